This design comes from an exercise in tuning for a short achievable clock period and few clock cycles per item on the open sky130 flow, not from production work. At most, simulation tests tie the RTL to the original design; equivalence was not proved. Runs are listed by start time; runs that overlapped did not see each other's results, and the first one shown may already differ from the original design. Not every run is shown, and edits may drop behaviour that the tests do not exercise. No functional check of the RTL was part of runs 1 to 3.

==> design/flow/design.v <==
`default_nettype none
package div_pkg;
    localparam int OP_LN = 32;           
    localparam int RB    = 4;            
    localparam int NK    = 1 << RB;      
    localparam int XW    = OP_LN + RB;   
endpackage
`default_nettype wire
`timescale 1ns/1ps
`default_nettype none
import div_pkg::*;
module div_unit (
    input  wire [XW-1:0]       x,
    input  wire [NK*XW-1:0]    mul,    
    output logic [RB-1:0]      k,
    output logic [OP_LN-1:0]   r,      
    output logic [OP_LN-1:0]   nr      
);
    logic [NK:0]      ge;              
    logic [OP_LN-1:0] d  [NK];
    logic [OP_LN-1:0] dn [NK];
    assign ge[0]  = 1'b1;
    assign ge[NK] = 1'b0;
    assign d[0]   = x[OP_LN-1:0];
    assign dn[0]  = -x[OP_LN-1:0];
    for (genvar j = 1; j < NK; j++) begin : g_cmp
        logic [XW:0] df;
        assign df    = {1'b0, x} - {1'b0, mul[j*XW +: XW]};
        assign ge[j] = ~df[XW];
        assign d[j]  = df[OP_LN-1:0];
        assign dn[j] = mul[j*XW +: OP_LN] - x[OP_LN-1:0];
    end
    always_comb begin
        k  = '0;
        r  = '0;
        nr = '0;
        for (int j = 0; j < NK; j++) begin
            if (ge[j] && !ge[j+1]) begin
                k  = k  | RB'(j);
                r  = r  | d[j];
                nr = nr | dn[j];
            end
        end
    end
endmodule
`default_nettype wire
`timescale 1ns/1ps
`default_nettype none
import div_pkg::*;
module div_top (
    input  wire              clk,
    input  wire              rst_n,
    input  wire [OP_LN-1:0]  op1,     
    input  wire [OP_LN-1:0]  op2,     
    input  wire [2:0]        funct3,
    input  wire              start,
    input  wire              ack,
    output logic [OP_LN-1:0] result,
    output logic             done
);
    function automatic [5:0] blen(input [31:0] v);
        logic [4:0] lz;
        logic [31:0] t;
        t     = v;
        lz[4] = ~|t[31:16]; t = lz[4] ? {t[15:0], 16'b0} : t;
        lz[3] = ~|t[31:24]; t = lz[3] ? {t[23:0],  8'b0} : t;
        lz[2] = ~|t[31:28]; t = lz[2] ? {t[27:0],  4'b0} : t;
        lz[1] = ~|t[31:30]; t = lz[1] ? {t[29:0],  2'b0} : t;
        lz[0] = ~t[31];
        blen  = (v == '0) ? 6'd0 : 6'd32 - {1'b0, lz};
    endfunction
    logic st_prep, st_iter;    
    logic [2:0] cnt;           
    logic busy, accept;
    assign busy   = st_prep | st_iter;
    assign accept = start & ~busy & (~done | ack);
    logic             sg, is_rem, a_neg, b_neg;
    logic [OP_LN-1:0] ap, bp;            
    logic             div0, ovfl, lt_p, eq_c2, eq_c3, mag_lt, fast;
    logic [OP_LN-1:0] fast_res;
    assign sg     = ~funct3[0];
    assign is_rem = funct3[1];
    assign a_neg  = sg & op1[OP_LN-1];
    assign b_neg  = sg & op2[OP_LN-1];
    assign ap     = op1 ^ {OP_LN{a_neg}};
    assign bp     = op2 ^ {OP_LN{b_neg}};
    assign div0  = (op2 == '0);
    assign ovfl  = sg & (op1 == {1'b1, {(OP_LN-1){1'b0}}}) & (op2 == '1);
    assign lt_p  = ap < bp;
    assign eq_c2 = ((op1 ^ op2) == '1);                                    
    assign eq_c3 = ((op1 ^ op2) == {(op1[OP_LN-2:0] | op2[OP_LN-2:0]), 1'b0});  
    assign mag_lt = (lt_p & ~(a_neg & ~b_neg & eq_c3)) | (~a_neg & b_neg & eq_c2);
    assign fast  = div0 | ovfl | mag_lt;
    always_comb begin
        if (is_rem) fast_res = ovfl ? '0 : op1;
        else        fast_res = div0 ? '1 : (ovfl ? op1 : '0);
    end
    logic [OP_LN-1:0] a_q, b_q;      
    logic [5:0]       la_q, lb_q;    
    logic             a_neg_q, q_neg_q, is_rem_q;
    always_ff @(posedge clk) begin
        if (!busy) begin
            a_q      <= a_neg ? -op1 : op1;
            b_q      <= b_neg ? -op2 : op2;
            la_q     <= blen(ap) + {5'b0, a_neg};
            lb_q     <= blen(bp | 32'd1);        
            a_neg_q  <= a_neg;
            q_neg_q  <= a_neg ^ b_neg;
            is_rem_q <= is_rem;
        end
    end
    logic [5:0]       dl;
    logic [2:0]       m;             
    logic [XW-1:0]    x0;
    logic [OP_LN-1:0] dsh0;          
    logic [NK*XW-1:0] mul_c;         
    logic [XW-1:0]    m11s, m11c, m13s, m13c;
    logic [RB-1:0]    k0;
    logic [OP_LN-1:0] r0, nr0;
    assign dl = la_q - lb_q;
    always_comb begin
        if (dl[5])            m = 3'd0;   
        else if (dl < 6'd4)   m = 3'd0;
        else if (dl < 6'd12)  m = 3'd1;
        else if (dl < 6'd20)  m = 3'd2;
        else if (dl < 6'd28)  m = 3'd3;
        else                  m = 3'd4;
    end
    always_comb begin
        case (m)
            3'd0:    begin x0 = XW'(a_q);          dsh0 = a_q;         end
            3'd1:    begin x0 = XW'(a_q >> 8);     dsh0 = a_q << 24;   end
            3'd2:    begin x0 = XW'(a_q >> 16);    dsh0 = a_q << 16;   end
            3'd3:    begin x0 = XW'(a_q >> 24);    dsh0 = a_q << 8;    end
            default: begin x0 = '0;                dsh0 = a_q;         end
        endcase
    end
    assign m11s = XW'(b_q) ^ (XW'(b_q) << 1) ^ (XW'(b_q) << 3);
    assign m11c = ((XW'(b_q) & (XW'(b_q) << 1)) | (XW'(b_q) & (XW'(b_q) << 3)) |
                   ((XW'(b_q) << 1) & (XW'(b_q) << 3))) << 1;
    assign m13s = XW'(b_q) ^ (XW'(b_q) << 2) ^ (XW'(b_q) << 3);
    assign m13c = ((XW'(b_q) & (XW'(b_q) << 2)) | (XW'(b_q) & (XW'(b_q) << 3)) |
                   ((XW'(b_q) << 2) & (XW'(b_q) << 3))) << 1;
    logic [XW-1:0] bq;
    assign bq = XW'(b_q);
    always_comb begin
        mul_c[0*XW  +: XW] = '0;
        mul_c[1*XW  +: XW] = bq;
        mul_c[3*XW  +: XW] = bq + (bq << 1);
        mul_c[5*XW  +: XW] = bq + (bq << 2);
        mul_c[7*XW  +: XW] = (bq << 3) - bq;
        mul_c[9*XW  +: XW] = (bq << 3) + bq;
        mul_c[11*XW +: XW] = m11s + m11c;
        mul_c[13*XW +: XW] = m13s + m13c;
        mul_c[15*XW +: XW] = (bq << 4) - bq;
        for (int j = 2; j < NK; j += 2) mul_c[j*XW +: XW] = mul_c[(j/2)*XW +: XW] << 1;
    end
    div_unit u_d0 (.x(x0), .mul(mul_c), .k(k0), .r(r0), .nr(nr0));
    logic [NK*XW-1:0] mul_q, mul_i;
    logic [OP_LN-1:0] rem_q, dsh_q, quo_q, quom_q;
    logic [XW-1:0]    x1, x2;
    logic [RB-1:0]    k1, k2;
    logic [OP_LN-1:0] r1, nr1, r2, nr2;
    logic [2*RB-1:0]  dig;
    logic [OP_LN-1:0] quo_n, quom_n;
    always_comb begin
        mul_i = mul_q;
        mul_i[0 +: XW] = '0;
        for (int j = 2; j < NK; j += 2) mul_i[j*XW +: XW] = mul_i[(j/2)*XW +: XW] << 1;
    end
    assign x1 = {rem_q, dsh_q[OP_LN-1 -: RB]};
    div_unit u_d1 (.x(x1), .mul(mul_i), .k(k1), .r(r1), .nr(nr1));
    assign x2 = {r1, dsh_q[OP_LN-RB-1 -: RB]};
    div_unit u_d2 (.x(x2), .mul(mul_i), .k(k2), .r(r2), .nr(nr2));
    assign dig    = {k1, k2};
    assign quo_n  = {quo_q[OP_LN-2*RB-1:0], dig};
    assign quom_n = (dig != '0) ? {quo_q[OP_LN-2*RB-1:0], dig - 1'b1}
                                : {quom_q[OP_LN-2*RB-1:0], {(2*RB){1'b1}}};
    always_ff @(posedge clk) begin
        if (st_prep) begin
            for (int j = 1; j < NK; j += 2) mul_q[j*XW +: XW] <= mul_c[j*XW +: XW];
            rem_q  <= r0;
            dsh_q  <= dsh0;
            quo_q  <= OP_LN'(k0);
            quom_q <= OP_LN'(k0) - 1'b1;
        end else if (st_iter) begin
            rem_q  <= r2;
            dsh_q  <= dsh_q << (2*RB);
            quo_q  <= quo_n;
            quom_q <= quom_n;
        end
    end
    logic [OP_LN-1:0] fin_p, fin_i;
    assign fin_p = is_rem_q ? (a_neg_q ? nr0 : r0) : (q_neg_q ? ~(OP_LN'(k0) - 1'b1) : OP_LN'(k0));
    assign fin_i = is_rem_q ? (a_neg_q ? nr2 : r2) : (q_neg_q ? ~quom_n : quo_n);
    always_ff @(posedge clk) begin
        if (accept && fast)                      result <= fast_res;
        else if (st_prep && (m == 3'd0))         result <= fin_p;
        else if (st_iter && (cnt == 3'd1))       result <= fin_i;
    end
    always_ff @(posedge clk or negedge rst_n) begin
        if (!rst_n) begin
            st_prep <= 1'b0;
            st_iter <= 1'b0;
            cnt     <= '0;
            done    <= 1'b0;
        end else begin
            if (accept) begin
                done    <= fast;
                st_prep <= ~fast;
            end else if (ack) begin
                done    <= 1'b0;
            end
            if (st_prep) begin
                st_prep <= 1'b0;
                if (m == 3'd0) begin
                    done <= 1'b1;
                end else begin
                    st_iter <= 1'b1;
                    cnt     <= m;
                end
            end
            if (st_iter) begin
                cnt <= cnt - 1'b1;
                if (cnt == 3'd1) begin
                    st_iter <= 1'b0;
                    done    <= 1'b1;
                end
            end
        end
    end
endmodule
`default_nettype wire
==> design/flow/run.sh <==
#!/bin/bash
# synth_recipe.tcl (not shown) runs the flow's synth.tcl, then flattens the netlist and writes it again
# the make line also repeats each setting of config.mk as NAME=value (left out here)
make -C /OpenROAD-flow-scripts/flow DESIGN_CONFIG=/design/flow/config.mk WORK_HOME=/design/flow/orfs CLKGATE_MAP_FILE= SYNTH_SCRIPT=/design/flow/synth_recipe.tcl finish
==> design/flow/config.mk <==
export PLATFORM = sky130hd
export DESIGN_NAME = div_top
export DESIGN_NICKNAME = div_top
export VERILOG_FILES = /design/flow/design.v
export SDC_FILE = /design/flow/constraint.sdc
export NUM_CORES = 4
export LEC_CHECK = 0
export ABC_CLOCK_PERIOD_IN_PS = 4000
export CAP_MARGIN = 20
export CORE_MARGIN = 2
export CORE_UTILIZATION = 40
export SLEW_MARGIN = 20
==> design/flow/constraint.sdc <==
create_clock -name core_clock -period 17.5 [get_ports {clk}]
set_input_delay 3.5000 -clock core_clock [delete_from_list [all_inputs] [get_ports {clk}]]
set_output_delay 3.5000 -clock core_clock [all_outputs]
set_load 0.01 [all_outputs]
==> results.cfg, run 1 <==
[logic_synthesis]
synth_top_area_cell = ha_1
netlist_area_mm2 = 0.168
yosysTopAreaCellShare = 0.193
netlist_top_cells_area = ha_1, edfxtp_1, xnor2_1
synth.most_common_cell = ha_1
synthArstFlopShare = 0.0122
synth_commonest_cells = ha_1, a21oi_1, nor2_1
yosys.cell_types.count = 110
syn_nets = 25762
synth.avg_cell_area_um2 = 7.29
ys_dominant_reg_cell = edfxtp_1
ys_ff_latch = 493
syn_inst = 23009
yosysSeqAreaShare = 0.0869
yosysWarnings = 4
synth_edf_count = 467

[global_routing]
grt_pass1_wl_mm = 1810
grt_usage = 0.615
grt_remaining_overflow = 73
first_global_vias = 208007
grt_max_degree = 135

[floorplan]
start_util = 0.402
ioPinCount = 104
die_h_um = 651
die_w_um = 651
rows = 237

[clock_network]
clockBufferDepth = 4
htree_levels = 3
cts_resized = 0
cts_buffers = 71
holdBufCountCts = 0
cts_setup_buffers = 0
cts_root_buffer = clkbuf_16
cts.sinks = 493

[status]
outcome = aborted with a tool error
stop_stage = global routing (5_1_grt)
error = [ERROR GRT-0116] Global routing finished with congestion. Check the congestion regions in the DRC Viewer.

[placed_design]
place.gp.congestion = 1.23
dp_hpwl_mm = 1050
port_buffers = 102
worst max path at each step:
| stage | endpoint | slack (ps) | cells past startpoint |
|---|---|---|---|
| after floorplan | dsh_q[0] | 6010 | 3 |
| after CTS | result[23] | 3040 | 37 |
| after detailed placement | result[23] | 3100 | 37 |
| after global placement | result[14] | 3080 | 34 |
per-stage QoR:
stage,hold WS (ps),setup slack [ps],utilization,cells,cell area (um^2)
3_3_place_gp,496,3080,0.427,28205,178000
3_5_place_dp,500,3100,0.428,28211,178000
4_1_cts,509,3040,0.433,28333,181000
2_1_floorplan,475,6010,-,23009,168000
layer usage:
layer	track usage	overflow
met1	0.625	0
met2	0.856	35
met3	0.326	2
met4	0.658	36
met5	0.0758	0
cell families after synthesis:
group,count (synthesis),synth area share
simple gates,6252,0.183
buf+inv,2412,0.0543
compound gates,8759,0.345
fa+ha+maj,2682,0.204
mux,84,0.00516
xor+xnor,2327,0.122
flops,493,0.0869
==> run 2: changes to the inputs <==
==> design/flow/flow/run.sh (new file) <==
#!/bin/bash
# The standard layout, with timing repair aimed well below the clock period:
# the constraints (clock period, input/output delays, loads) are the standard flow's unchanged;
# only the slack margin that repair_timing aims for is raised
set -euo pipefail
bash standard.sh SETUP_SLACK_MARGIN=11.5 finish > flow_make.log 2>&1
==> design/flow/standard.sh (new file) <==
#!/bin/bash
# synth_recipe.tcl (not shown) runs the flow's synth.tcl, then flattens the netlist and writes it again
# the make line also repeats each setting of config.mk as NAME=value (left out here)
make -C /OpenROAD-flow-scripts/flow DESIGN_CONFIG=/design/flow/config.mk WORK_HOME=/design/flow/orfs CLKGATE_MAP_FILE= SYNTH_SCRIPT=/design/flow/synth_recipe.tcl "${@:-finish}"
--- a/design/flow/config.mk
+++ b/design/flow/config.mk
@@ -5,7 +5,6 @@
 export SDC_FILE = /design/flow/constraint.sdc
 export NUM_CORES = 4
 export LEC_CHECK = 0
-export ABC_CLOCK_PERIOD_IN_PS = 4000
 export CAP_MARGIN = 20
 export CORE_MARGIN = 2
 export CORE_UTILIZATION = 40
removed: design/flow/run.sh
==> run 2 against run 1 <==
Area after synthesis unchanged. Synthesized cell count stayed put. The flow again stops in global routing (5_1_grt).
==> results.cfg, run 2 <==
[logic_synthesis]
yosysWarnings = 4
ys_ff_latch = 493
ys_dominant_reg_cell = edfxtp_1
synth.most_common_cell = ha_1
yosys.area_share.simple = 0.183
synthArstFlopShare = 0.0122
netlist_top_cells_area = ha_1, edfxtp_1, xnor2_1
synth_fa_ha_area_frac = 0.204
synth_xor_area_frac = 0.122
syn_nets = 25762
yosysTopAreaCellShare = 0.193
yosysSeqAreaShare = 0.0869
synth.avg_cell_area_um2 = 7.29
syn_inst = 23009
synth_mux_area_frac = 0.00516
synth_compound_area_frac = 0.345
synth_edf_count = 467
synth_top_area_cell = ha_1
synth_commonest_cells = ha_1, a21oi_1, nor2_1
netlist_area_mm2 = 0.168
yosys.cell_types.count = 110
synth_comb_area_leader = compound AO/OA/AOI/OAI gates

[global_routing]
grt_remaining_overflow = 1648
first_global_vias = 227578
grt_usage = 0.687
grt_max_degree = 94
grt_pass1_wl_mm = 2080

[placed_design]
place.gp.congestion = 1.27
port_buffers = 102
dp_hpwl_mm = 1020
preCtsSetupSlack_ps = 3810
dp.cells = 28105

[clock_network]
clockBufferDepth = 3
cts_root_buffer = clkbuf_16
cts_buffers = 69
htree_levels = 3
cts.sinks = 493

[status]
stop_stage = global routing (5_1_grt)
error = [ERROR GRT-0116] Global routing finished with congestion. Check the congestion regions in the DRC Viewer.
outcome = aborted with a tool error

[floorplan]
start_util = 0.402
rows = 237
die_h_um = 651
ioPinCount = 104
die_w_um = 651
==> run 2: cell counts after synthesis <==
No cell type changed its count.
==> run 2: per-layer routing <==
metal	global-route usage	overflow
met5	0.218	0
met1	0.710	7
met3	0.505	8
met2	0.865	933
met4	0.641	700
==> run 2: kinds of logic after synthesis <==
family	Yosys count
AND/OR/NAND/NOR	6252
multiplexers	84
adder cells (fa/ha/maj)	2682
flip-flops	493
AO/OA/AOI/OAI	8759
XOR/XNOR	2327
buffers and inverters	2412
==> run 2: through the flow <==
stage	area [um^2]	utilization	hold slack (ps)
floorplan	170000	-	475
global placement	179000	0.430	497
detailed placement	179000	0.430	512
CTS	200000	0.479	519
==> run 2: what timing repair did <==
action | 4_1_cts
setup endpoints to repair | 149
gates cloned | 35
setup buffers | 794
pin swaps | 536
gates resized for setup | 2330
hold buffers | 0
==> run 2: worst min-delay path by stage <==
| stage | slack, ps | cells past startpoint | to |
|---|---|---|---|
| CTS | 520 | 1 | cnt[0] |
| detailed placement | 510 | 1 | cnt[0] |
| global placement | 500 | 1 | cnt[0] |
| floorplan | 470 | 1 | cnt[0] |
==> run 3: changes to the inputs <==
==> design/flow/design.v (replaced) <==
`default_nettype none
package div_pkg;
    localparam int OP_LN = 32;           
endpackage
`default_nettype wire
`timescale 1ns/1ps
`default_nettype none
import div_pkg::*;
module div_unit #(
    parameter int RB = 4,
    parameter int XW = OP_LN + RB,
    parameter int NK = 1 << RB
) (
    input  wire [XW-1:0]       x,
    input  wire [NK*XW-1:0]    mul,    
    output logic [RB-1:0]      k,
    output logic [OP_LN-1:0]   r       
);
    logic [NK:0]      ge;              
    logic [OP_LN-1:0] d [NK];
    assign ge[0]  = 1'b1;
    assign ge[NK] = 1'b0;
    assign d[0]   = x[OP_LN-1:0];
    for (genvar j = 1; j < NK; j++) begin : g_cmp
        logic [XW:0] df;
        assign df    = {1'b0, x} - {1'b0, mul[j*XW +: XW]};
        assign ge[j] = ~df[XW];
        assign d[j]  = df[OP_LN-1:0];
    end
    always_comb begin
        k = '0;
        r = '0;
        for (int j = 0; j < NK; j++) begin
            if (ge[j] && !ge[j+1]) begin
                k = k | RB'(j);
                r = r | d[j];
            end
        end
    end
endmodule
`default_nettype wire
`timescale 1ns/1ps
`default_nettype none
import div_pkg::*;
module div_top (
    input  wire              clk,
    input  wire              rst_n,
    input  wire [OP_LN-1:0]  op1,     
    input  wire [OP_LN-1:0]  op2,     
    input  wire [2:0]        funct3,
    input  wire              start,
    input  wire              ack,
    output logic [OP_LN-1:0] result,
    output logic             done
);
    localparam int R0   = 3;                           
    localparam int RB   = 5;                           
    localparam int NK   = 1 << RB;
    localparam int NK0  = 1 << R0;
    localparam int XW   = OP_LN + RB;                  
    localparam int X0W  = OP_LN + R0;                  
    localparam int MMAX = (OP_LN - R0 + RB - 1) / RB;  
    localparam int CW   = 3;                           
    logic          st_prep, st_iter, st_neg;   
    logic [CW-1:0] cnt;                        
    logic          busy, accept;
    assign busy   = st_prep | st_iter | st_neg;
    assign accept = start & ~busy & (~done | ack);
    logic             sg, is_rem, a_neg, b_neg;
    logic [OP_LN-1:0] ap, bp;            
    logic             div0, ovfl, lt_p, eq_c2, eq_c3, mag_lt, fast;
    logic [OP_LN-1:0] fast_res;
    assign sg     = ~funct3[0];
    assign is_rem = funct3[1];
    assign a_neg  = sg & op1[OP_LN-1];
    assign b_neg  = sg & op2[OP_LN-1];
    assign ap     = op1 ^ {OP_LN{a_neg}};
    assign bp     = op2 ^ {OP_LN{b_neg}};
    assign div0   = (op2 == '0);
    assign ovfl   = sg & (op1 == {1'b1, {(OP_LN-1){1'b0}}}) & (op2 == '1);
    assign lt_p   = ap < bp;
    assign eq_c2  = ((op1 ^ op2) == '1);                                         
    assign eq_c3  = ((op1 ^ op2) == {(op1[OP_LN-2:0] | op2[OP_LN-2:0]), 1'b0});  
    assign mag_lt = (lt_p & ~(a_neg & ~b_neg & eq_c3)) | (~a_neg & b_neg & eq_c2);
    assign fast   = div0 | ovfl | mag_lt;
    always_comb begin
        if (is_rem) fast_res = ovfl ? '0 : op1;
        else        fast_res = div0 ? '1 : (ovfl ? op1 : '0);
    end
    logic [OP_LN-1:0] yb;
    logic [MMAX-1:0]  cfit;
    logic [CW-1:0]    m;
    logic [MMAX:0]    msel;              
    assign yb = (a_neg & ~b_neg) ? (bp >> 1) : bp;
    for (genvar j = 0; j < MMAX; j++) begin : g_fit
        assign cfit[j] = (ap >> (R0 + RB * j)) < yb;
    end
    always_comb begin
        m    = CW'(MMAX);
        msel = '0;
        for (int j = MMAX - 1; j >= 0; j--) begin
            if (cfit[j]) m = CW'(j);
        end
        msel[m] = 1'b1;
    end
    function automatic [X0W-1:0] csa_add(input [X0W-1:0] p, input [X0W-1:0] q, input [X0W-1:0] s);
        logic [X0W-1:0] sm, cy;
        sm      = p ^ q ^ s;
        cy      = ((p & q) | (p & s) | (q & s)) << 1;
        csa_add = sm + cy;
    endfunction
    logic [X0W-1:0] bpx, bnx;
    assign bpx = X0W'(bp);
    assign bnx = X0W'(b_neg);
    logic [OP_LN-1:0] a_q, b_q;          
    logic [X0W-1:0]   b3_q, b5_q, b7_q;  
    logic [CW-1:0]    m_q;
    logic [MMAX:0]    msel_q;
    logic             a_neg_q, q_neg_q, is_rem_q, fsel_q;
    logic [OP_LN-1:0] fres_q;
    always_ff @(posedge clk) begin
        if (!busy) begin
            a_q    <= a_neg ? -op1 : op1;
            b_q    <= b_neg ? -op2 : op2;
            b3_q   <= csa_add(bpx << 1, bpx, bnx * 3);
            b5_q   <= csa_add(bpx << 2, bpx, bnx * 5);
            b7_q   <= csa_add(bpx << 3, ~bpx, 1 + bnx * 7);    
            m_q    <= m;
            msel_q <= msel;
        end
        if (accept) begin                        
            a_neg_q  <= a_neg;
            q_neg_q  <= a_neg ^ b_neg;
            is_rem_q <= is_rem;
            fsel_q   <= fast;
            fres_q   <= fast_res;
        end
    end
    logic [X0W-1:0]     x0;
    logic [OP_LN-1:0]   dsh0;            
    logic [NK*XW-1:0]   mul_c;           
    logic [XW-1:0]      bq;
    logic [NK0*X0W-1:0] mul0;
    logic [R0-1:0]      k0;
    logic [OP_LN-1:0]   r0;
    always_comb begin
        x0   = '0;
        dsh0 = '0;
        for (int j = 0; j <= MMAX; j++) begin
            if (msel_q[j]) begin
                x0   = x0   | X0W'(a_q >> (RB * j));
                dsh0 = dsh0 | OP_LN'(a_q << (OP_LN - RB * j));
            end
        end
    end
    assign mul0 = {b7_q, b3_q << 1, b5_q, X0W'(b_q) << 2, b3_q, X0W'(b_q) << 1, X0W'(b_q), X0W'(0)};
    div_unit #(.RB(R0)) u_d0 (.x(x0), .mul(mul0), .k(k0), .r(r0));
    assign bq = XW'(b_q);
    always_comb begin
        mul_c = '0;
        for (int j = 1; j < NK; j += 2) begin
            case (j)
                1:       mul_c[j*XW +: XW] = bq;
                3:       mul_c[j*XW +: XW] = XW'(b3_q);
                5:       mul_c[j*XW +: XW] = XW'(b5_q);
                7:       mul_c[j*XW +: XW] = XW'(b7_q);
                default: mul_c[j*XW +: XW] = bq * XW'(j);
            endcase
        end
    end
    logic [NK*XW-1:0] mul_q, mul_i;
    logic [OP_LN-1:0] rem_q, dsh_q, quo_q, quom_q, fin_rem_q;
    logic [XW-1:0]    x1;
    logic [RB-1:0]    k1;
    logic [OP_LN-1:0] r1, rem_n;
    logic [OP_LN-1:0] quo_n, quom_n;
    logic             last;
    always_comb begin
        mul_i = mul_q;
        mul_i[0 +: XW] = '0;
        for (int j = 2; j < NK; j += 2) mul_i[j*XW +: XW] = mul_i[(j/2)*XW +: XW] << 1;
    end
    assign x1 = {rem_q, dsh_q[OP_LN-1 -: RB]};
    div_unit #(.RB(RB)) u_d1 (.x(x1), .mul(mul_i), .k(k1), .r(r1));
    assign quo_n  = {quo_q[OP_LN-RB-1:0], k1};
    assign quom_n = (k1 != '0) ? {quo_q[OP_LN-RB-1:0], k1 - 1'b1}
                               : {quom_q[OP_LN-RB-1:0], {RB{1'b1}}};
    assign rem_n = st_prep ? r0 : r1;
    assign last  = (st_prep & msel_q[0]) | (st_iter & (cnt == CW'(1)));
    always_ff @(posedge clk) begin
        if (st_prep) begin
            for (int j = 1; j < NK; j += 2) mul_q[j*XW +: XW] <= mul_c[j*XW +: XW];
            dsh_q  <= dsh0;
            quo_q  <= OP_LN'(k0);
            quom_q <= OP_LN'(k0) - 1'b1;
        end else if (st_iter) begin
            dsh_q  <= dsh_q << RB;
            quo_q  <= quo_n;
            quom_q <= quom_n;
        end
        if (st_prep | st_iter) rem_q <= rem_n;
        if (last)              fin_rem_q <= rem_n;
        else if (st_neg)       fin_rem_q <= -fin_rem_q;
    end
    always_comb begin
        if (fsel_q)        result = fres_q;
        else if (is_rem_q) result = fin_rem_q;
        else               result = q_neg_q ? ~quom_q : quo_q;
    end
    always_ff @(posedge clk or negedge rst_n) begin
        if (!rst_n) begin
            st_prep <= 1'b0;
            st_iter <= 1'b0;
            st_neg  <= 1'b0;
            cnt     <= '0;
            done    <= 1'b0;
        end else begin
            if (accept) begin
                done    <= fast;
                st_prep <= ~fast;
            end else if (ack) begin
                done    <= 1'b0;
            end
            if (st_prep) begin
                st_prep <= 1'b0;
                if (!msel_q[0]) begin
                    st_iter <= 1'b1;
                    cnt     <= m_q;
                end
            end
            if (st_iter) begin
                cnt <= cnt - 1'b1;
                if (cnt == CW'(1)) st_iter <= 1'b0;
            end
            if (last) begin
                if (is_rem_q & a_neg_q) st_neg <= 1'b1;
                else                    done   <= 1'b1;
            end
            if (st_neg) begin
                st_neg <= 1'b0;
                done   <= 1'b1;
            end
        end
    end
endmodule
`default_nettype wire
==> design/flow/flow/run.sh (replaced) <==
#!/bin/bash
# The standard layout with stronger timing repair: the constraints (clock period,
# input/output delays, loads) are the standard flow's unchanged; repair_timing aims for a larger
# slack margin and may resize cells to other footprints
set -euo pipefail
bash standard.sh SETUP_SLACK_MARGIN=11.5 MATCH_CELL_FOOTPRINT=0 finish > flow_make.log 2>&1
--- a/design/flow/config.mk
+++ b/design/flow/config.mk
@@ -7,5 +7,5 @@
 export LEC_CHECK = 0
 export CAP_MARGIN = 20
 export CORE_MARGIN = 2
-export CORE_UTILIZATION = 40
+export CORE_UTILIZATION = 25
 export SLEW_MARGIN = 20
==> run 3 against run 2 <==
The run now finishes clean. Area after synthesis decreased by 18%. Synthesized cell count decreased by 30%.
==> results.cfg, run 3 <==
[status]
outcome = timing/DRC/antenna clean

[layout]
largest_register_ffs = 537
multi_input_area_mm2 = 0.110
syn_to_final_growth_pct = 22.0
reg_top3 = mul_q x537, b7_q x35, b5_q x34
final_cell_mix = ha_1, inv_1, a21oi_1, xnor2_1, nor2_1
layout-drive-gt1-share = 0.139
regArea_mm2 = 0.0271
largest_register = mul_q
nNetsFinal = 19663
final_common_cell = ha_1
fill_cells = 57575

[setup_path]
ff2ff_path_depth = 24
crit_family = compound AO/OA/AOI/OAI gates
r2r-start = dsh_q[28]
path_class = input pin to register
crit_slowest_cell = a2111oi_4
cp.required_ps = 18230
cp.depth = 24
crit_start = op2[31]
critPathMaxFanout = 5
cpPeakStageDelay_ps = 480
path_cells = buf_6 -> buf_8 -> nand2b_4 -> clkinv_8 -> buf_16 -> xnor2_4 -> and2_4 -> ha_4 -> a21o_1 -> a21o_1 -> a31oi_4 -> o211ai_1 -> a2111oi_4 -> o31a_1 -> o211a_1 -> o31ai_2 -> buf_4 -> a311oi_4 -> nor2b_2 -> o21a_1 -> nor3_2 -> o21ai_1 -> a21oi_1 -> xor2_1
crit_path_frequent_cell = a21o_1
cp-end-kind = register
path_buf_inv = 5
cp.arrival_ps = 8060
start_kind = input pin

[sta]
tns_ps = 0
setup_viol = 0
fin_crit_ps = 7330
finalCritPeriodShare = 0.419
final_hold_viol_count = 0
rsz0062_at_grt = true
slew_headroom = 0.136
fin_skew_ps = 150
drv_slew = 0
fmax_mhz = 136
tightest_slew_ps = 1280

[clock_network]
cts_root_buffer = clkbuf_16
cts.clk_slew.worst_paths_ps = 70
cts.sinks = 914
clk_latency_ps = 1000
htree_levels = 3
clockBufferDepth = 4
holdBufCountCts = 0
cts_buffers = 123
cts_tree = done

[logic_synthesis]
synth.most_common_cell = ha_1
synth_comb_area_leader = adder cells
yosysTopAreaCellShare = 0.198
synthArstFlopShare = 0.00766
synth_fa_ha_area_frac = 0.249
synth_xor_area_frac = 0.103
yosys.cell_types.count = 104
yosys.area_share.simple = 0.136
netlist_top_cells_area = ha_1, edfxtp_1, xnor2_1
yosysSeqAreaShare = 0.198
synth.avg_cell_area_um2 = 8.46
yosysWarnings = 5
synth_edf_count = 878
synth_top_area_cell = ha_1
syn_inst = 16193
ys_dominant_reg_cell = edfxtp_1
synth_mux_area_frac = 0.0113
ys_ff_latch = 914
netlist_area_mm2 = 0.137
syn_nets = 18781
synth_commonest_cells = ha_1, inv_1, a21oi_1
synth_compound_area_frac = 0.244

[placed_design]
place.gp.congestion = 1.04
dp_hpwl_mm = 597
port_buffers = 102

[floorplan]
start_util = 0.251
die_w_um = 744
rows = 271
core_area_mm2 = 0.545
die_area_mm2 = 0.554
ioPinCount = 104
die_h_um = 744

[global_routing]
grt_pass1_wl_mm = 1010
grt_usage = 0.257
grt_remaining_overflow = 0
first_global_vias = 131689
antenna_found_initial = 63
grt_max_degree = 162

[flow_run]
max_cap_violations = 0

[detailed_routing]
drt_wl_total_mm = 750
via_count = 136305
drc = 0
wire_per_inst_um = 30.7
viasPerCell = 5.58
ant_nets = 0
first_pass_iters = 7
drtIter0Drc = 14784

[min_path]
holdPathStages = 0
worstHoldPathType = register to register
min_from = b5_q[18]
==> run 3: cell types whose count changed after synthesis, sizes merged, moves of 261 or more <==
cell / previous run / this run
fa: 91 / 352
inv: 1168 / 1823
ha: 2591 / 2165
nor2: 1594 / 1044
nand2: 1533 / 895
o21ai: 1478 / 868
edfxtp: 467 / 878
a21o: 1175 / 692
a21oi: 2482 / 1369
clkbuf: 1126 / 246
xnor2: 1556 / 1102
==> run 3: metal layers <==
metal	vias up	GRT usage	share of wire
met5	-	0	0.00035
met4	38	0.136	0.070
met3	1602	0.0417	0.082
met2	6136	0.412	0.44
met1	67452	0.332	0.41
li1	61077	-	-
==> run 3: path summary, 6_finish.rpt <==
path | endpoint | slack (ps)
worst max-delay path | b7_q[33] | 10170
max in group asynchronous | st_iter | 14370
worst min register to register | mul_q[203] | 320
worst max register to register | quom_q[26] | 11100
worst min-delay path | mul_q[203] | 320
min in group asynchronous | st_prep | 2800
==> run 3: worst register-to-register path, delay by kind of cell (launching register included) <==
kind | cells | cell delay (ps)
adder cells (fa/ha/maj) | 2 | 410
AO/OA/AOI/OAI | 6 | 1580
AND/OR/NAND/NOR | 6 | 2010
flip-flops | 1 | 500
buffers and inverters | 9 | 1540
multiplexers | 1 | 180
==> run 3: cell families after synthesis <==
| logic type | Yosys count |
|---|---|
| AO/OA/AOI/OAI | 5050 |
| XOR/XNOR | 1617 |
| adder cells (fa/ha/maj) | 2517 |
| buffers and inverters | 2126 |
| flip-flops | 914 |
| multiplexers | 149 |
| AND/OR/NAND/NOR | 3820 |
==> run 3: repair_timing <==
item	4_1_cts	5_1_grt
gates cloned	21	9
setup buffers	338	217
pin swaps	272	391
setup endpoints to repair	390	264
resized for setup	1301	674
==> run 3: area by class of cell <==
cell class	instances	area share
well taps	7234	0.0541
clock inverters	85	0.00510
repair buffers	1054	0.0617
repair inverters	1	0.0000524
inverters	1825	0.0415
flip-flops and latches	914	0.162
clock buffers	140	0.0193
diodes	12	0.000180
multi-input cells	13156	0.656
==> run 3: stage by stage <==
stage           util  area [um^2]  instances  hold WS, ps  setup WS (ps)
2_1_floorplan      -       137000      16193          426           9570
3_3_place_gp   0.274       149000      23598          436           6810
3_5_place_dp   0.274       149000      23598          435           6890
4_1_cts        0.297       162000      24182          339          10190
5_1_grt        0.307       167000      24409          369          10060
6_report       0.307       167000      24421          325          10170
Power of run 3 is left out: the tool's default activity adds up to more than one toggle a clock period on the data nets, which glitch-free logic cannot reach.
==> run 4: changes to the inputs <==
--- a/design/flow/design.v
+++ b/design/flow/design.v
@@ -14,6 +14,8 @@
     input  wire [XW-1:0]       x,
     input  wire [NK*XW-1:0]    mul,    
     output logic [RB-1:0]      k,
+    output logic [RB-1:0]      km1,    
+    output logic               knz,    
     output logic [OP_LN-1:0]   r       
 );
     logic [NK:0]      ge;              
@@ -21,6 +23,7 @@
     assign ge[0]  = 1'b1;
     assign ge[NK] = 1'b0;
     assign d[0]   = x[OP_LN-1:0];
+    assign knz    = ge[1];
     for (genvar j = 1; j < NK; j++) begin : g_cmp
         logic [XW:0] df;
         assign df    = {1'b0, x} - {1'b0, mul[j*XW +: XW]};
@@ -28,12 +31,61 @@
         assign d[j]  = df[OP_LN-1:0];
     end
     always_comb begin
-        k = '0;
-        r = '0;
+        k   = '0;
+        km1 = '0;
+        r   = '0;
         for (int j = 0; j < NK; j++) begin
             if (ge[j] && !ge[j+1]) begin
-                k = k | RB'(j);
-                r = r | d[j];
+                k   = k   | RB'(j);
+                km1 = km1 | RB'(j - 1);
+                r   = r   | d[j];
+            end
+        end
+    end
+endmodule
+`default_nettype wire
+`default_nettype none
+module div_unit_cs #(
+    parameter int RB = 3,
+    parameter int XW = OP_LN + RB,
+    parameter int NK = 1 << RB
+) (
+    input  wire [XW-1:0]       x,
+    input  wire [NK*XW-1:0]    ms,     
+    input  wire [NK*XW-1:0]    mc,
+    output logic [RB-1:0]      k,
+    output logic [RB-1:0]      km1,    
+    output logic               knz,    
+    output logic [OP_LN-1:0]   r       
+);
+    localparam int W = XW + 2;         
+    logic [NK:0]      ge;              
+    logic [OP_LN-1:0] d [NK];
+    assign ge[0]  = 1'b1;
+    assign ge[NK] = 1'b0;
+    assign d[0]   = x[OP_LN-1:0];
+    assign knz    = ge[1];
+    for (genvar j = 1; j < NK; j++) begin : g_cmp
+        logic [W-1:0] xs, ns, nc, u, mj, v, df;
+        assign xs    = {2'b00, x};
+        assign ns    = ~{2'b00, ms[j*XW +: XW]};
+        assign nc    = ~{2'b00, mc[j*XW +: XW]};
+        assign u     = xs ^ ns ^ nc;
+        assign mj    = (xs & ns) | (xs & nc) | (ns & nc);
+        assign v     = {mj[W-2:0], 1'b1};
+        assign df    = u - ~v;
+        assign ge[j] = ~df[W-1];
+        assign d[j]  = df[OP_LN-1:0];
+    end
+    always_comb begin
+        k   = '0;
+        km1 = '0;
+        r   = '0;
+        for (int j = 0; j < NK; j++) begin
+            if (ge[j] && !ge[j+1]) begin
+                k   = k   | RB'(j);
+                km1 = km1 | RB'(j - 1);
+                r   = r   | d[j];
             end
         end
     end
@@ -68,17 +120,27 @@
     assign accept = start & ~busy & (~done | ack);
     logic             sg, is_rem, a_neg, b_neg;
     logic [OP_LN-1:0] ap, bp;            
+    logic [OP_LN-1:0] op1_n, op2_n;
     logic             div0, ovfl, lt_p, eq_c2, eq_c3, mag_lt, fast;
     logic [OP_LN-1:0] fast_res;
     assign sg     = ~funct3[0];
     assign is_rem = funct3[1];
     assign a_neg  = sg & op1[OP_LN-1];
     assign b_neg  = sg & op2[OP_LN-1];
+    assign op1_n  = ~op1;
+    assign op2_n  = ~op2;
     assign ap     = op1 ^ {OP_LN{a_neg}};
     assign bp     = op2 ^ {OP_LN{b_neg}};
     assign div0   = (op2 == '0);
     assign ovfl   = sg & (op1 == {1'b1, {(OP_LN-1){1'b0}}}) & (op2 == '1);
-    assign lt_p   = ap < bp;
+    always_comb begin
+        case ({a_neg, b_neg})
+            2'b00:   lt_p = op1 < op2;
+            2'b01:   lt_p = op1 < op2_n;
+            2'b10:   lt_p = op1_n < op2;
+            default: lt_p = op1_n < op2_n;
+        endcase
+    end
     assign eq_c2  = ((op1 ^ op2) == '1);                                         
     assign eq_c3  = ((op1 ^ op2) == {(op1[OP_LN-2:0] | op2[OP_LN-2:0]), 1'b0});  
     assign mag_lt = (lt_p & ~(a_neg & ~b_neg & eq_c3)) | (~a_neg & b_neg & eq_c2);
@@ -87,44 +149,53 @@
         if (is_rem) fast_res = ovfl ? '0 : op1;
         else        fast_res = div0 ? '1 : (ovfl ? op1 : '0);
     end
-    logic [OP_LN-1:0] yb;
-    logic [MMAX-1:0]  cfit;
+    logic [MMAX-1:0]  cf_pp, cf_pn, cf_np, cf_nn, cfit;
     logic [CW-1:0]    m;
     logic [MMAX:0]    msel;              
-    assign yb = (a_neg & ~b_neg) ? (bp >> 1) : bp;
     for (genvar j = 0; j < MMAX; j++) begin : g_fit
-        assign cfit[j] = (ap >> (R0 + RB * j)) < yb;
-    end
-    always_comb begin
-        m    = CW'(MMAX);
-        msel = '0;
-        for (int j = MMAX - 1; j >= 0; j--) begin
-            if (cfit[j]) m = CW'(j);
-        end
-        msel[m] = 1'b1;
-    end
-    function automatic [X0W-1:0] csa_add(input [X0W-1:0] p, input [X0W-1:0] q, input [X0W-1:0] s);
-        logic [X0W-1:0] sm, cy;
-        sm      = p ^ q ^ s;
-        cy      = ((p & q) | (p & s) | (q & s)) << 1;
-        csa_add = sm + cy;
+        assign cf_pp[j] = (op1   >> (R0 + RB * j)) < op2;
+        assign cf_pn[j] = (op1   >> (R0 + RB * j)) < op2_n;
+        assign cf_np[j] = (op1_n >> (R0 + RB * j)) < (op2 >> 1);
+        assign cf_nn[j] = (op1_n >> (R0 + RB * j)) < op2_n;
+    end
+    always_comb begin
+        case ({a_neg, b_neg})
+            2'b00:   cfit = cf_pp;
+            2'b01:   cfit = cf_pn;
+            2'b10:   cfit = cf_np;
+            default: cfit = cf_nn;
+        endcase
+        msel[0] = cfit[0];
+        for (int j = 1; j < MMAX; j++) msel[j] = cfit[j] & ~cfit[j-1];
+        msel[MMAX] = ~cfit[MMAX-1];
+        m = '0;
+        for (int j = 0; j <= MMAX; j++) if (msel[j]) m = m | CW'(j);
+    end
+    function automatic [2*X0W-1:0] csa(input [X0W-1:0] p, input [X0W-1:0] q, input [X0W-1:0] s);
+        csa = {p ^ q ^ s, ((p & q) | (p & s) | (q & s)) << 1};
     endfunction
-    logic [X0W-1:0] bpx, bnx;
-    assign bpx = X0W'(bp);
-    assign bnx = X0W'(b_neg);
+    logic [X0W-1:0]   bpx, bnx;
+    logic [2*X0W-1:0] b3, b5, b7, b7n;
+    assign bpx = X0W'(op2);
+    assign bnx = X0W'(op2_n);
+    assign b7n = csa(bnx << 2, bnx << 1, bnx);
+    assign b3  = b_neg ? csa(bnx << 1, bnx, X0W'(3)) : csa(bpx << 1, bpx, '0);
+    assign b5  = b_neg ? csa(bnx << 2, bnx, X0W'(5)) : csa(bpx << 2, bpx, '0);
+    assign b7  = b_neg ? csa(b7n[2*X0W-1:X0W], b7n[X0W-1:0], X0W'(7)) : csa(bpx << 2, bpx << 1, bpx);
     logic [OP_LN-1:0] a_q, b_q;          
-    logic [X0W-1:0]   b3_q, b5_q, b7_q;  
+    logic [2*X0W-1:0] b3_q, b5_q, b7_q;  
     logic [CW-1:0]    m_q;
     logic [MMAX:0]    msel_q;
-    logic             a_neg_q, q_neg_q, is_rem_q, fsel_q;
+    logic             a_neg_q, q_neg_q, is_rem_q;
+    logic             sel_f_q, sel_r_q, sel_qm_q, sel_q_q;    
     logic [OP_LN-1:0] fres_q;
     always_ff @(posedge clk) begin
         if (!busy) begin
             a_q    <= a_neg ? -op1 : op1;
             b_q    <= b_neg ? -op2 : op2;
-            b3_q   <= csa_add(bpx << 1, bpx, bnx * 3);
-            b5_q   <= csa_add(bpx << 2, bpx, bnx * 5);
-            b7_q   <= csa_add(bpx << 3, ~bpx, 1 + bnx * 7);    
+            b3_q   <= b3;
+            b5_q   <= b5;
+            b7_q   <= b7;
             m_q    <= m;
             msel_q <= msel;
         end
@@ -132,7 +203,10 @@
             a_neg_q  <= a_neg;
             q_neg_q  <= a_neg ^ b_neg;
             is_rem_q <= is_rem;
-            fsel_q   <= fast;
+            sel_f_q  <= fast;
+            sel_r_q  <= ~fast & is_rem;
+            sel_qm_q <= ~fast & ~is_rem & (a_neg ^ b_neg);
+            sel_q_q  <= ~fast & ~is_rem & ~(a_neg ^ b_neg);
             fres_q   <= fast_res;
         end
     end
@@ -141,7 +215,8 @@
     logic [NK*XW-1:0]   mul_c;           
     logic [XW-1:0]      bq;
     logic [NK0*X0W-1:0] mul0;
-    logic [R0-1:0]      k0;
+    logic [R0-1:0]      k0, k0m1;
+    logic               k0nz;
     logic [OP_LN-1:0]   r0;
     always_comb begin
         x0   = '0;
@@ -153,17 +228,23 @@
             end
         end
     end
-    assign mul0 = {b7_q, b3_q << 1, b5_q, X0W'(b_q) << 2, b3_q, X0W'(b_q) << 1, X0W'(b_q), X0W'(0)};
-    div_unit #(.RB(R0)) u_d0 (.x(x0), .mul(mul0), .k(k0), .r(r0));
+    logic [X0W-1:0]     s3, c3, s5, c5, s7, c7;
+    logic [NK0*X0W-1:0] mul0c;
+    assign {s3, c3} = b3_q;
+    assign {s5, c5} = b5_q;
+    assign {s7, c7} = b7_q;
+    assign mul0  = {s7, s3 << 1, s5, X0W'(b_q) << 2, s3, X0W'(b_q) << 1, X0W'(b_q), X0W'(0)};
+    assign mul0c = {c7, c3 << 1, c5, X0W'(0),        c3, X0W'(0),        X0W'(0),    X0W'(0)};
+    div_unit_cs #(.RB(R0)) u_d0 (.x(x0), .ms(mul0), .mc(mul0c), .k(k0), .km1(k0m1), .knz(k0nz), .r(r0));
     assign bq = XW'(b_q);
     always_comb begin
         mul_c = '0;
         for (int j = 1; j < NK; j += 2) begin
             case (j)
                 1:       mul_c[j*XW +: XW] = bq;
-                3:       mul_c[j*XW +: XW] = XW'(b3_q);
-                5:       mul_c[j*XW +: XW] = XW'(b5_q);
-                7:       mul_c[j*XW +: XW] = XW'(b7_q);
+                3:       mul_c[j*XW +: XW] = XW'(s3 + c3);
+                5:       mul_c[j*XW +: XW] = XW'(s5 + c5);
+                7:       mul_c[j*XW +: XW] = XW'(s7 + c7);
                 default: mul_c[j*XW +: XW] = bq * XW'(j);
             endcase
         end
@@ -171,7 +252,8 @@
     logic [NK*XW-1:0] mul_q, mul_i;
     logic [OP_LN-1:0] rem_q, dsh_q, quo_q, quom_q, fin_rem_q;
     logic [XW-1:0]    x1;
-    logic [RB-1:0]    k1;
+    logic [RB-1:0]    k1, k1m1;
+    logic             k1nz;
     logic [OP_LN-1:0] r1, rem_n;
     logic [OP_LN-1:0] quo_n, quom_n;
     logic             last;
@@ -181,10 +263,10 @@
         for (int j = 2; j < NK; j += 2) mul_i[j*XW +: XW] = mul_i[(j/2)*XW +: XW] << 1;
     end
     assign x1 = {rem_q, dsh_q[OP_LN-1 -: RB]};
-    div_unit #(.RB(RB)) u_d1 (.x(x1), .mul(mul_i), .k(k1), .r(r1));
+    div_unit #(.RB(RB)) u_d1 (.x(x1), .mul(mul_i), .k(k1), .km1(k1m1), .knz(k1nz), .r(r1));
     assign quo_n  = {quo_q[OP_LN-RB-1:0], k1};
-    assign quom_n = (k1 != '0) ? {quo_q[OP_LN-RB-1:0], k1 - 1'b1}
-                               : {quom_q[OP_LN-RB-1:0], {RB{1'b1}}};
+    assign quom_n = k1nz ? {quo_q[OP_LN-RB-1:0], k1m1}
+                         : {quom_q[OP_LN-RB-1:0], {RB{1'b1}}};
     assign rem_n = st_prep ? r0 : r1;
     assign last  = (st_prep & msel_q[0]) | (st_iter & (cnt == CW'(1)));
     always_ff @(posedge clk) begin
@@ -192,7 +274,7 @@
             for (int j = 1; j < NK; j += 2) mul_q[j*XW +: XW] <= mul_c[j*XW +: XW];
             dsh_q  <= dsh0;
             quo_q  <= OP_LN'(k0);
-            quom_q <= OP_LN'(k0) - 1'b1;
+            quom_q <= k0nz ? OP_LN'(k0m1) : '1;
         end else if (st_iter) begin
             dsh_q  <= dsh_q << RB;
             quo_q  <= quo_n;
@@ -202,11 +284,8 @@
         if (last)              fin_rem_q <= rem_n;
         else if (st_neg)       fin_rem_q <= -fin_rem_q;
     end
-    always_comb begin
-        if (fsel_q)        result = fres_q;
-        else if (is_rem_q) result = fin_rem_q;
-        else               result = q_neg_q ? ~quom_q : quo_q;
-    end
+    assign result = ({OP_LN{sel_f_q}}  & fres_q)    | ({OP_LN{sel_r_q}} & fin_rem_q) |
+                    ({OP_LN{sel_qm_q}} & ~quom_q)   | ({OP_LN{sel_q_q}} & quo_q);
     always_ff @(posedge clk or negedge rst_n) begin
         if (!rst_n) begin
             st_prep <= 1'b0;
==> run 4 against run 3 <==
Global-route usage fell by 1.7 points. Setup slack improved by 920 ps. Routed wire length increased by 7.9%. Sequential cell count grew 90. Register-to-register slack about the same. Non-clock buffer count is 57 higher. Sequential share of layout area decreased by 0.48 points. Clock-buffer cell count rose by 28.
==> results.cfg, run 4 <==
[logic_synthesis]
netlist_area_mm2 = 0.157
yosysWarnings = 5
synth.avg_cell_area_um2 = 8.50
yosysSeqAreaShare = 0.189
synth_edf_count = 968
synth.most_common_cell = ha_1
synthArstFlopShare = 0.00697
netlist_top_cells_area = ha_1, edfxtp_1, fa_1
yosys.cell_types.count = 107
ys_ff_latch = 1004
synth_commonest_cells = ha_1, inv_1, a21oi_1
syn_nets = 21922
synth_top_area_cell = ha_1
yosysTopAreaCellShare = 0.223
syn_inst = 18530
ys_dominant_reg_cell = edfxtp_1

[global_routing]
first_global_vias = 148278
antenna_found_initial = 86
grt_usage = 0.240
grt_remaining_overflow = 0
grt_pass1_wl_mm = 1100
grt_max_degree = 167

[setup_path]
crit_path_frequent_cell = buf_4
crit_family = compound AO/OA/AOI/OAI gates
start_kind = register
path_class = register to register
cp.required_ps = 18130
critPathMaxFanout = 7
cp-end-kind = register
cp.arrival_ps = 7040
crit_slowest_cell = nand4_1
cpPeakStageDelay_ps = 570
path_buf_inv = 7
path_cells = inv_2 -> ha_4 -> clkinvlp_4 -> buf_4 -> buf_4 -> fa_1 -> buf_4 -> a211oi_4 -> o21bai_2 -> o41ai_4 -> buf_4 -> o22ai_2 -> o21ai_2 -> o21ai_1 -> buf_6 -> a21oi_4 -> xor2_2 -> o32ai_4 -> a2111oi_4 -> nand4_1 -> o22a_1 -> mux2_2
crit_start = dsh_q[27]
r2r-start = dsh_q[27]

[detailed_routing]
drt_wl_total_mm = 810
ant_nets = 0
drtIter0Drc = 19591
wire_per_inst_um = 28.9
via_count = 157177
drc = 0
viasPerCell = 5.62
first_pass_iters = 11

[sta]
final_hold_viol_count = 0
tightest_slew_ps = 1280
fin_skew_ps = 125
setup_viol = 0
drv_slew = 0
fin_crit_ps = 6410
slew_headroom = 0.144
finalCritPeriodShare = 0.366
tns_ps = 0
rsz0062_at_grt = true
fmax_mhz = 156

[layout]
reg_top3 = mul_q x536, b7_q x66, b5_q x63
fill_cells = 66285
final_common_cell = ha_1
final_cell_mix = ha_1, inv_1, a21oi_1, nor2_1, nand2_1
postLayoutCoreUtil = 0.302
syn_to_final_growth_pct = 20.3
largest_register = mul_q
nNetsFinal = 22887
largest_register_ffs = 536
layout-drive-gt1-share = 0.118

[placed_design]
place.gp.congestion = 1.10
port_buffers = 102
dp_hpwl_mm = 633

[floorplan]
rows = 291
start_util = 0.251
ioPinCount = 104
die_w_um = 798
die_area_mm2 = 0.636
die_h_um = 798
core_area_mm2 = 0.628

[clock_network]
cts_tree = done
clk_latency_ps = 990
cts.clk_slew.worst_paths_ps = 60
holdBufCountCts = 0
clockBufferDepth = 4
cts.sinks = 1004
cts_root_buffer = clkbuf_16
cts_buffers = 142
htree_levels = 4

[flow_run]
max_cap_violations = 0

[min_path]
min_from = quo_q[31]
worstHoldPathType = register to register

[status]
outcome = timing/DRC/antenna clean
run 4: logic make-up (layout without fill, tap and decap cells):
group | count (synthesis) | count (layout) | synth area share
flops | 1004 | 1004 | 0.189
mux | 102 | 102 | 0.00671
xor+xnor | 1415 | 1415 | 0.0787
buf+inv | 2640 | 3714 | 0.0631
other cells | 0 | 19 | 0
fa+ha+maj | 3321 | 3321 | 0.289
compound gates | 5627 | 5627 | 0.238
simple gates | 4421 | 4423 | 0.135
run 4: what timing repair did:
action,4_1_cts,5_1_grt
endpoints found under the setup margin,276,164
cloned,14,12
setup buffers,346,208
gates resized for setup,1167,636
pin swaps,172,263
run 4: metal layers:
layer | vias up | global-route usage | part of all wire | wire, um
met1 | 77032 | 0.312 | 0.40 | 323000
met4 | 36 | 0.135 | 0.071 | 57900
met5 | - | 0 | 0.00075 | 611
met3 | 1969 | 0.0567 | 0.11 | 89600
met2 | 8860 | 0.364 | 0.42 | 338000
li1 | 69280 | - | - | -
run 4: worst paths after layout:
| kind | cells past startpoint | slack [ps] | to |
|---|---|---|---|
| min in group asynchronous | 1 | 2870 | st_prep |
| worst min register to register | 2 | 500 | quo_q[31] |
| worst max register to register | 22 | 11090 | fin_rem_q[26] |
| max in group asynchronous | 1 | 14220 | st_prep |
| worst max-delay path | 22 | 11090 | fin_rem_q[26] |
| worst min-delay path | 2 | 500 | quo_q[31] |
run 4: layout make-up:
cell class | count | area, um^2 | share of cell area
repair buffers | 1111 | 11300 | 0.0594
flip-flops and latches | 1004 | 29800 | 0.157
multi-input cells | 14888 | 124000 | 0.655
clock buffers | 168 | 3790 | 0.0200
clock inverters | 87 | 1030 | 0.00542
repair inverters | 1 | 7.51 | 0.0000396
inverters | 2347 | 9060 | 0.0478
diodes | 19 | 47.5 | 0.000251
well taps | 8350 | 10400 | 0.0551
run 4: stage by stage:
stage | hold WS (ps) | area (um^2) | worst slack, ps | cells
detailed placement | 484 | 171000 | 8400 | 27121
global placement | 476 | 171000 | 8350 | 27118
CTS | 499 | 185000 | 11150 | 27736
finish | 497 | 189000 | 11090 | 27975
global route | 513 | 189000 | 11260 | 27961
floorplan | 460 | 158000 | 8090 | 18530
run 4: worst register-to-register path: stages (launching register included):
cell	delay, ps
edfxtp_1	540
inv_2	130
ha_4	220
clkinvlp_4	210
buf_4	190
buf_4	120
fa_1	350
buf_4	210
a211oi_4	350
o21bai_2	150
o41ai_4	290
buf_4	190
o22ai_2	130
o21ai_2	250
o21ai_1	110
buf_6	170
a21oi_4	200
xor2_2	370
o32ai_4	240
a2111oi_4	430
nand4_1	570
o22a_1	400
mux2_2	260
Testbench counts for the RTL of run 4, summed over its fixed seeds: cycles 5,750, items 2,400.
Power of run 4 is left out for the same reason.
==> run 5: changes to the inputs <==
--- a/design/flow/design.v
+++ b/design/flow/design.v
@@ -150,7 +150,6 @@
         else        fast_res = div0 ? '1 : (ovfl ? op1 : '0);
     end
     logic [MMAX-1:0]  cf_pp, cf_pn, cf_np, cf_nn, cfit;
-    logic [CW-1:0]    m;
     logic [MMAX:0]    msel;              
     for (genvar j = 0; j < MMAX; j++) begin : g_fit
         assign cf_pp[j] = (op1   >> (R0 + RB * j)) < op2;
@@ -168,8 +167,6 @@
         msel[0] = cfit[0];
         for (int j = 1; j < MMAX; j++) msel[j] = cfit[j] & ~cfit[j-1];
         msel[MMAX] = ~cfit[MMAX-1];
-        m = '0;
-        for (int j = 0; j <= MMAX; j++) if (msel[j]) m = m | CW'(j);
     end
     function automatic [2*X0W-1:0] csa(input [X0W-1:0] p, input [X0W-1:0] q, input [X0W-1:0] s);
         csa = {p ^ q ^ s, ((p & q) | (p & s) | (q & s)) << 1};
@@ -184,10 +181,9 @@
     assign b7  = b_neg ? csa(b7n[2*X0W-1:X0W], b7n[X0W-1:0], X0W'(7)) : csa(bpx << 2, bpx << 1, bpx);
     logic [OP_LN-1:0] a_q, b_q;          
     logic [2*X0W-1:0] b3_q, b5_q, b7_q;  
-    logic [CW-1:0]    m_q;
+    logic [CW-1:0]    m_q;               
     logic [MMAX:0]    msel_q;
     logic             a_neg_q, q_neg_q, is_rem_q;
-    logic             sel_f_q, sel_r_q, sel_qm_q, sel_q_q;    
     logic [OP_LN-1:0] fres_q;
     always_ff @(posedge clk) begin
         if (!busy) begin
@@ -196,18 +192,13 @@
             b3_q   <= b3;
             b5_q   <= b5;
             b7_q   <= b7;
-            m_q    <= m;
             msel_q <= msel;
         end
         if (accept) begin                        
             a_neg_q  <= a_neg;
             q_neg_q  <= a_neg ^ b_neg;
             is_rem_q <= is_rem;
-            sel_f_q  <= fast;
-            sel_r_q  <= ~fast & is_rem;
-            sel_qm_q <= ~fast & ~is_rem & (a_neg ^ b_neg);
-            sel_q_q  <= ~fast & ~is_rem & ~(a_neg ^ b_neg);
-            fres_q   <= fast_res;
+            fres_q   <= fast ? fast_res : '0;
         end
     end
     logic [X0W-1:0]     x0;
@@ -219,6 +210,10 @@
     logic               k0nz;
     logic [OP_LN-1:0]   r0;
     always_comb begin
+        m_q = '0;
+        for (int j = 0; j <= MMAX; j++) if (msel_q[j]) m_q = m_q | CW'(j);
+    end
+    always_comb begin
         x0   = '0;
         dsh0 = '0;
         for (int j = 0; j <= MMAX; j++) begin
@@ -237,6 +232,43 @@
     assign mul0c = {c7, c3 << 1, c5, X0W'(0),        c3, X0W'(0),        X0W'(0),    X0W'(0)};
     div_unit_cs #(.RB(R0)) u_d0 (.x(x0), .ms(mul0), .mc(mul0c), .k(k0), .km1(k0m1), .knz(k0nz), .r(r0));
     assign bq = XW'(b_q);
+    function automatic [XW-1:0] m_ppp(input [XW-1:0] p, input [XW-1:0] q, input [XW-1:0] r);
+        logic [XW-1:0] sm, cy;
+        sm    = p ^ q ^ r;
+        cy    = ((p & q) | (p & r) | (q & r)) << 1;
+        m_ppp = sm + cy;                         
+    endfunction
+    function automatic [XW-1:0] m_pnp(input [XW-1:0] p, input [XW-1:0] q, input [XW-1:0] r);
+        logic [XW-1:0] sm, cy, nq;
+        nq    = ~q;
+        sm    = p ^ nq ^ r;
+        cy    = (((p & nq) | (p & r) | (nq & r)) << 1) | XW'(1);
+        m_pnp = sm + cy;                         
+    endfunction
+    function automatic [XW-1:0] m_pnn(input [XW-1:0] p, input [XW-1:0] q, input [XW-1:0] r);
+        logic [XW-1:0] sm, cy, nq, nr;
+        nq    = ~q;
+        nr    = ~r;
+        sm    = p ^ nq ^ nr;
+        cy    = (((p & nq) | (p & nr) | (nq & nr)) << 1) | XW'(1);
+        m_pnn = sm - ~cy;                        
+    endfunction
+    logic [XW-1:0] mhi [NK];                     
+    always_comb begin
+        for (int j = 0; j < NK; j++) mhi[j] = '0;
+        mhi[9]  = (bq << 3) + bq;
+        mhi[11] = m_ppp(bq << 3, bq << 1, bq);
+        mhi[13] = m_pnn(bq << 4, bq << 1, bq);
+        mhi[15] = (bq << 4) - bq;
+        mhi[17] = (bq << 4) + bq;
+        mhi[19] = m_ppp(bq << 4, bq << 1, bq);
+        mhi[21] = m_ppp(bq << 4, bq << 2, bq);
+        mhi[23] = m_pnn(bq << 5, bq << 3, bq);
+        mhi[25] = m_pnp(bq << 5, bq << 3, bq);
+        mhi[27] = m_pnn(bq << 5, bq << 2, bq);
+        mhi[29] = m_pnn(bq << 5, bq << 1, bq);
+        mhi[31] = (bq << 5) - bq;
+    end
     always_comb begin
         mul_c = '0;
         for (int j = 1; j < NK; j += 2) begin
@@ -245,12 +277,13 @@
                 3:       mul_c[j*XW +: XW] = XW'(s3 + c3);
                 5:       mul_c[j*XW +: XW] = XW'(s5 + c5);
                 7:       mul_c[j*XW +: XW] = XW'(s7 + c7);
-                default: mul_c[j*XW +: XW] = bq * XW'(j);
+                default: mul_c[j*XW +: XW] = mhi[j];
             endcase
         end
     end
     logic [NK*XW-1:0] mul_q, mul_i;
-    logic [OP_LN-1:0] rem_q, dsh_q, quo_q, quom_q, fin_rem_q;
+    logic [OP_LN-1:0] rem_q, dsh_q, quo_q, quom_q, fin_rem_q, fin_quo_q;
+    logic [OP_LN-1:0] quo_f, quo_s;
     logic [XW-1:0]    x1;
     logic [RB-1:0]    k1, k1m1;
     logic             k1nz;
@@ -281,11 +314,19 @@
             quom_q <= quom_n;
         end
         if (st_prep | st_iter) rem_q <= rem_n;
-        if (last)              fin_rem_q <= rem_n;
-        else if (st_neg)       fin_rem_q <= -fin_rem_q;
+        if (accept) begin
+            fin_rem_q <= '0;
+            fin_quo_q <= '0;
+        end else if (last) begin
+            fin_rem_q <= is_rem_q ? rem_n : '0;
+            fin_quo_q <= is_rem_q ? '0 : quo_s;
+        end else if (st_neg) begin
+            fin_rem_q <= -fin_rem_q;
+        end
     end
-    assign result = ({OP_LN{sel_f_q}}  & fres_q)    | ({OP_LN{sel_r_q}} & fin_rem_q) |
-                    ({OP_LN{sel_qm_q}} & ~quom_q)   | ({OP_LN{sel_q_q}} & quo_q);
+    assign quo_f = st_prep ? OP_LN'(k0) : quo_n;
+    assign quo_s = q_neg_q ? ~(st_prep ? (k0nz ? OP_LN'(k0m1) : '1) : quom_n) : quo_f;
+    assign result = fres_q | fin_rem_q | fin_quo_q;
     always_ff @(posedge clk or negedge rst_n) begin
         if (!rst_n) begin
             st_prep <= 1'b0;
==> run 5 against run 4 <==
Still clean. Core utilization shrank 0.10 points. Clock-buffer cell count is 1 higher. Register-to-register slack gained 150 ps. Clock skew shrank 67 ps. Final cell count fell by 4.4%. Global-route usage increased by 1.3 points. Highest routed layer unchanged.
==> results.cfg, run 5 <==
[status]
outcome = timing/DRC/antenna clean

[min_path]
min_to = fin_quo_q[3]
holdPathStages = 2
worstHoldPathType = register to register
min_from = fin_quo_q[3]

[logic_synthesis]
netlist_top_cells_area = ha_1, edfxtp_1, xnor2_1
synth.avg_cell_area_um2 = 8.55
synthArstFlopShare = 0.00680
netlist_area_mm2 = 0.151
synth_edf_count = 935
ys_ff_latch = 1030
synth.most_common_cell = ha_1
synth_top_area_cell = ha_1
syn_inst = 17662
yosysSeqAreaShare = 0.199
syn_nets = 20800
synth_commonest_cells = ha_1, inv_1, a21oi_1
yosysWarnings = 6
yosysTopAreaCellShare = 0.219
yosys.cell_types.count = 92
ys_dominant_reg_cell = edfxtp_1

[detailed_routing]
drt_wl_total_mm = 818
highest_layer = met5
drc = 0
via_count = 150562
wl_met3_mm = 79.6
wl_met1_mm = 334
first_pass_iters = 12
wire_per_inst_um = 30.6
ant_nets = 0
viasPerCell = 5.63
wl_met2_mm = 351
drtIter0Drc = 18043

[global_routing]
grt_remaining_overflow = 0
first_global_vias = 142953
grt_pass1_wl_mm = 1100
grt_usage = 0.253
grt_max_degree = 152
antenna_found_initial = 71

[clock_network]
clockBufferDepth = 4
cts.sinks = 1030
clk_latency_ps = 900
holdBufCountCts = 0
cts.clk_slew.worst_paths_ps = 60
cts_root_buffer = clkbuf_16
htree_levels = 4
cts_buffers = 144
cts_tree = done

[layout]
nNetsFinal = 21695
final_cell_mix = ha_1, inv_1, a21oi_1, nand2_1, nor2_1
reg_top3 = mul_q x546, b7_q x66, b5_q x63
largest_register_ffs = 546
syn_to_final_growth_pct = 19.9
layout-drive-gt1-share = 0.118
final_common_cell = ha_1
largest_register = mul_q

[setup_path]
ff2ff_setup_slack_ps = 11240
regToRegEndpoint = fin_rem_q[4]
crit_slowest_cell = a2111oi_4
cp.arrival_ps = 7030
path_cells = buf_4 -> buf_8 -> ha_1 -> nand4_1 -> nor2_2 -> nand3_2 -> a2111oi_4 -> nor3_2 -> o21a_2 -> buf_6 -> buf_4 -> a32oi_1 -> o211ai_1 -> nor4_4 -> nand4_1 -> a221oi_4 -> a31oi_1 -> a22o_1
cp.required_ps = 18270
critPathMaxFanout = 23
cp-end-kind = register
ff2ff_path_depth = 18
cpPeakStageDelay_ps = 730
path_class = register to register
r2r-start = rem_q[19]
start_kind = register

[sta]
final_hold_viol_count = 0
fin_crit_ps = 6260
tns_ps = 0
fmax_mhz = 160
tightest_slew_ps = 1370
finalCritPeriodShare = 0.358
drv_slew = 0
slew_headroom = 0.0796
setup_viol = 0
fin_skew_ps = 57.3
rsz0062_at_grt = true

[flow_run]
max_cap_violations = 0

[placed_design]
port_buffers = 102
place.gp.congestion = 1.06
dp_hpwl_mm = 641

[floorplan]
rows = 285
start_util = 0.251
core_area_mm2 = 0.602
die_w_um = 781
ioPinCount = 104
die_h_um = 781
die_area_mm2 = 0.610
-- run 5: cell types whose count changed in the layout (fill, tap and decap cells not counted), sizes merged, moves of 44 or more --
cell	previous run	this run
a211oi	224	180
nor3	386	292
inv	2297	1750
fa	517	422
nand2b	242	297
a2111oi	106	62
dfxtp	29	88
nor2	1166	1109
xnor2	929	979
a221oi	86	132
ha	2804	2645
-- run 5: per-layer routing --
layer	track usage	vias to the layer above
met1	0.330	74554
met4	0.127	26
met5	0	-
li1	-	66534
met3	0.0543	1678
met2	0.395	7770
-- run 5: metrics by stage --
step,hold WS (ps),utilization,std cells,cell area [um^2],setup WS [ps]
after floorplan,419,-,17662,151000,5500
after global placement,440,0.274,25960,165000,8200
after detailed placement,444,0.274,25961,165000,8290
after CTS,467,0.293,26472,176000,11400
after global routing,492,0.301,26712,181000,11300
final,469,0.301,26737,181000,11240
-- run 5: worst max path at each step --
| stage | startpoint | to | cells past startpoint |
|---|---|---|---|
| 3_5_place_dp | op2[1] | fres_q[7] | 19 |
| 5_1_grt | msel_q[1] | fin_rem_q[1] | 26 |
| 2_1_floorplan | st_prep | a_q[0] | 5 |
| 6_report | rem_q[19] | fin_rem_q[4] | 18 |
| 3_3_place_gp | mul_q[1147] | rem_q[28] | 19 |
| 4_1_cts | op2[28] | fres_q[22] | 13 |
-- run 5: cell type report --
| type | count | area, um^2 |
|---|---|---|
| antenna | 35 | 87.6 |
| clock buffer | 169 | 3760 |
| clock inverter | 86 | 977 |
| fill | 63846 | 421000 |
| inverter | 1785 | 6870 |
| multi-input combinational | 14510 | 118000 |
| sequential | 1030 | 30000 |
| tap | 8036 | 10100 |
| timing repair buffer | 1086 | 10800 |
-- run 5: repair_timing --
| action | in CTS | in global routing |
|---|---|---|
| gates resized for setup | 1038 | 550 |
| pin swaps | 152 | 211 |
| setup buffers | 242 | 217 |
| hold endpoints to repair | 0 | 0 |
| endpoints found under the setup margin | 289 | 148 |
| gates cloned | 14 | 13 |
-- run 5: logic make-up after synthesis --
| group | Yosys count | synth area share |
|---|---|---|
| AND/OR/NAND/NOR | 4276 | 0.137 |
| flip-flops | 1030 | 0.199 |
| buffers and inverters | 2124 | 0.0528 |
| XOR/XNOR | 1466 | 0.0850 |
| AO/OA/AOI/OAI | 5665 | 0.249 |
| multiplexers | 34 | 0.00227 |
| adder cells (fa/ha/maj) | 3067 | 0.275 |
-- run 5: worst max-delay path, delay by kind of cell, from the launching register on --
family | cells | cell delay [ps]
and+or+nand+nor | 6 | 1740
DFF | 1 | 330
buffers and inverters | 4 | 1270
adders and majority gates | 1 | 280
AOI/OAI and AO/OA | 7 | 2410
Testbench counts for the RTL of run 5, summed over its fixed seeds: cycles 5,750, items 2,400.
Power of run 5 is left out for the same reason.
==> run 6: changes to the inputs <==
--- a/design/flow/design.v
+++ b/design/flow/design.v
@@ -198,7 +198,9 @@
             a_neg_q  <= a_neg;
             q_neg_q  <= a_neg ^ b_neg;
             is_rem_q <= is_rem;
-            fres_q   <= fast ? fast_res : '0;
+            fres_q   <= fast_res;
+        end else if (st_prep) begin
+            fres_q   <= '0;                      
         end
     end
     logic [X0W-1:0]     x0;
==> run 6 against run 5 <==
Sequential share of layout area rose by 0.14 points. Highest routed layer unchanged. Via count grew 1.8%. Global-route usage hardly changed. Critical endpoint is now fin_quo_q[2].
==> results.cfg, run 6 <==
[clock_network]
holdBufCountCts = 0
cts_buffers = 147
clk_latency_ps = 940
cts_tree = done
htree_levels = 4
cts.sinks = 1030
cts.clk_slew.worst_paths_ps = 50
cts_root_buffer = clkbuf_16
clockBufferDepth = 4

[layout]
nNetsFinal = 21768
largest_register = mul_q
layout-drive-gt1-share = 0.101
syn_to_final_growth_pct = 17.7
largest_register_ffs = 546
final_common_cell = ha_1
final_cell_mix = ha_1, inv_1, a21oi_1, nor2_1, nand2_1
layout.cells.non_filler = 26828
reg_top3 = mul_q x546, b7_q x66, b5_q x63

[floorplan]
die_w_um = 785
core_area_mm2 = 0.607
rows = 286
ioPinCount = 104
die_h_um = 785
die_area_mm2 = 0.617
start_util = 0.251

[setup_path]
regToRegEndpoint = fin_quo_q[2]
r2r-start = mul_q[1074]
ff2ff_setup_slack_ps = 11260
ff2ff_path_depth = 17
crit_path_frequent_cell = buf_4
cp.arrival_ps = 7050
start_kind = register
cpPeakStageDelay_ps = 700
path_cells = inv_1 -> ha_1 -> nor2b_1 -> o31a_1 -> o41ai_1 -> a21oi_2 -> o21ai_2 -> a31oi_2 -> nand3_1 -> a221oi_4 -> buf_4 -> buf_4 -> a211oi_4 -> nand4_1 -> nor2_1 -> a31oi_1 -> a221o_1
path_class = register to register
cp.required_ps = 18310
critPathMaxFanout = 16
cp-end-kind = register
crit_slowest_cell = o41ai_1

[logic_synthesis]
synth_commonest_cells = ha_1, inv_1, a21oi_1
syn_inst = 17848
synth_top_area_cell = ha_1
yosysTopAreaCellShare = 0.217
netlist_area_mm2 = 0.153
netlist_top_cells_area = ha_1, edfxtp_1, fa_1
synth.most_common_cell = ha_1
ys_ff_latch = 1030
synthArstFlopShare = 0.00680
yosysWarnings = 6
yosys.cell_types.count = 108
syn_nets = 20987
synth_edf_count = 935
yosysSeqAreaShare = 0.197
ys_dominant_reg_cell = edfxtp_1
synth.avg_cell_area_um2 = 8.55

[sta]
final_hold_viol_count = 0
rsz0062_at_grt = true
fmax_mhz = 160
finalCritPeriodShare = 0.357
slew_headroom = 0.111
tightest_slew_ps = 1330
setup_viol = 0
fin_crit_ps = 6240
fin_skew_ps = 79.3
tns_ps = 0
drv_slew = 0

[placed_design]
dp_hpwl_mm = 651
place.gp.congestion = 1.10
dp.cells = 26177
port_buffers = 102

[global_routing]
antenna_found_initial = 106
grt_pass1_wl_mm = 1110
grt_max_degree = 99
first_global_vias = 145225
grt_remaining_overflow = 0
grt_usage = 0.253

[detailed_routing]
viasPerCell = 5.71
wire_per_inst_um = 30.6
via_count = 153203
drtIter0Drc = 19847
drc = 0
drt_wl_total_mm = 820
first_pass_iters = 9
ant_nets = 0

[flow_run]
max_cap_violations = 0

[min_path]
holdPathStages = 2
min_to = fin_quo_q[0]
worstHoldPathType = register to register
min_from = fin_quo_q[0]

[status]
outcome = timing/DRC/antenna clean
-- run 6: changes by cell type in the layout (fill, tap and decap cells not counted), sizes merged, moves of 33 or more --
cell,delta
buf,-133
nor2,+55
a21oi,-49
a22oi,-40
o21a,+39
a21boi,+38
xnor2,-38
o21ai,-33
-- run 6: worst max-delay path, delay by kind of cell (launching register included) --
family / cells / cell delay, ps
adder cells (fa/ha/maj): 1 / 290
AO/OA/AOI/OAI: 9 / 3100
buffers and inverters: 3 / 870
flip-flops: 1 / 470
AND/OR/NAND/NOR: 4 / 1380
-- run 6: kinds of logic (layout without fill, tap and decap cells) --
| family | count (synthesis) | in the layout | share of synthesized area |
|---|---|---|---|
| flops | 1030 | 1030 | 0.197 |
| mux | 64 | 64 | 0.00422 |
| xor+xnor | 1414 | 1414 | 0.0812 |
| buf+inv | 2125 | 3018 | 0.0525 |
| compound gates | 5747 | 5747 | 0.253 |
| fa+ha+maj | 3068 | 3068 | 0.272 |
| other cells | 0 | 21 | 0 |
| simple gates | 4400 | 4402 | 0.140 |
-- run 6: worst max-delay path by stage --
stage | from | cells after the start | slack (ps) | to
after floorplan | st_prep | 5 | 5540 | a_q[0]
after global placement | op2[2] | 17 | 8510 | msel_q[2]
after detailed placement | op2[2] | 17 | 8530 | msel_q[2]
after CTS | msel_q[1] | 21 | 11370 | fin_rem_q[23]
after global routing | msel_q[0] | 25 | 11360 | fin_rem_q[17]
final | mul_q[1074] | 17 | 11260 | fin_quo_q[2]
-- run 6: timing repair --
action | 4_1_cts | 5_1_grt
setup buffers | 224 | 127
setup endpoints to repair | 294 | 114
gates cloned | 11 | 5
pin swaps | 112 | 124
gates resized for setup | 781 | 368
-- run 6: metal layers --
| layer | GRT usage | vias up | part of all wire | routed length (um) |
|---|---|---|---|---|
| met2 | 0.390 | 8434 | 0.42 | 348000 |
| met1 | 0.326 | 75717 | 0.40 | 328000 |
| li1 | - | 67109 | - | - |
| met3 | 0.0606 | 1917 | 0.11 | 88500 |
| met4 | 0.135 | 26 | 0.068 | 55600 |
| met5 | 0 | - | 0.00028 | 230 |
-- run 6: stage by stage --
stage          hold slack, ps  utilization  worst slack [ps]  area, um^2
4_1_cts                   462        0.291             11370      177000
6_report                  458        0.296             11260      180000
3_5_place_dp              450        0.274              8530      166000
3_3_place_gp              441        0.274              8510      166000
2_1_floorplan             419            -              5540      153000
5_1_grt                   487        0.296             11360      180000
-- run 6: area by class of cell --
| class | instances | area [um^2] |
|---|---|---|
| inverter | 1802 | 6980 |
| fill | 64392 | 428000 |
| timing repair buffer | 953 | 9080 |
| clock buffer | 167 | 3810 |
| tap | 8064 | 10100 |
| multi-input combinational | 14695 | 119000 |
| clock inverter | 96 | 971 |
| sequential | 1030 | 30000 |
| antenna | 21 | 52.6 |
Testbench counts for the RTL of run 6, summed over its fixed seeds: cycles 5,750, items 2,400.
Power of run 6 is left out for the same reason.
==> run 7: changes to the inputs <==
==> design/flow/run.sh (new file) <==
#!/bin/bash
# synth_recipe.tcl (not shown) runs the flow's synth.tcl, then flattens the netlist and writes it again
# the make line also repeats each setting of config.mk as NAME=value (left out here)
make -C /OpenROAD-flow-scripts/flow DESIGN_CONFIG=/design/flow/config.mk WORK_HOME=/design/flow/orfs CLKGATE_MAP_FILE= SYNTH_SCRIPT=/design/flow/synth_recipe.tcl finish
--- a/design/flow/config.mk
+++ b/design/flow/config.mk
@@ -8,4 +8,5 @@
 export CAP_MARGIN = 20
 export CORE_MARGIN = 2
 export CORE_UTILIZATION = 25
+export PLACE_DENSITY = 0.45
 export SLEW_MARGIN = 20
removed: design/flow/flow/run.sh
removed: design/flow/standard.sh
==> run 7 against run 6 <==
Routed wire length grew 16%. Final area shrank 3.8%. Hold slack gained 6.8 ps. Final cell count shrank 0.89%. Sequential cell count is the same. Via count shrank 2.1%. Die area is the same. Clock skew shrank 18 ps.
==> results.cfg, run 7 <==
[clock_network]
clockBufferDepth = 4
clk_latency_ps = 950
htree_levels = 4
cts_root_buffer = clkbuf_16
holdBufCountCts = 0
cts_tree = done
cts.sinks = 1030
cts_resized = 0
cts.clk_slew.worst_paths_ps = 60
cts_buffers = 152
cts_setup_buffers = 0

[layout]
layout-drive-gt1-share = 0.0596
multi_input_area_mm2 = 0.115
nNetsFinal = 21506
syn_to_final_growth_pct = 13.3
largest_register_ffs = 546
regArea_mm2 = 0.0300
fill_cells = 65387
final_cell_mix = ha_1, inv_1, a21oi_1, nor2_1, nand2_1
reg_top3 = mul_q x546, b7_q x66, b5_q x63
final_common_cell = ha_1
largest_register = mul_q

[global_routing]
first_global_vias = 140445
grt_pass1_wl_mm = 1260
grt_remaining_overflow = 0
antenna_found_initial = 105
grt_usage = 0.298
grt_max_degree = 131

[floorplan]
ioPinCount = 104
die_w_um = 785
core_area_mm2 = 0.607
rows = 286
start_util = 0.251
die_h_um = 785
die_area_mm2 = 0.617

[logic_synthesis]
ys_dominant_reg_cell = edfxtp_1
synth.most_common_cell = ha_1
netlist_area_mm2 = 0.153
synth_commonest_cells = ha_1, inv_1, a21oi_1
yosysWarnings = 6
yosysSeqAreaShare = 0.197
synthArstFlopShare = 0.00680
ys_ff_latch = 1030
syn_nets = 20987
synth_edf_count = 935
yosys.cell_types.count = 108
synth.avg_cell_area_um2 = 8.55
synth_top_area_cell = ha_1
netlist_top_cells_area = ha_1, edfxtp_1, fa_1
syn_inst = 17848
yosysTopAreaCellShare = 0.217

[setup_path]
cp-end-kind = register
cpPeakStageDelay_ps = 960
cp.required_ps = 18300
crit_path_frequent_cell = buf_4
path_cells = buf_4 -> inv_1 -> fa_1 -> nand2b_1 -> a21oi_1 -> o211ai_1 -> nand3_1 -> o211ai_1 -> a31o_2 -> o21ai_2 -> buf_4 -> nand2_2 -> buf_4 -> o22ai_1 -> a2111oi_0 -> nand4_1 -> o22a_1 -> a22o_1
start_kind = register
crit_slowest_cell = o211ai_1
cp.arrival_ps = 9860
path_class = register to register
critPathMaxFanout = 19

[min_path]
worstHoldPathType = register to register

[detailed_routing]
drt_wl_total_mm = 953
drtIter0Drc = 17981
first_pass_iters = 8
drc = 0
wire_per_inst_um = 35.8
viasPerCell = 5.64
ant_nets = 0
via_count = 149933

[sta]
setup_viol = 0
final_hold_viol_count = 0
tns_ps = 0
tightest_slew_ps = 1330
fin_crit_ps = 9060
fmax_mhz = 110
slew_headroom = 0.0963
drv_slew = 0
finalCritPeriodShare = 0.518
fin_skew_ps = 61.3
rsz0062_at_grt = false

[flow_run]
max_cap_violations = 0

[placed_design]
port_buffers = 102
place.gp.congestion = 1.07
dp_hpwl_mm = 789

[status]
outcome = timing/DRC/antenna clean
-- run 7: cell counts after synthesis --
Identical to the previous run, type by type.
-- run 7: area by class of cell --
cell class                      instances  area share
Multi-Input combinational cell      14693       0.667
Sequential cell                      1030       0.174
Tap cell                             8064      0.0584
Inverter                             1802      0.0392
Timing Repair Buffer                  688      0.0322
Clock buffer                          195      0.0240
Clock inverter                         72     0.00482
Antenna cell                           46    0.000666
-- run 7: critical path: cells and delay by family (launching register included) --
| kind | cells | cell delay (ps) |
|---|---|---|
| AOI/OAI and AO/OA | 9 | 3770 |
| adders and majority gates | 1 | 540 |
| buffers and inverters | 4 | 1610 |
| DFF | 1 | 830 |
| and+or+nand+nor | 4 | 1940 |
-- run 7: cell families after synthesis --
family                     synth area share
xor gates and xnor gates             0.0812
buffers and inverters                0.0525
adders and majority gates             0.272
muxes                               0.00422
and+or+nand+nor                       0.140
DFF                                   0.197
AOI/OAI and AO/OA                     0.253
-- run 7: final timing paths --
check                              from            end  slack (ps)  cells after the start
max                           dsh_q[29]  fin_rem_q[11]        8440                     18
max reg2reg                   dsh_q[29]  fin_rem_q[11]        8440                     18
min reg2reg                fin_quo_q[0]   fin_quo_q[0]         470                      2
min                        fin_quo_q[0]   fin_quo_q[0]         470                      2
min in group asynchronous         rst_n           done        2900                      1
max in group asynchronous         rst_n        st_prep       14210                      1
-- run 7: routing by layer --
layer,wire (um),GRT usage
met3,70800,0.0510
met5,153,0
met1,390000,0.375
met4,85800,0.217
met2,406000,0.458
-- run 7: stage by stage --
stage               utilization  instance area [um^2]  cells  hold WS [ps]  setup slack [ps]
global route              0.284                173000  26552           493              8570
finish                    0.285                173000  26590           465              8440
CTS                       0.284                173000  26540           466              8920
detailed placement        0.276                168000  26273           452              8860
global placement          0.276                167000  26270           446              8510
floorplan                     -                153000  17848           419              1070
Power of run 7 is left out for the same reason.

[afterwards: timing with drivers on the ports]
How much do the figures lean on ideal ports? The routed layouts below were timed once more, with nothing changed but the port constraints. Step 1 assumes that a clkbuf_16 drives the clock port and a buf_2 every other input. Step 2 moves the port delays by t, midway between the first and last clock arrival at a register: inputs arrive t later, outputs are due t later. That takes back most of the time a late clock gives input paths. Slacks: ideal / step 1 / step 2; pairs: ideal / step 1.
run | shift t [ns] | setup slack, ns | latest minus earliest clock arrival (ns)
run 3 | 1.020 | 10.167 / 10.229 / 9.209 | 0.152 / 0.152
run 4 | 1.060 | 11.090 / 11.090 / 10.335 | 0.125 / 0.125
run 5 | 0.976 | 11.240 / 11.240 / 10.420 | 0.058 / 0.059
run 6 | 1.010 | 11.258 / 11.258 / 10.481 | 0.080 / 0.079
run 7 | 1.030 | 8.440 / 8.440 / 8.440 | 0.061 / 0.061
After both steps setup and hold are still met in every run listed. The setup slack of run 3, which loses most, moves by +0.062 ns with the drivers and by -0.958 ns with both steps.
